Background: an optimization exercise with open tools, aiming at a short achievable clock period and few clock cycles. Do not read the settings as production practice.
The RTL was checked by simulation tests, not by an equivalence proof against the original design.
The runs stand in the order in which they began. Some may have run side by side, so a run need not build on the results above it, and the first need not be the original design.
Some runs may be left out. An edit can pass the tests and still lose a function that they never use.
Power figures rest on the tool's default switching activity, not on a simulated workload.

## run.sh

```bash
#!/bin/bash
# synth_recipe.tcl (not shown) runs the flow's synth.tcl, then flattens the netlist and writes it again
# the make line also repeats each setting of config.mk as NAME=value (left out here)
make -C /OpenROAD-flow-scripts/flow DESIGN_CONFIG=/design/flow/config.mk WORK_HOME=/design/flow/orfs CLKGATE_MAP_FILE= SYNTH_SCRIPT=/design/flow/synth_recipe.tcl finish
```

## design.v

```verilog
package cpu_pkg;
    localparam int xlen   = 32;
    localparam int addr_w = 16;
    typedef logic [xlen-1:0]   word_t;
    typedef logic [addr_w-1:0] addr_t;
    typedef logic [4:0]        reg_idx_t;
    localparam logic [6:0] op_reg    = 7'b0110011;
    localparam logic [6:0] op_imm    = 7'b0010011;
    localparam logic [6:0] op_load   = 7'b0000011;
    localparam logic [6:0] op_store  = 7'b0100011;
    localparam logic [6:0] op_branch = 7'b1100011;
    localparam logic [6:0] op_lui    = 7'b0110111;
    localparam logic [6:0] op_auipc  = 7'b0010111;
    localparam logic [6:0] op_jal    = 7'b1101111;
    localparam logic [6:0] op_jalr   = 7'b1100111;
    typedef struct packed {
        logic [6:0] funct7;
        reg_idx_t   rs2;
        reg_idx_t   rs1;
        logic [2:0] funct3;
        reg_idx_t   rd;
        logic [6:0] opcode;
    } r_fmt_t;
    typedef struct packed {
        logic [11:0] imm;
        reg_idx_t    rs1;
        logic [2:0]  funct3;
        reg_idx_t    rd;
        logic [6:0]  opcode;
    } i_fmt_t;
    typedef struct packed {
        logic [6:0] imm_hi;
        reg_idx_t   rs2;
        reg_idx_t   rs1;
        logic [2:0] funct3;
        logic [4:0] imm_lo;
        logic [6:0] opcode;
    } s_fmt_t;
    typedef struct packed {
        logic       imm12;
        logic [5:0] imm10_5;
        reg_idx_t   rs2;
        reg_idx_t   rs1;
        logic [2:0] funct3;
        logic [3:0] imm4_1;
        logic       imm11;
        logic [6:0] opcode;
    } b_fmt_t;
    typedef struct packed {
        logic [19:0] imm;
        reg_idx_t    rd;
        logic [6:0]  opcode;
    } u_fmt_t;
    typedef struct packed {
        logic       imm20;
        logic [9:0] imm10_1;
        logic       imm11;
        logic [7:0] imm19_12;
        reg_idx_t   rd;
        logic [6:0] opcode;
    } j_fmt_t;
    typedef union packed {
        r_fmt_t r;
        i_fmt_t i;
        s_fmt_t s;
        b_fmt_t b;
        u_fmt_t u;
        j_fmt_t j;
    } instr_u;
    typedef enum logic [3:0] {
        alu_add, alu_sub, alu_and, alu_or, alu_xor, alu_slt,
        alu_sltu, alu_sll, alu_srl, alu_sra, alu_pass_b
    } alu_op_e;
    typedef enum logic [1:0] {
        src_reg, src_imm, src_pc_imm, src_zero_imm
    } alu_src_e;
    typedef enum logic [2:0] {
        br_none, br_eq, br_ne, br_jal, br_jalr
    } branch_e;
    typedef enum logic [1:0] {mem_none, mem_read, mem_write} mem_op_e;
    typedef enum logic [1:0] {wb_none, wb_alu, wb_mem, wb_pc4} wb_sel_e;
    typedef struct packed {
        alu_op_e  alu_op;
        alu_src_e alu_src;
        branch_e  branch;
        mem_op_e  mem_op;
        wb_sel_e  wb_sel;
    } ctrl_t;
    localparam ctrl_t ctrl_nop = {alu_add, src_reg, br_none, mem_none, wb_none};
    typedef enum logic [4:0] {
        st_if  = 5'b00001,
        st_id  = 5'b00010,
        st_ex  = 5'b00100,
        st_mem = 5'b01000,
        st_wb  = 5'b10000
    } stage_t;
    typedef struct packed {
        addr_t addr;
        word_t wdata;
        logic  rd;
        logic  wr;
    } data_req_t;
endpackage
`timescale 1ns/1ns
import cpu_pkg::*;
module decoder (
    input  cpu_pkg::instr_u instr,
    output cpu_pkg::ctrl_t  ctrl,
    output cpu_pkg::word_t  imm
);
    cpu_pkg::alu_op_e reg_op;
    cpu_pkg::alu_op_e imm_op;
    logic    reg_alt;
    logic    imm_alt;
    assign reg_alt = instr.r.funct7[5];
    assign imm_alt = instr.r.funct3 == 3'b101 && instr.r.funct7[5];
    always_comb begin
        case (instr.r.funct3)
            3'b000:  reg_op = reg_alt ? alu_sub : alu_add;
            3'b001:  reg_op = alu_sll;
            3'b010:  reg_op = alu_slt;
            3'b011:  reg_op = alu_sltu;
            3'b100:  reg_op = alu_xor;
            3'b101:  reg_op = reg_alt ? alu_sra : alu_srl;
            3'b110:  reg_op = alu_or;
            default: reg_op = alu_and;
        endcase
        case (instr.r.funct3)
            3'b000:  imm_op = imm_alt ? alu_sub : alu_add;
            3'b001:  imm_op = alu_sll;
            3'b010:  imm_op = alu_slt;
            3'b011:  imm_op = alu_sltu;
            3'b100:  imm_op = alu_xor;
            3'b101:  imm_op = imm_alt ? alu_sra : alu_srl;
            3'b110:  imm_op = alu_or;
            default: imm_op = alu_and;
        endcase
    end
    always_comb begin
        ctrl = ctrl_nop;
        case (instr.r.opcode)
            op_reg: begin
                ctrl.alu_op = reg_op;
                ctrl.wb_sel = wb_alu;
            end
            op_imm: begin
                ctrl.alu_op  = imm_op;
                ctrl.alu_src = src_imm;
                ctrl.wb_sel  = wb_alu;
            end
            op_load: begin
                ctrl.alu_src = src_imm;
                ctrl.mem_op  = mem_read;
                ctrl.wb_sel  = wb_mem;
            end
            op_store: begin
                ctrl.alu_src = src_imm;
                ctrl.mem_op  = mem_write;
            end
            op_branch: begin
                ctrl.alu_op = alu_sub;
                case (instr.r.funct3)
                    3'b000:  ctrl.branch = br_eq;
                    3'b001:  ctrl.branch = br_ne;
                    default: ctrl.branch = br_none;
                endcase
            end
            op_lui: begin
                ctrl.alu_op  = alu_pass_b;
                ctrl.alu_src = src_zero_imm;
                ctrl.wb_sel  = wb_alu;
            end
            op_auipc: begin
                ctrl.alu_src = src_pc_imm;
                ctrl.wb_sel  = wb_alu;
            end
            op_jal: begin
                ctrl.alu_src = src_pc_imm;
                ctrl.branch  = br_jal;
                ctrl.wb_sel  = wb_pc4;
            end
            op_jalr: begin
                ctrl.alu_src = src_imm;
                ctrl.branch  = br_jalr;
                ctrl.wb_sel  = wb_pc4;
            end
            default: ctrl = ctrl_nop;
        endcase
    end
    always_comb begin
        case (instr.r.opcode)
            op_imm, op_load, op_jalr:
                imm = {{20{instr.i.imm[11]}}, instr.i.imm};
            op_store:
                imm = {{20{instr.s.imm_hi[6]}}, instr.s.imm_hi, instr.s.imm_lo};
            op_branch:
                imm = {{19{instr.b.imm12}}, instr.b.imm12, instr.b.imm11,
                       instr.b.imm10_5, instr.b.imm4_1, 1'b0};
            op_lui, op_auipc:
                imm = {instr.u.imm, 12'b0};
            op_jal:
                imm = {{11{instr.j.imm20}}, instr.j.imm20, instr.j.imm19_12,
                       instr.j.imm11, instr.j.imm10_1, 1'b0};
            default:
                imm = '0;
        endcase
    end
endmodule
`timescale 1ns/1ns
import cpu_pkg::*;
module reg_file (
    input  logic              clk,
    input  logic              rst,
    input  cpu_pkg::reg_idx_t rs1,
    input  cpu_pkg::reg_idx_t rs2,
    input  cpu_pkg::reg_idx_t rd,
    input  logic              we,
    input  cpu_pkg::word_t    wdata,
    output cpu_pkg::word_t    rs1_data,
    output cpu_pkg::word_t    rs2_data
);
    logic [xlen-1:0] regs [31:1];
    always_ff @(posedge clk) begin
        if (!rst) begin
            for (integer i = 1; i < 32; i = i + 1) begin
                regs[i] <= '0;
            end
        end else if (we && rd != '0) begin
            regs[rd] <= wdata;
        end
    end
    assign rs1_data = (rs1 == '0) ? '0 : regs[rs1];
    assign rs2_data = (rs2 == '0) ? '0 : regs[rs2];
endmodule
`timescale 1ns/1ns
import cpu_pkg::*;
module alu (
    input  cpu_pkg::word_t  a,
    input  cpu_pkg::word_t  b,
    input  cpu_pkg::alu_op_e op,
    output cpu_pkg::word_t  result,
    output logic            equal
);
    logic [4:0] shamt;
    assign shamt = b[4:0];
    always_comb begin
        case (op)
            alu_add:    result = a + b;
            alu_sub:    result = a - b;
            alu_and:    result = a & b;
            alu_or:     result = a | b;
            alu_xor:    result = a ^ b;
            alu_slt:    result = {31'b0, $signed(a) < $signed(b)};
            alu_sltu:   result = {31'b0, a < b};
            alu_sll:    result = a << shamt;
            alu_srl:    result = a >> shamt;
            alu_sra:    result = $signed(a) >>> shamt;
            alu_pass_b: result = b;
            default:    result = '0;
        endcase
    end
    assign equal = (a == b);
endmodule
`timescale 1ns/1ns
import cpu_pkg::*;
module cpu_top (
    input  logic               clk,
    input  logic               rst,
    input  logic               rdy,
    output logic               inst_fetch,
    output cpu_pkg::addr_t     inst_addr,
    input  cpu_pkg::word_t     instruction,
    output cpu_pkg::data_req_t data_req,
    input  cpu_pkg::word_t     read_data
);
    cpu_pkg::stage_t stage;
    logic     step;
    cpu_pkg::word_t pc;
    cpu_pkg::instr_u instr_word;
    cpu_pkg::ctrl_t dec_ctrl;
    cpu_pkg::word_t dec_imm;
    cpu_pkg::word_t rs1_data;
    cpu_pkg::word_t rs2_data;
    cpu_pkg::ctrl_t id_ex_ctrl;
    cpu_pkg::word_t id_ex_rs1;
    cpu_pkg::word_t id_ex_rs2;
    cpu_pkg::word_t id_ex_imm;
    cpu_pkg::word_t id_ex_pc;
    cpu_pkg::reg_idx_t id_ex_rd;
    cpu_pkg::word_t ex_mem_result;
    logic     ex_mem_equal;
    cpu_pkg::word_t ex_mem_rs2;
    cpu_pkg::word_t alu_a;
    cpu_pkg::word_t alu_b;
    cpu_pkg::word_t alu_result;
    logic     alu_equal;
    logic     taken;
    cpu_pkg::word_t target;
    logic     wb_we;
    cpu_pkg::word_t wb_data;
    assign step = rdy && rst;
    always_ff @(posedge clk) begin
        if (!rst) begin
            stage <= st_if;
        end else if (step) begin
            case (stage)
                st_if:   stage <= st_id;
                st_id:   stage <= st_ex;
                st_ex:   stage <= st_mem;
                st_mem:  stage <= st_wb;
                default: stage <= st_if;
            endcase
        end
    end
    always_ff @(posedge clk) begin
        if (!rst) begin
            pc <= '0;
        end else if (step && stage == st_mem) begin
            pc <= taken ? target : pc + 32'd4;
        end
    end
    assign inst_fetch = step && stage == st_if;
    assign inst_addr  = pc[addr_w-1:0];
    assign instr_word = instruction;
    decoder u_decoder (
        .instr (instr_word),
        .ctrl  (dec_ctrl),
        .imm   (dec_imm)
    );
    reg_file u_reg_file (
        .clk      (clk),
        .rst      (rst),
        .rs1      (instr_word.r.rs1),
        .rs2      (instr_word.r.rs2),
        .rd       (id_ex_rd),
        .we       (wb_we),
        .wdata    (wb_data),
        .rs1_data (rs1_data),
        .rs2_data (rs2_data)
    );
    always_ff @(posedge clk) begin
        if (!rst) begin
            id_ex_ctrl <= ctrl_nop;
        end else if (step && stage == st_id) begin
            id_ex_ctrl <= dec_ctrl;
        end
    end
    always_ff @(posedge clk) begin
        if (step && stage == st_id) begin
            id_ex_rs1 <= rs1_data;
            id_ex_rs2 <= rs2_data;
            id_ex_imm <= dec_imm;
            id_ex_pc  <= pc;
            id_ex_rd  <= instr_word.r.rd;
        end
    end
    always_comb begin
        case (id_ex_ctrl.alu_src)
            src_pc_imm:   alu_a = id_ex_pc;
            src_zero_imm: alu_a = '0;
            default:      alu_a = id_ex_rs1;
        endcase
        alu_b = (id_ex_ctrl.alu_src == src_reg) ? id_ex_rs2 : id_ex_imm;
    end
    alu u_alu (
        .a      (alu_a),
        .b      (alu_b),
        .op     (id_ex_ctrl.alu_op),
        .result (alu_result),
        .equal  (alu_equal)
    );
    always_ff @(posedge clk) begin
        if (step && stage == st_ex) begin
            ex_mem_result <= alu_result;
            ex_mem_equal  <= alu_equal;
            ex_mem_rs2    <= id_ex_rs2;
        end
    end
    always_comb begin
        case (id_ex_ctrl.branch)
            br_eq:            taken = ex_mem_equal;
            br_ne:            taken = !ex_mem_equal;
            br_jal, br_jalr:  taken = 1'b1;
            default:          taken = 1'b0;
        endcase
    end
    assign target = (id_ex_ctrl.branch == br_jalr) ? {ex_mem_result[xlen-1:1], 1'b0}
                                                   : id_ex_pc + id_ex_imm;
    always_comb begin
        data_req.addr  = ex_mem_result[addr_w-1:0];
        data_req.wdata = ex_mem_rs2;
        data_req.rd    = step && stage == st_mem && id_ex_ctrl.mem_op == mem_read;
        data_req.wr    = step && stage == st_mem && id_ex_ctrl.mem_op == mem_write;
    end
    always_comb begin
        case (id_ex_ctrl.wb_sel)
            wb_mem:  wb_data = read_data;
            wb_pc4:  wb_data = id_ex_pc + 32'd4;
            default: wb_data = ex_mem_result;
        endcase
    end
    assign wb_we = step && stage == st_wb && id_ex_ctrl.wb_sel != wb_none;
endmodule
```

## constraint.sdc

```tcl
create_clock -name core_clock -period 10.0 [get_ports {clk}]
set_input_delay 2.0000 -clock core_clock [delete_from_list [all_inputs] [get_ports {clk}]]
set_output_delay 2.0000 -clock core_clock [all_outputs]
set_load 0.01 [all_outputs]
```

## config.mk

```make
export PLATFORM = sky130hd
export DESIGN_NAME = cpu_top
export DESIGN_NICKNAME = cpu_top
export VERILOG_FILES = /design/flow/design.v
export SDC_FILE = /design/flow/constraint.sdc
export NUM_CORES = 4
export LEC_CHECK = 0
export CAP_MARGIN = 20
export CORE_MARGIN = 2
export CORE_UTILIZATION = 40
export SLEW_MARGIN = 20
```

==> results of run 1 <==
[worst register-to-register path: stages, from the launching register on]
cell and delay, ns:
dfxtp_1 0.37, nor2_4 0.73, a21o_2 0.69, buf_4 0.62
ha_1 0.32, fa_1 0.27, o21bai_1 0.14, a221oi_2 0.48
a211oi_2 0.22, o311ai_1 0.47, a31oi_1 0.19, nand2b_1 0.19
o221ai_1 0.23, xor2_1 0.12, a221o_1 0.32
[metal layers]
metal / global-route usage / wire (um) / up-vias
li1: - / - / 21800
met1: 0.372 / 99600 / 27300
met2: 0.469 / 131000 / 3167
met3: 0.0575 / 27200 / 577
met4: 0.135 / 14700 / 10
met5: 0 / 58 / -
[flip-flops by register name (all words and copies together) (netlist names)]
signal,flops
u_reg_file.regs,1024
ex_mem_result,32
ex_mem_rs2,32
id_ex_imm,32
id_ex_pc,32
id_ex_rs1,32
id_ex_rs2,32
pc,32
id_ex_ctrl,13
id_ex_rd,5
stage,5
ex_mem_equal,1
[path summary, 6_finish.rpt]
check,depth (start not counted),end,slack [ns],start
max,7,data_req[1],3.69,rst
min,2,stage[4],0.49,stage[4]
max reg2reg,14,ex_mem_result[22],4.35,id_ex_ctrl[7]
min reg2reg,2,stage[4],0.49,stage[4]
[through the flow]
step	setup slack [ns]	hold WS, ns	util	std cells	total power [mW]
after floorplan	4.29	0.420	-	5811	6.85
final	3.69	0.485	0.447	8245	12.6
after detailed placement	3.57	0.474	0.422	7979	7.31
after CTS	3.66	0.487	0.447	8242	12.6
after global placement	3.62	0.468	0.421	7978	7.29
after global routing	3.58	0.505	0.447	8245	12.9
[synthesized netlist by cell type (25+ instances only)]
library cell  instances
a221oi_1             40
dfxtp_1              50
buf_4                43
xor2_1               44
nand3_1              86
nor3_1               38
ha_1                130
and3_1               34
o21ai_0             148
a31oi_1              30
buf_1                74
a22oi_1              25
mux2i_1             207
mux4_2              652
inv_1               134
a22o_1               28
clkbuf_1            385
nor2_1             1269
a211oi_1             40
edfxtp_1           1222
a21o_1               55
mux2_2               41
xnor2_1              55
nand2_1             299
buf_2                45
o221ai_1             29
a21oi_1             195
nor2b_1              27
o211ai_1             40
[placed cells by master (no fill, tap or decap), drive strengths merged, types with 63 or more instances in the layout]
| cell type | instances |
|---|---|
| o21ai | 160 |
| nand2 | 299 |
| nor2 | 1271 |
| edfxtp | 1222 |
| mux4 | 652 |
| mux2i | 208 |
| ha | 130 |
| clkdlybuf4s50 | 122 |
| a21oi | 196 |
| buf | 136 |
| clkinv | 63 |
| inv | 149 |
| clkbuf | 183 |
| nand3 | 86 |
[report_power, final]
part | switching [mW] | total, mW | internal, mW
clock network | 2.37 | 5.36 | 2.99
registers | 0.0813 | 6.06 | 5.98
logic | 0.678 | 1.16 | 0.478
[cell type report]
type | instances | area [um2]
Fill cell | 16500 | 101000
Sequential cell | 1272 | 37700
Multi-Input combinational cell | 3844 | 33400
Clock buffer | 183 | 3830
Tap cell | 2464 | 3080
Timing Repair Buffer | 258 | 2380
Clock inverter | 80 | 861
Inverter | 144 | 551
[cell families after synthesis]
family	after synthesis	synth area share
buffers and inverters	695	0.0389
adder cells (fa/ha/maj)	133	0.0229
multiplexers	901	0.234
AND/OR/NAND/NOR	1874	0.105
AO/OA/AOI/OAI	805	0.0738
flip-flops	1272	0.513
other	1	0.0000510
XOR/XNOR	99	0.0118
==> summary.txt, run 1 <==
worst vdd ir: 180 uV
CP max-delay cell: clkdlybuf4s50_1
sequential area share after synthesis: 0.513
Final Skew: 0.0518 ns
clock tree root driver cell: clkbuf_16
Clk Latency, worst-skew pair: 0.81 ns
RSZ-0062 raised after global routing: false
die width: 433 um
Wirelength per Cell: 33.1 um
first-pass GRT wire length: 384000 um
CTS buffer count: 145
core area: 0.183 mm2
mapped cell area: 0.0735 mm2
# resized after CTS: 0
Placed Area: 0.0771 mm2
Post-CTS Setup Bufs: 0
initial antenna violation count: 9
Port-buffer cells: 133
Tightest Pin Transition: 1.18 ns
Leak: 30.0 nW
Slew HR: 0.211
clk sink count: 1272
CP peak stage delay: 0.58 ns
CTS tree: built
Seq cells post-synth: 1272
GRT Resource Usage Total: 0.288
Fmax: 159 MHz
Post-synth EDFFs: 1222
Ys Warns: 4
vias per cell: 6.40
max-slew violations: 0
Synth cell types: 94
Die ar.: 0.187 mm2
most frequent CP cell: buf_4
CTS Hold Buffers Added: 0
Bufs and invs on worst path: 3
Pre-antenna DRT Iters: 7
layout net count: 5865
Worst setup EP type: output pin
# setup viols final: 0
Post-synth top flop: edfxtp_1
Worst EP arrival: 4.31 ns
P&R area growth vs syn: 11.4%
Setup CP Type: in2out
Final Cell Area: 0.0818 mm2
post-detailed-route count of antenna-violating nets: 0
antenna diode count: 0
Worst-path clk slew: 0.06 ns
largest cells by area after synthesis: edfxtp_1 50%, mux4_2 20%, nor2_1 6.5%
CP delay by family, top: buffers and inverters
Setup TNS Final: 0 ns
final RePlAce weighted congestion: 1.02
outcome: complete, no violations
share of post-route cells with drive strength above 1: 0.203
cell taking the most area after synthesis: edfxtp_1
Detailed Place HPWL: 187000 um
DR iter-0 viols: 7221
total gr overflow: 0
vias in the first global route: 51.5k
CP cell instances: buf_4, nand2_1, nor3_1, nand2_2, buf_4, nor3b_1, clkdlybuf4s50_1
routed via count: 52.8k
CTS max path bufs: 3
Pwr Density: 154 mW/mm2
DIE HEIGHT: 433 um
Tcrit/Tclk final: 0.631
CTS H-Tree Depth: 4
Cells after Synth: 5780
Hold Path Class: reg2reg
post-synth top area share: 0.499
drt drc: 0
largest net degree at the start of global routing: 142
largest fanout on the critical path: 52
Max-cap violations: 0
syn_area_per_cell: 12.7 um2
Top Ports: 134
WL final: 273000 um
# rows: 157
Final Hold Vio Count: 0
Async S/R FF share, synth: 0
startpoint types: input port
Data required, critical path: 8.00 ns
Starting Density: 0.402
final worst path period need: 6.31 ns
Testbench counts, summed over its fixed seeds: cycles 267,051.
==> run 2, diff against run 1 <==
==> design.v (replaced) <==
package cpu_pkg;
    localparam int xlen   = 32;
    localparam int addr_w = 16;
    typedef logic [xlen-1:0]   word_t;
    typedef logic [addr_w-1:0] addr_t;
    typedef logic [4:0]        reg_idx_t;
    localparam logic [6:0] op_reg    = 7'b0110011;
    localparam logic [6:0] op_imm    = 7'b0010011;
    localparam logic [6:0] op_load   = 7'b0000011;
    localparam logic [6:0] op_store  = 7'b0100011;
    localparam logic [6:0] op_branch = 7'b1100011;
    localparam logic [6:0] op_lui    = 7'b0110111;
    localparam logic [6:0] op_auipc  = 7'b0010111;
    localparam logic [6:0] op_jal    = 7'b1101111;
    localparam logic [6:0] op_jalr   = 7'b1100111;
    typedef struct packed {
        addr_t addr;
        word_t wdata;
        logic  rd;
        logic  wr;
    } data_req_t;
endpackage
`timescale 1ns/1ns
import cpu_pkg::*;
module decoder (
    input  logic [31:0] instr,
    output logic        use1,       
    output logic        use2,       
    output logic        use_imm,    
    output logic        we,         
    output logic        is_load,
    output logic        is_store,
    output logic        is_beq,
    output logic        is_bne,
    output logic        is_jal,
    output logic        is_jalr,
    output logic        is_lui,
    output logic        is_auipc,
    output logic [9:0]  alu_sel,    
    output logic [31:0] imm
);
    logic [6:0] opc;
    logic [2:0] f3;
    logic       alt;
    logic       is_op, is_opimm, is_br;
    assign opc = instr[6:0];
    assign f3  = instr[14:12];
    assign is_op    = opc == op_reg;
    assign is_opimm = opc == op_imm;
    assign is_load  = opc == op_load;
    assign is_store = opc == op_store;
    assign is_br    = opc == op_branch;
    assign is_lui   = opc == op_lui;
    assign is_auipc = opc == op_auipc;
    assign is_jal   = opc == op_jal;
    assign is_jalr  = opc == op_jalr;
    assign is_beq   = is_br && f3 == 3'b000;
    assign is_bne   = is_br && f3 == 3'b001;
    assign use1    = is_op | is_opimm | is_load | is_store | is_beq | is_bne | is_jalr;
    assign use2    = is_op | is_store | is_beq | is_bne;
    assign use_imm = is_opimm | is_load | is_store | is_jalr;
    assign we      = (is_op | is_opimm | is_load | is_lui | is_auipc | is_jal | is_jalr)
                     && instr[11:7] != 5'd0;
    assign alt = is_op ? instr[30] : (f3 == 3'b101 && instr[30]);
    always_comb begin
        alu_sel = 10'b0;
        if (is_op || is_opimm) begin
            case (f3)
                3'b000:  alu_sel[alt ? 1 : 0] = 1'b1;
                3'b001:  alu_sel[7] = 1'b1;
                3'b010:  alu_sel[5] = 1'b1;
                3'b011:  alu_sel[6] = 1'b1;
                3'b100:  alu_sel[4] = 1'b1;
                3'b101:  alu_sel[alt ? 9 : 8] = 1'b1;
                3'b110:  alu_sel[3] = 1'b1;
                default: alu_sel[2] = 1'b1;
            endcase
        end else begin
            alu_sel[0] = 1'b1;
        end
    end
    always_comb begin
        case (opc)
            op_store:
                imm = {{20{instr[31]}}, instr[31:25], instr[11:7]};
            op_branch:
                imm = {{20{instr[31]}}, instr[7], instr[30:25], instr[11:8], 1'b0};
            op_lui, op_auipc:
                imm = {instr[31:12], 12'b0};
            op_jal:
                imm = {{12{instr[31]}}, instr[19:12], instr[20], instr[30:21], 1'b0};
            default:
                imm = {{20{instr[31]}}, instr[31:20]};
        endcase
    end
endmodule
`timescale 1ns/1ns
import cpu_pkg::*;
module reg_file (
    input  logic        clk,
    input  logic        rst,
    input  logic        en,
    input  logic [4:0]  rs1,
    input  logic [4:0]  rs2,
    input  logic [4:0]  rd,
    input  logic        we,
    input  logic [31:0] wdata,
    output logic [31:0] rs1_data,
    output logic [31:0] rs2_data
);
    logic [31:0] regs [31:1];
    always_ff @(posedge clk) begin
        if (!rst) begin
            for (integer i = 1; i < 32; i = i + 1) begin
                regs[i] <= '0;
            end
        end else if (en && we && rd != 5'd0) begin
            regs[rd] <= wdata;
        end
    end
    assign rs1_data = (rs1 == 5'd0) ? 32'd0 : regs[rs1];
    assign rs2_data = (rs2 == 5'd0) ? 32'd0 : regs[rs2];
endmodule
`timescale 1ns/1ns
import cpu_pkg::*;
module alu (
    input  logic [31:0] a,
    input  logic [31:0] b,
    input  logic [9:0]  sel,
    output logic [31:0] result
);
    logic [31:0] sum, diff, sl, srl_, sra_;
    logic        lt, ltu;
    assign sum  = a + b;
    assign diff = a - b;
    assign lt   = $signed(a) < $signed(b);
    assign ltu  = a < b;
    assign sl   = a << b[4:0];
    assign srl_ = a >> b[4:0];
    assign sra_ = $signed(a) >>> b[4:0];
    assign result = ({32{sel[0]}} & sum)
                  | ({32{sel[1]}} & diff)
                  | ({32{sel[2]}} & (a & b))
                  | ({32{sel[3]}} & (a | b))
                  | ({32{sel[4]}} & (a ^ b))
                  | ({32{sel[5]}} & {31'b0, lt})
                  | ({32{sel[6]}} & {31'b0, ltu})
                  | ({32{sel[7]}} & sl)
                  | ({32{sel[8]}} & srl_)
                  | ({32{sel[9]}} & sra_);
endmodule
`timescale 1ns/1ns
import cpu_pkg::*;
module cpu_top (
    input  logic               clk,
    input  logic               rst,
    input  logic               rdy,
    output logic               inst_fetch,
    output cpu_pkg::addr_t     inst_addr,
    input  cpu_pkg::word_t     instruction,
    output cpu_pkg::data_req_t data_req,
    input  cpu_pkg::word_t     read_data
);
    logic [31:0] f_pc;           
    logic        d_valid;        
    logic [31:0] d_pc;
    logic        e_valid;
    logic        e_hold;         
    logic        e_w1, e_w2;     
    logic        e_useimm;
    logic [31:0] e_a, e_b, e_sd;
    logic [31:0] e_alt;          
    logic        e_altsel;
    logic [31:0] e_tgt;          
    logic [31:0] e_pc4;
    logic [9:0]  e_sel;
    logic        e_we, e_ld, e_st, e_beq, e_bne, e_jal, e_jalr;
    logic [4:0]  e_rd;
    logic        m_we, m_ld;
    logic [4:0]  m_rd;
    logic [31:0] m_res;
    logic        dc_use1, dc_use2, dc_useimm, dc_we, dc_ld, dc_st;
    logic        dc_beq, dc_bne, dc_jal, dc_jalr, dc_lui, dc_auipc;
    logic [9:0]  dc_sel;
    logic [31:0] dc_imm;
    logic [4:0]  rs1, rs2, rd;
    logic [31:0] rf1, rf2;
    logic [31:0] fw1, fw2;
    logic        wait1, wait2;
    logic [31:0] d_tgt, d_pc4;
    logic [31:0] m_val;
    logic [31:0] e_res;
    assign rs1 = instruction[19:15];
    assign rs2 = instruction[24:20];
    assign rd  = instruction[11:7];
    decoder u_decoder (
        .instr    (instruction),
        .use1     (dc_use1),
        .use2     (dc_use2),
        .use_imm  (dc_useimm),
        .we       (dc_we),
        .is_load  (dc_ld),
        .is_store (dc_st),
        .is_beq   (dc_beq),
        .is_bne   (dc_bne),
        .is_jal   (dc_jal),
        .is_jalr  (dc_jalr),
        .is_lui   (dc_lui),
        .is_auipc (dc_auipc),
        .alu_sel  (dc_sel),
        .imm      (dc_imm)
    );
    assign m_val = m_ld ? read_data : m_res;
    reg_file u_reg_file (
        .clk      (clk),
        .rst      (rst),
        .en       (rdy),
        .rs1      (rs1),
        .rs2      (rs2),
        .rd       (m_rd),
        .we       (m_we),
        .wdata    (m_val),
        .rs1_data (rf1),
        .rs2_data (rf2)
    );
    always_comb begin
        if (rs1 == 5'd0)                 fw1 = 32'd0;
        else if (e_we && e_rd == rs1)    fw1 = e_res;
        else if (m_we && m_rd == rs1)    fw1 = m_val;
        else                             fw1 = rf1;
        if (rs2 == 5'd0)                 fw2 = 32'd0;
        else if (e_we && e_rd == rs2)    fw2 = e_res;
        else if (m_we && m_rd == rs2)    fw2 = m_val;
        else                             fw2 = rf2;
    end
    assign wait1 = dc_use1 && e_we && e_ld && e_rd == rs1;
    assign wait2 = dc_use2 && e_we && e_ld && e_rd == rs2;
    assign d_tgt = d_pc + dc_imm;
    assign d_pc4 = d_pc + 32'd4;
    logic [31:0] alu_res;
    logic        eq, taken, redirect;
    logic [31:0] jalr_tgt, rtgt, fetch_pc;
    logic [15:0] daddr;
    alu u_alu (
        .a      (e_a),
        .b      (e_b),
        .sel    (e_sel),
        .result (alu_res)
    );
    assign e_res = e_altsel ? e_alt : alu_res;
    assign eq       = e_a == e_b;
    assign taken    = e_jal || (e_beq && eq) || (e_bne && !eq);
    assign jalr_tgt = (e_a + e_b) & 32'hffff_fffe;
    assign redirect = !e_hold && (e_jalr || (taken && e_tgt != d_pc));
    assign rtgt     = e_jalr ? jalr_tgt : e_tgt;
    assign fetch_pc = redirect ? rtgt : f_pc;
    assign daddr = e_a[15:0] + e_b[15:0];
    assign inst_fetch = rdy && rst && !e_hold;
    assign inst_addr  = fetch_pc[15:0];
    always_comb begin
        data_req.addr  = daddr;
        data_req.wdata = e_sd;
        data_req.rd    = rdy && rst && e_ld && !e_hold;
        data_req.wr    = rdy && rst && e_st && !e_hold;
    end
    always_ff @(posedge clk) begin
        if (!rst) begin
            f_pc    <= 32'd0;
            d_valid <= 1'b0;
            d_pc    <= 32'd0;
            e_valid <= 1'b0;
            e_hold  <= 1'b0;
            e_w1    <= 1'b0;
            e_w2    <= 1'b0;
            e_we    <= 1'b0;
            e_ld    <= 1'b0;
            e_st    <= 1'b0;
            e_beq   <= 1'b0;
            e_bne   <= 1'b0;
            e_jal   <= 1'b0;
            e_jalr  <= 1'b0;
            m_we    <= 1'b0;
            m_ld    <= 1'b0;
        end else if (rdy) begin
            if (e_hold) begin
                if (e_w1) e_a <= read_data;
                if (e_w2) begin
                    e_sd <= read_data;
                    if (!e_useimm) e_b <= read_data;
                end
                e_hold <= 1'b0;
                e_w1   <= 1'b0;
                e_w2   <= 1'b0;
                m_we   <= 1'b0;
                m_ld   <= 1'b0;
            end else begin
                f_pc    <= fetch_pc + 32'd4;
                d_valid <= 1'b1;
                d_pc    <= fetch_pc;
                if (d_valid && !redirect) begin
                    e_valid <= 1'b1;
                    e_hold  <= wait1 || wait2;
                    e_w1    <= wait1;
                    e_w2    <= wait2;
                    e_we    <= dc_we;
                    e_ld    <= dc_ld;
                    e_st    <= dc_st;
                    e_beq   <= dc_beq;
                    e_bne   <= dc_bne;
                    e_jal   <= dc_jal;
                    e_jalr  <= dc_jalr;
                end else begin
                    e_valid <= 1'b0;
                    e_hold  <= 1'b0;
                    e_w1    <= 1'b0;
                    e_w2    <= 1'b0;
                    e_we    <= 1'b0;
                    e_ld    <= 1'b0;
                    e_st    <= 1'b0;
                    e_beq   <= 1'b0;
                    e_bne   <= 1'b0;
                    e_jal   <= 1'b0;
                    e_jalr  <= 1'b0;
                end
                e_useimm <= dc_useimm;
                e_a      <= fw1;
                e_b      <= dc_useimm ? dc_imm : fw2;
                e_sd     <= fw2;
                e_sel    <= dc_sel;
                e_altsel <= dc_lui | dc_auipc | dc_jal | dc_jalr;
                e_alt    <= dc_lui ? dc_imm : (dc_auipc ? d_tgt : d_pc4);
                e_tgt    <= d_tgt;
                e_pc4    <= d_pc4;
                e_rd     <= rd;
                m_we  <= e_we;
                m_ld  <= e_ld;
                m_rd  <= e_rd;
                m_res <= e_res;
            end
        end
    end
endmodule
==> summary.txt, run 2 <==
P&R area growth vs syn: 12.0%
core area: 0.194 mm2
vias per cell: 6.58
# setup viols final: 0
most frequent cell after synthesis: nor2_1
Worst-path clk slew: 0.06 ns
Starting Density: 0.401
outcome: complete, no violations
# placed instances: 8748
Biggest register: u_reg_file.regs
Wirelength per Cell: 35.1 um
CTS max path bufs: 3
clk sink count: 1313
Cells after Synth: 6450
GRT Resource Usage Total: 0.314
Final Cell Area: 0.0874 mm2
Tightest Pin Transition: 1.23 ns
RSZ-0062 raised after global routing: false
die width: 446 um
WL final: 317000 um
Die ar.: 0.199 mm2
Worst EP arrival: 5.61 ns
final setup margin: 2.39 ns
Data required, critical path: 8.00 ns
Post-synth top flop: edfxtp_1
Max-cap violations: 0
CTS Hold Buffers Added: 0
Port-buffer cells: 133
largest net degree at the start of global routing: 120
clock tree root driver cell: clkbuf_16
startpoint types: flop
Top Ports: 134
routed via count: 59.4k
largest fanout on the critical path: 33
post-synth top area share: 0.476
Fmax: 131 MHz
CTS H-Tree Depth: 4
most common cell after layout, fill and taps aside: nor2_1
post-detailed-route count of antenna-violating nets: 0
Final Skew: 0.0499 ns
Worst setup EP type: output pin
first-pass GRT wire length: 439000 um
Post-CTS Setup Bufs: 0
Tcrit/Tclk final: 0.761
final RePlAce weighted congestion: 0.984
worst vdd ir: 168 uV
Detailed Place HPWL: 204000 um
layout net count: 6576
Seq cells post-synth: 1313
CTS buffer count: 143
Post-synth EDFFs: 1238
# resized after CTS: 0
hold_ws: 0.469 ns
final design utilization: 0.450
pre-CTS WS: 2.32 ns
Pwr Density: 158 mW/mm2
Leak: 31.6 nW
leading cell types in the layout, fill and taps excluded: 1355 x nor2_1, 1238 x edfxtp_1, 696 x mux4_2
# rows: 162
Pre-antenna DRT Iters: 7
Setup CP Type: reg2out
DIE HEIGHT: 446 um
number of flip-flops under the largest register name: 1024
syn_area_per_cell: 12.1 um2
largest cells by area after synthesis: edfxtp_1 48%, mux4_2 20%, nor2_1 6.5%
CTS tree: built
final worst path period need: 7.61 ns
mapped cell area: 0.0780 mm2
Clk Latency, worst-skew pair: 0.80 ns
Synth cell types: 108
max-slew violations: 0
share of post-route cells with drive strength above 1: 0.199
Hold Path Class: reg2reg
vias in the first global route: 57.5k
Setup TNS Final: 0 ns
Slew HR: 0.172
total gr overflow: 0
Async S/R FF share, synth: 0
Final Hold Vio Count: 0
initial antenna violation count: 10
Layout Cells excl Fill: 9027
drt drc: 0
cell taking the most area after synthesis: edfxtp_1
DR iter-0 viols: 8966
Ys Warns: 3
commonest cells in the synthesized netlist: 1356 x nor2_1, 1238 x edfxtp_1, 696 x mux4_2
Design Power: 13.8 mW
Placed Area: 0.0824 mm2
sequential area share after synthesis: 0.496
[run 2: final timing paths]
check        cells after the start  slack, ns             to     start
min                              2       0.47       f_pc[25]  f_pc[25]
max reg2reg                     16       3.78        e_a[29]    e_b[1]
min reg2reg                      2       0.47       f_pc[25]  f_pc[25]
max                             12       2.39  inst_addr[11]    e_b[1]
[run 2: per-layer routing]
layer / track usage / wire length [um] / vias to the layer above
met4: 0.177 / 21000 / 4
met2: 0.501 / 148000 / 4098
met5: 0 / 24 / -
met1: 0.394 / 113000 / 30300
met3: 0.0730 / 35300 / 825
li1: - / - / 24200
[run 2: cell families (layout without fill, tap and decap cells)]
group	count (synthesis)	count (layout)	share of synthesized area
buffers and inverters	775	775	0.0390
other	1	36	0.0000481
and+or+nand+nor	2184	2184	0.118
adders and majority gates	143	143	0.0232
xor gates and xnor gates	159	159	0.0178
AOI/OAI and AO/OA	1042	1042	0.0877
muxes	833	833	0.219
DFF	1313	1313	0.496
[run 2: power by group]
group / total [mW] / switching (mW) / internal (mW)
Combinational: 2.14 / 1.33 / 0.814
Sequential: 6.38 / 0.160 / 6.22
Clock: 5.29 / 2.37 / 2.92
Total: 13.8 / 3.86 / 9.96
[run 2: worst max-delay path: stages, from the launching register on]
cell and delay [ns]:
edfxtp_1 0.32, buf_4 0.42, clkinv_1 0.27, buf_4 0.28, ha_1 0.37, a211oi_1 0.12, o21ai_0 0.58, a21oi_1 0.22
o21ai_0 0.34, nor2_1 0.09, xnor2_1 0.69, a221o_1 0.47, clkdlybuf4s50_1 0.61
[run 2: layout make-up]
class	instances	area, um2
diodes	4	10.0
clock buffers	180	3780
clock inverters	80	776
fillers	17500	107000
inverters	191	722
multi-input cells	4393	37100
flip-flops and latches	1313	38700
well taps	2542	3180
repair buffers	324	3150
Testbench counts for the RTL of run 2, summed over its fixed seeds: cycles 62,656.
==> run 3, diff against run 2 <==
--- a/design.v
+++ b/design.v
@@ -174,4 +174,6 @@
     logic [31:0] e_tgt;          
     logic [31:0] e_pc4;
+    logic [15:0] e_pc;           
+    logic        e_seq;          
     logic [9:0]  e_sel;
     logic        e_we, e_ld, e_st, e_beq, e_bne, e_jal, e_jalr;
@@ -252,7 +254,28 @@
     assign taken    = e_jal || (e_beq && eq) || (e_bne && !eq);
     assign jalr_tgt = (e_a + e_b) & 32'hffff_fffe;
-    assign redirect = !e_hold && (e_jalr || (taken && e_tgt != d_pc));
-    assign rtgt     = e_jalr ? jalr_tgt : e_tgt;
+    assign redirect = !e_hold && (e_jalr || (taken ? e_tgt != d_pc : !e_seq));
+    assign rtgt     = e_jalr ? jalr_tgt : (taken ? e_tgt : e_pc4);
     assign fetch_pc = redirect ? rtgt : f_pc;
+    localparam int btb_n = 8;
+    localparam int btb_k = 3;
+    logic              btb_v   [btb_n];
+    logic [15:btb_k+2] btb_tag [btb_n];
+    logic [31:0]       btb_tgt [btb_n];
+    logic [btb_k-1:0]  f_idx, e_idx;
+    logic              btb_hit;
+    logic [31:0]       pred_pc;
+    assign f_idx   = fetch_pc[btb_k+1:2];
+    assign e_idx   = e_pc[btb_k+1:2];
+    assign btb_hit = btb_v[f_idx] && btb_tag[f_idx] == fetch_pc[15:btb_k+2];
+    assign pred_pc = btb_hit ? btb_tgt[f_idx] : fetch_pc + 32'd4;
+    always_ff @(posedge clk) begin
+        if (!rst) begin
+            for (integer i = 0; i < btb_n; i = i + 1) btb_v[i] <= 1'b0;
+        end else if (rdy && !e_hold && taken && e_tgt != {e_pc4[31:16], e_pc} + 32'd4) begin
+            btb_v[e_idx]   <= 1'b1;
+            btb_tag[e_idx] <= e_pc[15:btb_k+2];
+            btb_tgt[e_idx] <= e_tgt;
+        end
+    end
     assign daddr = e_a[15:0] + e_b[15:0];
     assign inst_fetch = rdy && rst && !e_hold;
@@ -280,4 +303,5 @@
             e_jal   <= 1'b0;
             e_jalr  <= 1'b0;
+            e_seq   <= 1'b1;
             m_we    <= 1'b0;
             m_ld    <= 1'b0;
@@ -295,5 +319,5 @@
                 m_ld   <= 1'b0;
             end else begin
-                f_pc    <= fetch_pc + 32'd4;
+                f_pc    <= pred_pc;
                 d_valid <= 1'b1;
                 d_pc    <= fetch_pc;
@@ -332,4 +356,6 @@
                 e_tgt    <= d_tgt;
                 e_pc4    <= d_pc4;
+                e_pc     <= d_pc[15:0];
+                e_seq    <= !(d_valid && !redirect) || f_pc == d_pc4;
                 e_rd     <= rd;
                 m_we  <= e_we;
--- a/config.mk
+++ b/config.mk
@@ -6,6 +6,8 @@
 export NUM_CORES = 4
 export LEC_CHECK = 0
+export ABC_CLOCK_PERIOD_IN_PS = 4000
 export CAP_MARGIN = 20
 export CORE_MARGIN = 2
 export CORE_UTILIZATION = 40
+export SETUP_SLACK_MARGIN = 5
 export SLEW_MARGIN = 20
==> summary.txt, run 3 <==
outcome: complete, no violations
share of post-route cells with drive strength above 1: 0.252
max-slew violations: 0
Tcrit/Tclk final: 0.679
leading cell types in the layout, fill and taps excluded: 1628 x edfxtp_1, 1329 x nor2_1, 666 x mux4_2
hold_ws: 0.466 ns
CTS max path bufs: 3
Hold Path Class: reg2reg
Post-synth EDFFs: 1628
Tightest Pin Transition: 1.20 ns
GRT Resource Usage Total: 0.306
Biggest register: u_reg_file.regs
# rows: 178
Pwr Density: 164 mW/mm2
most common cell after layout, fill and taps aside: edfxtp_1
routed via count: 73.3k
clock tree root driver cell: clkbuf_16
Flop pwr share: 0.449
Port-buffer cells: 133
WL final: 382000 um
most frequent cell after synthesis: edfxtp_1
vias per cell: 6.45
internal power consumption: 13.3 mW
final setup margin: 3.21 ns
drt drc: 0
vias in the first global route: 69.5k
Placed Area: 0.100 mm2
Die ar.: 0.241 mm2
Slew HR: 0.202
Post-synth top flop: edfxtp_1
worst vdd ir: 240 uV
final worst path period need: 6.79 ns
Async S/R FF share, synth: 0
startpoint types: flop
core area: 0.235 mm2
Clk Latency, worst-skew pair: 0.88 ns
Worst EP arrival: 4.79 ns
mapped cell area: 0.0948 mm2
syn_area_per_cell: 12.1 um2
Data required, critical path: 8.00 ns
Gate power share: 0.168
Cells after Synth: 7806
cell taking the most area after synthesis: edfxtp_1
DIE HEIGHT: 491 um
number of flip-flops under the largest register name: 1024
P&R area growth vs syn: 19.0%
Sw Share: 0.284
post-detailed-route count of antenna-violating nets: 0
die width: 491 um
clock power share: 0.382
Pre-antenna DRT Iters: 6
Detailed Place HPWL: 239000 um
# setup viols final: 0
clk sink count: 1714
commonest cells in the synthesized netlist: 1628 x edfxtp_1, 1348 x nor2_1, 666 x mux4_2, 666 x nand2_1, 556 x clkbuf_1
CTS buffer count: 188
switching power: 5.27 mW
Worst-path clk slew: 0.07 ns
RSZ-0062 raised after global routing: true
DR iter-0 viols: 10.5k
Fmax: 147 MHz
biggest regs: u_reg_file.regs x1024, btb_tgt x256, btb_tag x88
Leak: 40.7 nW
initial antenna violation count: 33
Worst setup EP type: output pin
largest cells by area after synthesis: edfxtp_1 52%, mux4_2 16%, nor2_1 5.3%
post-synth top area share: 0.516
largest fanout on the critical path: 8
largest net degree at the start of global routing: 164
Setup TNS Final: 0 ns
Seq cells post-synth: 1714
Wirelength per Cell: 33.6 um
layout net count: 8245
total gr overflow: 0
pre-CTS WS: 2.13 ns
Max-cap violations: 0
CTS tree: built
Final Hold Vio Count: 0
CTS H-Tree Depth: 4
Starting Density: 0.403
sequential area share after synthesis: 0.534
Ys Warns: 3
first-pass GRT wire length: 529000 um
final RePlAce weighted congestion: 0.995
Synth cell types: 93
Top Ports: 134
Final Skew: 0.126 ns
Setup CP Type: reg2out
Final Cell Area: 0.113 mm2
[run 3: per-layer routing]
layer,vias to the layer above,wire [um],global-route usage
li1,29900,-,-
met1,37000,137000,0.390
met2,5183,175000,0.477
met3,1119,45500,0.0809
met4,16,24600,0.166
met5,-,108,0
[run 3: power by group through the flow]
stage / Clock, mW / Combinational [mW] / Sequential [mW]
2_1_floorplan: 0 / 1.65 / 8.37
3_3_place_gp: 0 / 2.59 / 8.47
3_5_place_dp: 0 / 2.60 / 8.49
4_1_cts: 7.14 / 2.90 / 8.33
5_1_grt: 7.41 / 3.23 / 8.35
6_report: 7.09 / 3.12 / 8.33
[run 3: path summary, 6_finish.rpt]
path	start	slack [ns]	to	cells past startpoint
worst max-delay path	e_a[25]	3.21	inst_addr[12]	13
worst min-delay path	btb_v[3]	0.47	btb_v[3]	1
worst max register to register	e_a[25]	3.48	f_pc[17]	24
worst min register to register	btb_v[3]	0.47	btb_v[3]	1
[run 3: kinds of logic (layout without fill, tap and decap cells)]
kind of cell	count (synthesis)	after routing	share of synthesized area
flip-flops	1714	1714	0.534
other	1	42	0.0000395
multiplexers	847	847	0.178
buffers and inverters	912	1274	0.0374
AO/OA/AOI/OAI	1272	1273	0.0889
XOR/XNOR	233	233	0.0215
AND/OR/NAND/NOR	2687	2687	0.122
adder cells (fa/ha/maj)	140	140	0.0187
[run 3: final cells by class]
type | count | area (um2)
Fill cell | 20500 | 123000
Sequential cell | 1714 | 50600
Multi-Input combinational cell | 5212 | 43900
Timing Repair Buffer | 688 | 7060
Clock buffer | 224 | 4860
Tap cell | 3150 | 3940
Clock inverter | 128 | 1410
Inverter | 228 | 980
Timing Repair inverter | 6 | 70.1
Antenna cell | 10 | 25.0
[run 3: metrics by stage]
step	utilization	cells	total power, mW
detailed placement	0.426	10600	11.1
global route	0.479	11400	19.0
global placement	0.426	10600	11.1
finish	0.480	11400	18.5
floorplan	-	7837	10.0
CTS	0.471	11200	18.4
[run 3: repair_timing]
action | 4_1_cts | 5_1_grt
gates resized for setup | 557 | 210
pin swaps | 89 | 108
endpoints found under the setup margin | 561 | 464
hold buffers | 0 | 0
cloned | 23 | 6
setup buffers | 218 | 103
[run 3: critical path, cell delays in order, from the launching register on]
cell        delay (ns)
edfxtp_1          0.43
inv_2             0.11
ha_4              0.24
or4_4             0.59
or4b_4            0.62
or4b_4            0.56
nand2_8           0.09
buf_12            0.11
mux2_4            0.29
mux2_4            0.26
a21boi_1          0.12
buf_4             0.16
clkinvlp_4        0.19
buf_6             0.18
Testbench counts for the RTL of run 3, summed over its fixed seeds: cycles 59,481.
==> run 4, diff against run 3 <==
--- a/design.v
+++ b/design.v
@@ -165,4 +165,5 @@
     logic        d_valid;        
     logic [31:0] d_pc;
+    logic        d_pred;         
     logic        e_valid;
     logic        e_hold;         
@@ -170,10 +171,14 @@
     logic        e_useimm;
     logic [31:0] e_a, e_b, e_sd;
+    logic        e_eq;           
+    logic [15:0] e_ea;           
+    logic        e_c16;          
     logic [31:0] e_alt;          
     logic        e_altsel;
     logic [31:0] e_tgt;          
+    logic [31:0] e_pc;
     logic [31:0] e_pc4;
-    logic [15:0] e_pc;           
-    logic        e_seq;          
+    logic        e_imm4;         
+    logic        e_pred;
     logic [9:0]  e_sel;
     logic        e_we, e_ld, e_st, e_beq, e_bne, e_jal, e_jalr;
@@ -188,7 +193,8 @@
     logic [4:0]  rs1, rs2, rd;
     logic [31:0] rf1, rf2;
-    logic [31:0] fw1, fw2;
+    logic [31:0] fw1, fw2, opb;
     logic        wait1, wait2;
     logic [31:0] d_tgt, d_pc4;
+    logic [16:0] d_ea;
     logic [31:0] m_val;
     logic [31:0] e_res;
@@ -238,10 +244,12 @@
     assign wait1 = dc_use1 && e_we && e_ld && e_rd == rs1;
     assign wait2 = dc_use2 && e_we && e_ld && e_rd == rs2;
+    assign opb   = dc_useimm ? dc_imm : fw2;
+    assign d_ea  = {1'b0, fw1[15:0]} + {1'b0, dc_imm[15:0]};
     assign d_tgt = d_pc + dc_imm;
     assign d_pc4 = d_pc + 32'd4;
     logic [31:0] alu_res;
-    logic        eq, taken, redirect;
-    logic [31:0] jalr_tgt, rtgt, fetch_pc;
-    logic [15:0] daddr;
+    logic        taken, redirect;
+    logic [15:0] jalr_hi;
+    logic [31:0] jalr_tgt, tk_pc, nt_pc, fetch_pc;
     alu u_alu (
         .a      (e_a),
@@ -251,14 +259,15 @@
     );
     assign e_res = e_altsel ? e_alt : alu_res;
-    assign eq       = e_a == e_b;
-    assign taken    = e_jal || (e_beq && eq) || (e_bne && !eq);
-    assign jalr_tgt = (e_a + e_b) & 32'hffff_fffe;
-    assign redirect = !e_hold && (e_jalr || (taken ? e_tgt != d_pc : !e_seq));
-    assign rtgt     = e_jalr ? jalr_tgt : (taken ? e_tgt : e_pc4);
-    assign fetch_pc = redirect ? rtgt : f_pc;
+    assign taken    = e_jalr || ((e_jal || (e_beq && e_eq) || (e_bne && !e_eq)) && !e_imm4);
+    assign redirect = !e_hold && (taken != e_pred);
+    assign jalr_hi  = e_a[31:16] + e_b[31:16] + {15'd0, e_c16};
+    assign jalr_tgt = {jalr_hi, e_ea[15:1], 1'b0};
+    assign tk_pc    = e_jalr ? jalr_tgt : (e_pred ? f_pc : e_tgt);
+    assign nt_pc    = e_pred ? e_pc4 : f_pc;
+    assign fetch_pc = taken ? tk_pc : nt_pc;
     localparam int btb_n = 8;
     localparam int btb_k = 3;
     logic              btb_v   [btb_n];
-    logic [15:btb_k+2] btb_tag [btb_n];
+    logic [31:btb_k+2] btb_tag [btb_n];
     logic [31:0]       btb_tgt [btb_n];
     logic [btb_k-1:0]  f_idx, e_idx;
@@ -267,24 +276,28 @@
     assign f_idx   = fetch_pc[btb_k+1:2];
     assign e_idx   = e_pc[btb_k+1:2];
-    assign btb_hit = btb_v[f_idx] && btb_tag[f_idx] == fetch_pc[15:btb_k+2];
+    assign btb_hit = btb_v[f_idx] && btb_tag[f_idx] == fetch_pc[31:btb_k+2];
     assign pred_pc = btb_hit ? btb_tgt[f_idx] : fetch_pc + 32'd4;
     always_ff @(posedge clk) begin
         if (!rst) begin
             for (integer i = 0; i < btb_n; i = i + 1) btb_v[i] <= 1'b0;
-        end else if (rdy && !e_hold && taken && e_tgt != {e_pc4[31:16], e_pc} + 32'd4) begin
+        end else if (rdy && !e_hold && taken && !e_jalr && !e_pred) begin
             btb_v[e_idx]   <= 1'b1;
-            btb_tag[e_idx] <= e_pc[15:btb_k+2];
+            btb_tag[e_idx] <= e_pc[31:btb_k+2];
             btb_tgt[e_idx] <= e_tgt;
         end
     end
-    assign daddr = e_a[15:0] + e_b[15:0];
     assign inst_fetch = rdy && rst && !e_hold;
     assign inst_addr  = fetch_pc[15:0];
     always_comb begin
-        data_req.addr  = daddr;
+        data_req.addr  = e_ea;
         data_req.wdata = e_sd;
         data_req.rd    = rdy && rst && e_ld && !e_hold;
         data_req.wr    = rdy && rst && e_st && !e_hold;
     end
+    logic [31:0] h_a, h_b;
+    logic [16:0] h_ea;
+    assign h_a  = e_w1 ? read_data : e_a;
+    assign h_b  = (e_w2 && !e_useimm) ? read_data : e_b;
+    assign h_ea = {1'b0, h_a[15:0]} + {1'b0, e_b[15:0]};
     always_ff @(posedge clk) begin
         if (!rst) begin
@@ -292,4 +305,5 @@
             d_valid <= 1'b0;
             d_pc    <= 32'd0;
+            d_pred  <= 1'b0;
             e_valid <= 1'b0;
             e_hold  <= 1'b0;
@@ -303,14 +317,15 @@
             e_jal   <= 1'b0;
             e_jalr  <= 1'b0;
-            e_seq   <= 1'b1;
+            e_pred  <= 1'b0;
             m_we    <= 1'b0;
             m_ld    <= 1'b0;
         end else if (rdy) begin
             if (e_hold) begin
-                if (e_w1) e_a <= read_data;
-                if (e_w2) begin
-                    e_sd <= read_data;
-                    if (!e_useimm) e_b <= read_data;
-                end
+                e_a    <= h_a;
+                e_b    <= h_b;
+                e_eq   <= h_a == h_b;
+                e_ea   <= h_ea[15:0];
+                e_c16  <= h_ea[16];
+                if (e_w2) e_sd <= read_data;
                 e_hold <= 1'b0;
                 e_w1   <= 1'b0;
@@ -322,4 +337,5 @@
                 d_valid <= 1'b1;
                 d_pc    <= fetch_pc;
+                d_pred  <= btb_hit;
                 if (d_valid && !redirect) begin
                     e_valid <= 1'b1;
@@ -334,4 +350,5 @@
                     e_jal   <= dc_jal;
                     e_jalr  <= dc_jalr;
+                    e_pred  <= d_pred;
                 end else begin
                     e_valid <= 1'b0;
@@ -346,16 +363,20 @@
                     e_jal   <= 1'b0;
                     e_jalr  <= 1'b0;
+                    e_pred  <= 1'b0;
                 end
                 e_useimm <= dc_useimm;
                 e_a      <= fw1;
-                e_b      <= dc_useimm ? dc_imm : fw2;
+                e_b      <= opb;
                 e_sd     <= fw2;
+                e_eq     <= fw1 == fw2;
+                e_ea     <= d_ea[15:0];
+                e_c16    <= d_ea[16];
                 e_sel    <= dc_sel;
                 e_altsel <= dc_lui | dc_auipc | dc_jal | dc_jalr;
                 e_alt    <= dc_lui ? dc_imm : (dc_auipc ? d_tgt : d_pc4);
                 e_tgt    <= d_tgt;
+                e_pc     <= d_pc;
                 e_pc4    <= d_pc4;
-                e_pc     <= d_pc[15:0];
-                e_seq    <= !(d_valid && !redirect) || f_pc == d_pc4;
+                e_imm4   <= dc_imm == 32'd4;
                 e_rd     <= rd;
                 m_we  <= e_we;
--- a/config.mk
+++ b/config.mk
@@ -6,5 +6,5 @@
 export NUM_CORES = 4
 export LEC_CHECK = 0
-export ABC_CLOCK_PERIOD_IN_PS = 4000
+export ABC_CLOCK_PERIOD_IN_PS = 2000
 export CAP_MARGIN = 20
 export CORE_MARGIN = 2
==> summary.txt, run 4 <==
outcome: complete, no violations
Die ar.: 0.263 mm2
# setup viols final: 0
worst hold path depth: 1
Port-buffer cells: 133
Pre-antenna DRT Iters: 6
leading cell types in the layout, fill and taps excluded: 1791 x edfxtp_1, 1309 x nor2_1, 785 x mux4_2
Async S/R FF share, synth: 0
core area: 0.257 mm2
worst vdd ir: 193 uV
Clk Latency, worst-skew pair: 0.92 ns
Ys Warns: 3
GRT Resource Usage Total: 0.317
largest net degree at the start of global routing: 158
layout net count: 8440
CTS H-Tree Depth: 4
Flop pwr share: 0.449
most common cell after layout, fill and taps aside: edfxtp_1
CTS buffer count: 200
Post-synth EDFFs: 1791
largest fanout on the critical path: 24
vias per cell: 6.54
filler instances: 22.4k
share of post-route cells with drive strength above 1: 0.246
Gate power share: 0.159
largest cells by area after synthesis: edfxtp_1 52%, mux4_2 17%, nor2_1 4.8%
internal power consumption: 14.7 mW
cell taking the most area after synthesis: edfxtp_1
initial antenna violation count: 40
Sw Share: 0.275
Worst-path clk slew: 0.06 ns
Wirelength per Cell: 36.2 um
vias in the first global route: 74.4k
clock tree root driver cell: clkbuf_16
drt drc: 0
Detailed Place HPWL: 260000 um
RSZ-0062 raised after global routing: true
total gr overflow: 0
startpoint types: input port
max-slew violations: 0
Top Ports: 134
Leak: 43.6 nW
Starting Density: 0.402
Seq cells post-synth: 1878
# placed instances: 11.1k
number of flip-flops under the largest register name: 1024
biggest regs: u_reg_file.regs x1024, btb_tgt x256, btb_tag x216
Tightest Pin Transition: 1.19 ns
Post-synth top flop: edfxtp_1
sequential area share after synthesis: 0.537
die width: 513 um
final worst path period need: 5.61 ns
Setup CP Type: in2reg
# rows: 186
clk sink count: 1878
CTS tree: built
CTS Hold Buffers Added: 0
Worst EP arrival: 6.18 ns
Layout Cells excl Fill: 11.8k
Cells after Synth: 8032
WL final: 426000 um
DIE HEIGHT: 513 um
commonest cells in the synthesized netlist: 1791 x edfxtp_1, 1326 x nor2_1, 785 x mux4_2
Max-cap violations: 0
Fmax: 178 MHz
CTS max path bufs: 3
clock power share: 0.392
Biggest register: u_reg_file.regs
Slew HR: 0.199
most frequent cell after synthesis: edfxtp_1
Hold Path Class: reg2reg
P&R area growth vs syn: 17.5%
Worst setup EP type: flop
Pwr Density: 166 mW/mm2
Final Hold Vio Count: 0
mapped cell area: 0.103 mm2
DR iter-0 viols: 11.8k
first-pass GRT wire length: 586000 um
switching power: 5.56 mW
post-synth top area share: 0.520
routed via count: 77.1k
Final Skew: 0.114 ns
Synth cell types: 94
Data required, critical path: 10.57 ns
post-detailed-route count of antenna-violating nets: 0
Tcrit/Tclk final: 0.561
syn_area_per_cell: 12.9 um2
final setup margin: 4.39 ns
Design Power: 20.2 mW
final RePlAce weighted congestion: 0.985
r2r worst-path depth: 25
pre-CTS WS: 2.24 ns
Setup TNS Final: 0 ns
## run 4: changes by cell type in the layout (fill, tap and decap cells not counted), moves of 44 or more
| cell | delta |
|---|---|
| mux2i_1 | +145 |
| mux4_2 | +119 |
| nand2_1 | -44 |
| a211oi_1 | -55 |
| nand3_1 | -61 |
| mux2_2 | +44 |
| buf_6 | -47 |
| xnor2_1 | +51 |
| a21oi_1 | +52 |
| edfxtp_1 | +163 |
| buf_4 | -75 |
## run 4: worst paths after layout
| check | startpoint | endpoint | slack (ns) |
|---|---|---|---|
| hold / removal | btb_v[2] | btb_v[2] | 0.45 |
| setup / recovery | instruction[15] | e_ea[15] | 4.39 |
| setup reg to reg | e_a[28] | e_ea[14] | 4.46 |
| hold reg to reg | btb_v[2] | btb_v[2] | 0.45 |
## run 4: critical path: stages
cell and delay, ns:
buf_16 0.14, clkbuf_8 0.35, mux4_2 0.56, mux4_2 0.51, mux2i_2 0.47, nand2_1 0.14, a32o_1 0.38, ha_1 0.38
or3_1 0.36, o211ai_1 0.10, buf_4 0.16, o2111ai_2 0.11, a21oi_2 0.15, xnor2_1 0.07, mux2_2 0.25
## run 4: layout make-up
| class | count | area [um2] | area share |
|---|---|---|---|
| Timing Repair Buffer | 612 | 7110 | 0.0585 |
| Antenna cell | 21 | 52.6 | 0.000432 |
| Tap cell | 3384 | 4230 | 0.0348 |
| Multi-Input combinational cell | 5268 | 46600 | 0.384 |
| Sequential cell | 1878 | 55500 | 0.457 |
| Clock inverter | 119 | 1690 | 0.0139 |
| Timing Repair inverter | 3 | 26.3 | 0.000216 |
| Clock buffer | 255 | 5280 | 0.0435 |
| Inverter | 241 | 962 | 0.00792 |
## run 4: timing repair
action,in CTS,in global routing
setup buffers,139,53
endpoints found under the setup margin,599,221
gates resized for setup,426,140
hold endpoints to repair,0,0
gates cloned,48,6
pin swaps,69,65
## run 4: routing by layer
layer | track usage | vias to the layer above | share of wire
met4 | 0.204 | 14 | 0.075
met5 | 0 | - | 0.00025
met1 | 0.405 | 39400 | 0.36
met2 | 0.481 | 5470 | 0.45
met3 | 0.0779 | 1219 | 0.12
li1 | - | 31000 | -
## run 4: logic make-up after synthesis
family                   count (synthesis)  share of synthesized area
AO/OA/AOI/OAI                         1224                     0.0783
XOR/XNOR                               255                     0.0216
adder cells (fa/ha/maj)                169                     0.0209
buffers and inverters                  924                     0.0359
flip-flops                            1878                      0.537
multiplexers                          1155                      0.208
other                                    1                  0.0000362
AND/OR/NAND/NOR                       2426                     0.0989
## run 4: power by group through the flow
stage	clock [mW]	combinational, mW	sequential, mW
floorplan	0	1.78	9.12
global placement	0	2.81	9.23
detailed placement	0	2.81	9.25
CTS	7.95	3.07	9.06
global route	8.24	3.32	9.09
finish	7.92	3.22	9.08
## run 4: metrics by stage
| stage | utilization | hold slack (ns) | cell area [um2] |
|---|---|---|---|
| after floorplan | - | 0.422 | 104000 |
| after global placement | 0.424 | 0.433 | 109000 |
| after detailed placement | 0.425 | 0.439 | 109000 |
| after CTS | 0.467 | 0.454 | 120000 |
| after global routing | 0.473 | 0.467 | 122000 |
| final | 0.473 | 0.453 | 122000 |
Testbench counts for the RTL of run 4, summed over its fixed seeds: cycles 59,491.
==> run 5, diff against run 4 <==
==> design.v (replaced) <==
package cpu_pkg;
    localparam int xlen   = 32;
    localparam int addr_w = 16;
    typedef logic [xlen-1:0]   word_t;
    typedef logic [addr_w-1:0] addr_t;
    typedef logic [4:0]        reg_idx_t;
    localparam logic [6:0] op_reg    = 7'b0110011;
    localparam logic [6:0] op_imm    = 7'b0010011;
    localparam logic [6:0] op_load   = 7'b0000011;
    localparam logic [6:0] op_store  = 7'b0100011;
    localparam logic [6:0] op_branch = 7'b1100011;
    localparam logic [6:0] op_lui    = 7'b0110111;
    localparam logic [6:0] op_auipc  = 7'b0010111;
    localparam logic [6:0] op_jal    = 7'b1101111;
    localparam logic [6:0] op_jalr   = 7'b1100111;
    typedef struct packed {
        addr_t addr;
        word_t wdata;
        logic  rd;
        logic  wr;
    } data_req_t;
endpackage
`timescale 1ns/1ns
import cpu_pkg::*;
module decoder (
    input  logic [31:0] instr,
    output logic        use1,       
    output logic        use2,       
    output logic        use_imm,    
    output logic        we,         
    output logic        is_load,
    output logic        is_store,
    output logic        is_beq,
    output logic        is_bne,
    output logic        is_jal,
    output logic        is_jalr,
    output logic        is_lui,
    output logic        is_auipc,
    output logic [7:0]  alu_sel,    
    output logic        alu_sub,    
    output logic        alu_sra,
    output logic [31:0] imm
);
    logic [6:0] opc;
    logic [2:0] f3;
    logic       alt;
    logic       is_op, is_opimm, is_br;
    assign opc = instr[6:0];
    assign f3  = instr[14:12];
    assign is_op    = opc == op_reg;
    assign is_opimm = opc == op_imm;
    assign is_load  = opc == op_load;
    assign is_store = opc == op_store;
    assign is_br    = opc == op_branch;
    assign is_lui   = opc == op_lui;
    assign is_auipc = opc == op_auipc;
    assign is_jal   = opc == op_jal;
    assign is_jalr  = opc == op_jalr;
    assign is_beq   = is_br && f3 == 3'b000;
    assign is_bne   = is_br && f3 == 3'b001;
    assign use1    = is_op | is_opimm | is_load | is_store | is_beq | is_bne | is_jalr;
    assign use2    = is_op | is_store | is_beq | is_bne;
    assign use_imm = is_opimm | is_load | is_store | is_jalr;
    assign we      = (is_op | is_opimm | is_load | is_lui | is_auipc | is_jal | is_jalr)
                     && instr[11:7] != 5'd0;
    assign alt = is_op ? instr[30] : (f3 == 3'b101 && instr[30]);
    always_comb begin
        alu_sel = 8'b0;
        alu_sub = 1'b0;
        alu_sra = 1'b0;
        if (is_op || is_opimm) begin
            case (f3)
                3'b000:  begin alu_sel[0] = 1'b1; alu_sub = alt; end
                3'b001:  alu_sel[6] = 1'b1;
                3'b010:  begin alu_sel[4] = 1'b1; alu_sub = 1'b1; end
                3'b011:  begin alu_sel[5] = 1'b1; alu_sub = 1'b1; end
                3'b100:  alu_sel[3] = 1'b1;
                3'b101:  begin alu_sel[7] = 1'b1; alu_sra = alt; end
                3'b110:  alu_sel[2] = 1'b1;
                default: alu_sel[1] = 1'b1;
            endcase
        end else begin
            alu_sel[0] = 1'b1;
        end
    end
    always_comb begin
        case (opc)
            op_store:
                imm = {{20{instr[31]}}, instr[31:25], instr[11:7]};
            op_branch:
                imm = {{20{instr[31]}}, instr[7], instr[30:25], instr[11:8], 1'b0};
            op_lui, op_auipc:
                imm = {instr[31:12], 12'b0};
            op_jal:
                imm = {{12{instr[31]}}, instr[19:12], instr[20], instr[30:21], 1'b0};
            default:
                imm = {{20{instr[31]}}, instr[31:20]};
        endcase
    end
endmodule
`timescale 1ns/1ns
import cpu_pkg::*;
module reg_read (
    input  logic [1023:0] regs,
    input  logic [4:0]    idx,
    output logic [31:0]   data
);
    always_comb begin
        data = 32'd0;
        for (integer i = 1; i < 32; i = i + 1) begin
            if (idx == i[4:0]) data = regs[i*32 +: 32];
        end
    end
endmodule
`timescale 1ns/1ns
import cpu_pkg::*;
module kadd #(
    parameter int W = 32,
    parameter int L = 5          
) (
    input  logic [W-1:0] a,
    input  logic [W-1:0] b,
    input  logic         cin,
    output logic [W-1:0] sum,
    output logic         cout
);
    logic [(L+1)*W-1:0] g;
    logic [(L+1)*W-1:0] p;
    logic [W:0]         c;
    assign g[W-1:0] = a & b;
    assign p[W-1:0] = a ^ b;
    genvar lv, i;
    generate
        for (lv = 0; lv < L; lv = lv + 1) begin : g_lv
            for (i = 0; i < W; i = i + 1) begin : g_bit
                if (i >= (1 << lv)) begin : g_op
                    assign g[(lv+1)*W+i] = g[lv*W+i] | (p[lv*W+i] & g[lv*W+i-(1<<lv)]);
                    assign p[(lv+1)*W+i] = p[lv*W+i] & p[lv*W+i-(1<<lv)];
                end else begin : g_pass
                    assign g[(lv+1)*W+i] = g[lv*W+i];
                    assign p[(lv+1)*W+i] = p[lv*W+i];
                end
            end
        end
        assign c[0] = cin;
        for (i = 0; i < W; i = i + 1) begin : g_c
            assign c[i+1] = g[L*W+i] | (p[L*W+i] & cin);
        end
    endgenerate
    assign sum  = p[W-1:0] ^ c[W-1:0];
    assign cout = c[W];
endmodule
module alu (
    input  logic [31:0] a,
    input  logic [31:0] b,
    input  logic        sub,
    input  logic        sra,
    input  logic [7:0]  sel,
    output logic [31:0] result
);
    logic [31:0] sum, sl, sr;
    logic        cout, lt, ltu;
    kadd #(.W(32)) u_add (
        .a    (a),
        .b    (b ^ {32{sub}}),
        .cin  (sub),
        .sum  (sum),
        .cout (cout)
    );
    assign ltu = !cout;
    assign lt  = (a[31] ^ b[31]) ? a[31] : sum[31];
    assign sl  = a << b[4:0];
    assign sr  = $signed({sra & a[31], a}) >>> b[4:0];
    assign result = ({32{sel[0]}} & sum)
                  | ({32{sel[1]}} & (a & b))
                  | ({32{sel[2]}} & (a | b))
                  | ({32{sel[3]}} & (a ^ b))
                  | ({32{sel[4]}} & {31'b0, lt})
                  | ({32{sel[5]}} & {31'b0, ltu})
                  | ({32{sel[6]}} & sl)
                  | ({32{sel[7]}} & sr);
endmodule
module mispredict (
    input  logic [31:0] a,
    input  logic [31:0] b,
    input  logic        jx,
    input  logic        bq,
    input  logic        bn,
    input  logic        pred,
    output logic        mis
);
    logic eq;
    assign eq  = a == b;
    assign mis = (jx || (bq && eq) || (bn && !eq)) != pred;
endmodule
module mispredict_port (
    input  logic [31:0] a,
    input  logic [31:0] b,
    input  logic        jx,
    input  logic        bq,
    input  logic        bn,
    input  logic        pred,
    output logic        mis
);
    logic eq;
    assign eq  = a == b;
    assign mis = (jx || (bq && eq) || (bn && !eq)) != pred;
endmodule
module btb_lookup #(
    parameter int N = 8,
    parameter int K = 3
) (
    input  logic [31:0]          pc,
    input  logic [N-1:0]         valid,
    input  logic [N*(30-K)-1:0]  tags,
    input  logic [N*32-1:0]      targets,
    output logic                 hit,
    output logic [31:0]          next
);
    logic [K-1:0] idx;
    assign idx  = pc[K+1:2];
    assign hit  = valid[idx] && tags[idx*(30-K) +: (30-K)] == pc[31:K+2];
    assign next = hit ? targets[idx*32 +: 32] : pc + 32'd4;
endmodule
`timescale 1ns/1ns
import cpu_pkg::*;
module cpu_top (
    input  logic               clk,
    input  logic               rst,
    input  logic               rdy,
    output logic               inst_fetch,
    output cpu_pkg::addr_t     inst_addr,
    input  cpu_pkg::word_t     instruction,
    output cpu_pkg::data_req_t data_req,
    input  cpu_pkg::word_t     read_data
);
    logic [31:0] f_pc;           
    logic        d_valid;        
    logic [31:0] d_pc;
    logic        d_pred;         
    logic        e_hold;         
    logic        e_w1, e_w2;     
    logic        e_useimm;
    logic [31:0] e_a, e_b, e_sd;
    logic [7:0]  e_ea;           
    logic        e_c8;           
    logic        e_eq;           
    logic [31:0] e_alt;          
    logic        e_altsel;
    logic [31:0] e_pc;
    logic        e_pred;
    logic        e_jx;           
    logic        e_bq, e_bn;     
    logic [31:0] e_tgt;          
    logic [31:0] e_corr;         
    logic [7:0]  e_sel;
    logic        e_sub, e_sra;
    logic        e_we, e_ld, e_st, e_beq, e_bne, e_jal, e_jalr;
    logic [4:0]  e_rd;
    logic        m_we, m_ld;
    logic [4:0]  m_rd;
    logic [31:0] m_res;
    logic        dc_use1, dc_use2, dc_useimm, dc_we, dc_ld, dc_st;
    logic        dc_beq, dc_bne, dc_jal, dc_jalr, dc_lui, dc_auipc;
    logic [7:0]  dc_sel;
    logic        dc_sub, dc_sra;
    logic [31:0] dc_imm;
    logic [4:0]  rs1, rs2, rd;
    logic [31:0] rf1, rf2;
    logic [31:0] fw1, fw2, opb;
    logic        wait1, wait2;
    logic [31:0] d_tgt, d_pc4;
    logic [7:0]  d_ea;
    logic        d_c8;
    logic        d_imm4;
    logic [31:0] fa1;            
    logic        e_fast;         
    logic [31:0] m_val;
    logic [31:0] e_res;
    assign rs1 = instruction[19:15];
    assign rs2 = instruction[24:20];
    assign rd  = instruction[11:7];
    decoder u_decoder (
        .instr    (instruction),
        .use1     (dc_use1),
        .use2     (dc_use2),
        .use_imm  (dc_useimm),
        .we       (dc_we),
        .is_load  (dc_ld),
        .is_store (dc_st),
        .is_beq   (dc_beq),
        .is_bne   (dc_bne),
        .is_jal   (dc_jal),
        .is_jalr  (dc_jalr),
        .is_lui   (dc_lui),
        .is_auipc (dc_auipc),
        .alu_sel  (dc_sel),
        .alu_sub  (dc_sub),
        .alu_sra  (dc_sra),
        .imm      (dc_imm)
    );
    assign m_val = m_ld ? read_data : m_res;
    logic [1023:0] rf;
    always_ff @(posedge clk) begin
        if (!rst) begin
            rf <= '0;
        end else if (rdy && m_we) begin
            for (integer i = 1; i < 32; i = i + 1) begin
                if (m_rd == i[4:0]) rf[i*32 +: 32] <= m_val;
            end
        end
    end
    reg_read u_rd1 (.regs (rf), .idx (rs1), .data (rf1));
    reg_read u_rd2 (.regs (rf), .idx (rs2), .data (rf2));
    always_comb begin
        if (rs1 == 5'd0)                 fw1 = 32'd0;
        else if (e_we && e_rd == rs1)    fw1 = e_res;
        else if (m_we && m_rd == rs1)    fw1 = m_val;
        else                             fw1 = rf1;
        if (rs2 == 5'd0)                 fw2 = 32'd0;
        else if (e_we && e_rd == rs2)    fw2 = e_res;
        else if (m_we && m_rd == rs2)    fw2 = m_val;
        else                             fw2 = rf2;
    end
    always_comb begin
        if (rs1 == 5'd0)                 fa1 = 32'd0;
        else if (e_we && e_rd == rs1)    fa1 = e_alt;
        else if (m_we && m_rd == rs1)    fa1 = m_val;
        else                             fa1 = rf1;
    end
    assign e_fast = e_altsel;
    assign wait1 = dc_use1 && e_we && e_rd == rs1
                   && (e_ld || (!e_fast && (dc_ld || dc_st || dc_jalr)));
    assign wait2 = dc_use2 && e_we && e_ld && e_rd == rs2;
    assign opb = dc_useimm ? dc_imm : fw2;
    assign {d_c8, d_ea} = {1'b0, fa1[7:0]} + {1'b0, dc_imm[7:0]};
    logic [31:0] tgt_b, tgt_j, tgt_u;
    assign tgt_b = d_pc + {{20{instruction[31]}}, instruction[7], instruction[30:25],
                           instruction[11:8], 1'b0};
    assign tgt_j = d_pc + {{12{instruction[31]}}, instruction[19:12], instruction[20],
                           instruction[30:21], 1'b0};
    assign tgt_u = d_pc + {instruction[31:12], 12'b0};
    assign d_tgt = dc_jal ? tgt_j : (dc_auipc ? tgt_u : tgt_b);
    assign d_pc4 = d_pc + 32'd4;
    assign d_imm4 = dc_imm == 32'd4;
    logic [31:0] alu_res;
    logic [31:8] ea_hi;          
    logic [31:0] jalr_pc, fetch_pc, corr_pc;
    logic        taken, mis, redirect;
    alu u_alu (
        .a      (e_a),
        .b      (e_b),
        .sub    (e_sub),
        .sra    (e_sra),
        .sel    (e_sel),
        .result (alu_res)
    );
    assign e_res = alu_res | ({32{e_altsel}} & e_alt);
    assign taken    = e_jx || (e_bq && e_eq) || (e_bn && !e_eq);
    assign mis      = taken != e_pred;
    assign redirect = !e_hold && mis;
    logic [32:8] ea_hi_x;
    assign ea_hi_x  = {e_a[31:8], 1'b1} + {e_b[31:8], e_c8};
    assign ea_hi    = ea_hi_x[32:9];
    assign jalr_pc  = {ea_hi, e_ea[7:1], 1'b0};
    assign corr_pc  = e_jalr ? jalr_pc : e_corr;
    assign fetch_pc = mis ? corr_pc : f_pc;
    localparam int btb_n = 8;
    localparam int btb_k = 3;
    logic [btb_n-1:0]            btb_v;
    logic [btb_n*(30-btb_k)-1:0] btb_tag;
    logic [btb_n*32-1:0]         btb_tgt;
    logic [btb_k-1:0]            e_idx, w_idx;
    logic                        w_en;
    logic [31:btb_k+2]           w_tag;
    logic [31:0]                 w_tgt;
    logic                        hit_f, hit_c, btb_hit;
    logic [31:0]                 next_f, next_c, pred_pc;
    btb_lookup #(.N(btb_n), .K(btb_k)) u_btb_f (
        .pc (f_pc), .valid (btb_v), .tags (btb_tag), .targets (btb_tgt),
        .hit (hit_f), .next (next_f)
    );
    btb_lookup #(.N(btb_n), .K(btb_k)) u_btb_c (
        .pc (corr_pc), .valid (btb_v), .tags (btb_tag), .targets (btb_tgt),
        .hit (hit_c), .next (next_c)
    );
    assign btb_hit = mis ? hit_c : hit_f;
    assign pred_pc = mis ? next_c : next_f;
    assign e_idx = e_pc[btb_k+1:2];
    always_ff @(posedge clk) begin
        if (!rst) begin
            w_en <= 1'b0;
        end else if (rdy) begin
            w_en <= !e_hold && mis && !e_pred && !e_jalr;
        end
    end
    always_ff @(posedge clk) begin
        if (rdy) begin
            w_idx <= e_idx;
            w_tag <= e_pc[31:btb_k+2];
            w_tgt <= e_tgt;
        end
    end
    always_ff @(posedge clk) begin
        if (!rst) begin
            btb_v <= '0;
        end else if (rdy && w_en) begin
            btb_v[w_idx]                          <= 1'b1;
            btb_tag[w_idx*(30-btb_k) +: 30-btb_k] <= w_tag;
            btb_tgt[w_idx*32 +: 32]               <= w_tgt;
        end
    end
    assign inst_fetch = rdy && rst && !e_hold;
    assign inst_addr  = mis ? corr_pc[15:0] : f_pc[15:0];
    always_comb begin
        data_req.addr  = {ea_hi[15:8], e_ea};
        data_req.wdata = e_sd;
        data_req.rd    = rdy && rst && e_ld && !e_hold;
        data_req.wr    = rdy && rst && e_st && !e_hold;
    end
    logic [31:0] h_a, h_b;
    logic [7:0]  h_ea;
    logic        h_c8;
    assign h_a = e_w1 ? m_val : e_a;
    assign h_b = (e_w2 && !e_useimm) ? read_data : e_b;
    assign {h_c8, h_ea} = {1'b0, h_a[7:0]} + {1'b0, e_b[7:0]};
    always_ff @(posedge clk) begin
        if (!rst) begin
            f_pc    <= 32'd0;
            d_valid <= 1'b0;
            d_pc    <= 32'd0;
            d_pred  <= 1'b0;
            e_hold  <= 1'b0;
            e_w1    <= 1'b0;
            e_w2    <= 1'b0;
            e_we    <= 1'b0;
            e_ld    <= 1'b0;
            e_st    <= 1'b0;
            e_beq   <= 1'b0;
            e_bne   <= 1'b0;
            e_jal   <= 1'b0;
            e_jalr  <= 1'b0;
            e_pred  <= 1'b0;
            e_jx    <= 1'b0;
            e_bq    <= 1'b0;
            e_bn    <= 1'b0;
            m_we    <= 1'b0;
            m_ld    <= 1'b0;
        end else if (rdy) begin
            if (e_hold) begin
                e_a     <= h_a;
                e_b     <= h_b;
                e_ea    <= h_ea;
                e_c8    <= h_c8;
                e_eq    <= h_a == h_b;
                if (e_w2) e_sd <= read_data;
                e_hold  <= 1'b0;
                e_w1    <= 1'b0;
                e_w2    <= 1'b0;
                m_we    <= 1'b0;
                m_ld    <= 1'b0;
            end else begin
                f_pc    <= pred_pc;
                d_valid <= 1'b1;
                d_pc    <= fetch_pc;
                d_pred  <= btb_hit;
                if (d_valid && !redirect) begin
                    e_hold  <= wait1 || wait2;
                    e_w1    <= wait1;
                    e_w2    <= wait2;
                    e_we    <= dc_we;
                    e_ld    <= dc_ld;
                    e_st    <= dc_st;
                    e_beq   <= dc_beq;
                    e_bne   <= dc_bne;
                    e_jal   <= dc_jal;
                    e_jalr  <= dc_jalr;
                    e_pred  <= d_pred;
                    e_jx    <= dc_jalr || (dc_jal && !d_imm4);
                    e_bq    <= dc_beq && !d_imm4;
                    e_bn    <= dc_bne && !d_imm4;
                end else begin
                    e_hold  <= 1'b0;
                    e_w1    <= 1'b0;
                    e_w2    <= 1'b0;
                    e_we    <= 1'b0;
                    e_ld    <= 1'b0;
                    e_st    <= 1'b0;
                    e_beq   <= 1'b0;
                    e_bne   <= 1'b0;
                    e_jal   <= 1'b0;
                    e_jalr  <= 1'b0;
                    e_pred  <= 1'b0;
                    e_jx    <= 1'b0;
                    e_bq    <= 1'b0;
                    e_bn    <= 1'b0;
                end
                e_useimm <= dc_useimm;
                e_a      <= fw1;
                e_b      <= opb;
                e_sd     <= fw2;
                e_ea     <= d_ea;
                e_c8     <= d_c8;
                e_eq     <= fw1 == fw2;
                e_sel    <= (dc_lui | dc_auipc | dc_jal | dc_jalr) ? 8'd0 : dc_sel;
                e_sub    <= dc_sub;
                e_sra    <= dc_sra;
                e_altsel <= dc_lui | dc_auipc | dc_jal | dc_jalr;
                e_alt    <= dc_lui ? dc_imm : (dc_auipc ? d_tgt : d_pc4);
                e_tgt    <= d_tgt;
                e_corr   <= d_pred ? d_pc4 : d_tgt;
                e_pc     <= d_pc;
                e_rd     <= rd;
                m_we  <= e_we;
                m_ld  <= e_ld;
                m_rd  <= e_rd;
                m_res <= e_res;
            end
        end
    end
endmodule
--- a/config.mk
+++ b/config.mk
@@ -6,5 +6,5 @@
 export NUM_CORES = 4
 export LEC_CHECK = 0
-export ABC_CLOCK_PERIOD_IN_PS = 2000
+export ABC_CLOCK_PERIOD_IN_PS = 100
 export CAP_MARGIN = 20
 export CORE_MARGIN = 2
==> summary.txt, run 5 <==
biggest regs: rf x992, btb_tgt x256, btb_tag x216
Data required, critical path: 10.84 ns
P&R area growth vs syn: 19.1%
layout net count: 13.0k
RSZ-0062 raised after global routing: true
routed via count: 122k
Detailed Place HPWL: 527000 um
Flop pwr share: 0.400
Worst Hold Path EP: w_tgt[21]
die width: 541 um
total gr overflow: 0
most common cell after layout, fill and taps aside: nand2_1
Biggest register: rf
# setup viols final: 0
CTS buffer count: 224
vias in the first global route: 111k
mapped cell area: 0.115 mm2
first-pass GRT wire length: 1010000 um
R2R Setup Slk: 4.47 ns
DR iter-0 viols: 20.3k
outcome: complete, no violations
Final Skew: 0.0628 ns
worst vdd ir: 208 uV
Ys Warns: 3
share of post-route cells with drive strength above 1: 0.172
commonest cells in the synthesized netlist: 2326 x nand2_1, 1080 x dfxtp_1, 1008 x clkbuf_1
Tightest Pin Transition: 1.20 ns
Worst-path clk slew: 0.06 ns
r2r worst-path depth: 13
final RePlAce weighted congestion: 1.07
Tcrit/Tclk final: 0.585
Worst EP arrival: 6.69 ns
Port-buffer cells: 133
Sw Share: 0.304
clk sink count: 1899
drt drc: 0
Setup CP Type: in2reg
leading cell types in the layout, fill and taps excluded: 2287 x nand2_1, 1072 x dfxtp_1, 1005 x o211a_1
Post-synth EDFFs: 819
worst hold path depth: 0
largest cells by area after synthesis: edfxtp_1 21%, dfxtp_1 19%, o211a_1 8.7%
post-synth top area share: 0.213
Post-synth top flop: dfxtp_1
initial antenna violation count: 89
DIE HEIGHT: 541 um
most frequent cell after synthesis: nand2_1
cell taking the most area after synthesis: edfxtp_1
largest net degree at the start of global routing: 226
vias per cell: 7.31
internal power consumption: 14.5 mW
Setup TNS Final: 0 ns
Final Cell Area: 0.137 mm2
filler instances: 27.0k
Design Power: 20.8 mW
Pwr Density: 151 mW/mm2
Top Ports: 134
final worst path period need: 5.85 ns
Max-cap violations: 0
switching power: 6.32 mW
Leak: 61.7 nW
startpoint types: input port
CTS max path bufs: 4
Clk Latency, worst-skew pair: 0.99 ns
GRT Resource Usage Total: 0.502
Cells after Synth: 12.8k
clock power share: 0.436
WL final: 767000 um
Gate power share: 0.164
Die ar.: 0.293 mm2
CTS H-Tree Depth: 4
core area: 0.288 mm2
Wirelength per Cell: 45.8 um
Crit Reg-Reg Endpoint: e_eq
clock tree root driver cell: clkbuf_16
max-slew violations: 0
number of flip-flops under the largest register name: 992
Placed Area: 0.122 mm2
Synth cell types: 104
CTS tree: built
Seq cells post-synth: 1899
Worst R2R Start: e_b[4]
Pre-antenna DRT Iters: 11
Hold Path Class: reg2reg
syn_area_per_cell: 9.05 um2
largest fanout on the critical path: 27
sequential area share after synthesis: 0.400
Fmax: 171 MHz
post-detailed-route count of antenna-violating nets: 0
Hold Startpoint: e_tgt[21]
Slew HR: 0.191
Starting Density: 0.401
# rows: 197
Final Hold Vio Count: 0
Async S/R FF share, synth: 0
Worst setup EP type: flop
run 5: stage by stage:
| stage | cells | utilization | setup WS (ns) | hold WS (ns) |
|---|---|---|---|---|
| final | 16700 | 0.478 | 4.15 | 0.411 |
| after global routing | 16700 | 0.477 | 4.34 | 0.410 |
| after CTS | 16600 | 0.471 | 4.59 | 0.405 |
| after detailed placement | 15900 | 0.424 | 1.77 | 0.405 |
| after global placement | 15900 | 0.423 | 1.47 | 0.403 |
| after floorplan | 12800 | - | -0.176 | 0.400 |
run 5: power by group through the flow:
| stage | registers, mW | logic (mW) | clock network [mW] |
|---|---|---|---|
| 3_3_place_gp | 8.51 | 2.84 | 0 |
| 4_1_cts | 8.33 | 3.13 | 9.07 |
| 3_5_place_dp | 8.51 | 2.84 | 0 |
| 2_1_floorplan | 8.40 | 1.59 | 0 |
| 5_1_grt | 8.33 | 3.42 | 9.36 |
| 6_report | 8.34 | 3.40 | 9.08 |
run 5: final cells by class:
type | count | area, um2 | share of cell area
well taps | 3781 | 4730 | 0.0344
clock buffers | 301 | 6320 | 0.0460
diodes | 58 | 145 | 0.00106
flip-flops and latches | 1899 | 46200 | 0.336
multi-input cells | 9431 | 67800 | 0.493
repair buffers | 979 | 9810 | 0.0713
clock inverters | 118 | 1650 | 0.0120
inverters | 182 | 741 | 0.00539
run 5: worst max path at each step:
stage	startpoint	to	slack [ns]	cells past startpoint
floorplan	rdy	btb_tag[0]	-0.18	4
global placement	instruction[17]	e_eq	1.47	15
detailed placement	instruction[18]	e_eq	1.77	15
CTS	instruction[23]	e_eq	4.59	17
global route	instruction[18]	e_eq	4.34	18
finish	instruction[15]	e_eq	4.15	16
run 5: critical path: stages:
cell      delay, ns
buf_16         0.21
and2_2         0.38
buf_8          0.42
nand2_1        0.41
o21bai_1       0.29
a32oi_2        0.35
o31ai_1        0.37
buf_4          0.29
a21oi_1        0.14
o211ai_1       0.41
o211ai_1       0.15
o211ai_1       0.25
nand2b_1       0.16
nand3_1        0.12
or4_1          0.49
o21ai_1        0.14
run 5: timing repair:
action | 4_1_cts | 5_1_grt
pin swaps | 127 | 129
resized for setup | 698 | 216
setup buffers | 251 | 85
endpoints found under the setup margin | 335 | 124
gates cloned | 26 | 10
hold buffers | 0 | 0
run 5: kinds of logic after synthesis:
logic type	synth area share
AND/OR/NAND/NOR	0.166
multiplexers	0.0664
buffers and inverters	0.0491
adder cells (fa/ha/maj)	0.0202
XOR/XNOR	0.0228
flip-flops	0.400
AO/OA/AOI/OAI	0.276
run 5: layer usage:
metal  GRT usage  wire length (um)
met5     0.00247               294
met1       0.586            267000
met2       0.733            320000
met3       0.149             90100
met4       0.477             90100
Testbench counts for the RTL of run 5, summed over its fixed seeds: cycles 59,741.
==> run 6, diff against run 5 <==
--- a/design.v
+++ b/design.v
@@ -106,10 +106,7 @@
     output logic [31:0]   data
 );
-    always_comb begin
-        data = 32'd0;
-        for (integer i = 1; i < 32; i = i + 1) begin
-            if (idx == i[4:0]) data = regs[i*32 +: 32];
-        end
-    end
+    logic [1023:0] z;
+    assign z    = {regs[1023:32], 32'd0};
+    assign data = z[idx*32 +: 32];
 endmodule
 `timescale 1ns/1ns
@@ -245,4 +242,5 @@
     logic [7:0]  e_ea;           
     logic        e_c8;           
+    logic [8:0]  e_hi0, e_hi1;   
     logic        e_eq;           
     logic [31:0] e_alt;          
@@ -273,4 +271,6 @@
     logic [7:0]  d_ea;
     logic        d_c8;
+    logic [8:0]  d_hi0, d_hi1;
+    logic        d_eq;
     logic        d_imm4;
     logic [31:0] fa1;            
@@ -335,4 +335,25 @@
     assign opb = dc_useimm ? dc_imm : fw2;
     assign {d_c8, d_ea} = {1'b0, fa1[7:0]} + {1'b0, dc_imm[7:0]};
+    assign d_hi0 = {1'b0, fa1[15:8]} + {1'b0, dc_imm[15:8]};
+    logic [9:0] d_hi1_x;
+    assign d_hi1_x = {1'b0, fa1[15:8], 1'b1} + {1'b0, dc_imm[15:8], 1'b1};
+    assign d_hi1   = d_hi1_x[9:1];
+    logic s1e, s1m, s2e, s2m;
+    logic eq_rr, eq_1e, eq_1m, eq_e2, eq_m2, eq_em;
+    assign s1e = rs1 != 5'd0 && e_we && e_rd == rs1;
+    assign s1m = rs1 != 5'd0 && !s1e && m_we && m_rd == rs1;
+    assign s2e = rs2 != 5'd0 && e_we && e_rd == rs2;
+    assign s2m = rs2 != 5'd0 && !s2e && m_we && m_rd == rs2;
+    assign eq_rr = rf1 == rf2;
+    assign eq_1e = rf1 == e_res;
+    assign eq_1m = rf1 == m_val;
+    assign eq_e2 = e_res == rf2;
+    assign eq_m2 = m_val == rf2;
+    assign eq_em = e_res == m_val;
+    always_comb begin
+        if (s1e)      d_eq = s2e ? 1'b1 : (s2m ? eq_em : eq_e2);
+        else if (s1m) d_eq = s2e ? eq_em : (s2m ? 1'b1 : eq_m2);
+        else          d_eq = s2e ? eq_1e : (s2m ? eq_1m : eq_rr);
+    end
     logic [31:0] tgt_b, tgt_j, tgt_u;
     assign tgt_b = d_pc + {{20{instruction[31]}}, instruction[7], instruction[30:25],
@@ -345,5 +366,7 @@
     assign d_imm4 = dc_imm == 32'd4;
     logic [31:0] alu_res;
-    logic [31:8] ea_hi;          
+    logic [7:0]  ea_mid;         
+    logic        c16;
+    logic [31:16] ea_hi;         
     logic [31:0] jalr_pc, fetch_pc, corr_pc;
     logic        taken, mis, redirect;
@@ -360,8 +383,10 @@
     assign mis      = taken != e_pred;
     assign redirect = !e_hold && mis;
-    logic [32:8] ea_hi_x;
-    assign ea_hi_x  = {e_a[31:8], 1'b1} + {e_b[31:8], e_c8};
-    assign ea_hi    = ea_hi_x[32:9];
-    assign jalr_pc  = {ea_hi, e_ea[7:1], 1'b0};
+    assign ea_mid   = e_c8 ? e_hi1[7:0] : e_hi0[7:0];
+    assign c16      = e_c8 ? e_hi1[8] : e_hi0[8];
+    logic [32:16] ea_hi_x;
+    assign ea_hi_x  = {e_a[31:16], 1'b1} + {e_b[31:16], c16};
+    assign ea_hi    = ea_hi_x[32:17];
+    assign jalr_pc  = {ea_hi, ea_mid, e_ea[7:1], 1'b0};
     assign corr_pc  = e_jalr ? jalr_pc : e_corr;
     assign fetch_pc = mis ? corr_pc : f_pc;
@@ -414,5 +439,5 @@
     assign inst_addr  = mis ? corr_pc[15:0] : f_pc[15:0];
     always_comb begin
-        data_req.addr  = {ea_hi[15:8], e_ea};
+        data_req.addr  = {ea_mid, e_ea};
         data_req.wdata = e_sd;
         data_req.rd    = rdy && rst && e_ld && !e_hold;
@@ -422,7 +447,12 @@
     logic [7:0]  h_ea;
     logic        h_c8;
+    logic [8:0]  h_hi0, h_hi1;
     assign h_a = e_w1 ? m_val : e_a;
     assign h_b = (e_w2 && !e_useimm) ? read_data : e_b;
     assign {h_c8, h_ea} = {1'b0, h_a[7:0]} + {1'b0, e_b[7:0]};
+    assign h_hi0 = {1'b0, h_a[15:8]} + {1'b0, e_b[15:8]};
+    logic [9:0] h_hi1_x;
+    assign h_hi1_x = {1'b0, h_a[15:8], 1'b1} + {1'b0, e_b[15:8], 1'b1};
+    assign h_hi1   = h_hi1_x[9:1];
     always_ff @(posedge clk) begin
         if (!rst) begin
@@ -453,4 +483,6 @@
                 e_ea    <= h_ea;
                 e_c8    <= h_c8;
+                e_hi0   <= h_hi0;
+                e_hi1   <= h_hi1;
                 e_eq    <= h_a == h_b;
                 if (e_w2) e_sd <= read_data;
@@ -502,5 +534,7 @@
                 e_ea     <= d_ea;
                 e_c8     <= d_c8;
-                e_eq     <= fw1 == fw2;
+                e_hi0    <= d_hi0;
+                e_hi1    <= d_hi1;
+                e_eq     <= d_eq;
                 e_sel    <= (dc_lui | dc_auipc | dc_jal | dc_jalr) ? 8'd0 : dc_sel;
                 e_sub    <= dc_sub;
==> summary.txt, run 6 <==
sequential area share after synthesis: 0.399
max-slew violations: 0
CTS Hold Buffers Added: 0
die width: 545 um
final RePlAce weighted congestion: 1.08
Detailed Place HPWL: 369000 um
most common cell after layout, fill and taps aside: nor2_1
Cells after Synth: 12.1k
vias per cell: 6.85
Setup CP Type: in2reg
mux contribution to synthesized area: 0.162
biggest regs: rf x992, btb_tgt x256, btb_tag x216
share of post-route cells with drive strength above 1: 0.184
Slew HR: 0.151
Worst-path clk slew: 0.06 ns
largest net degree at the start of global routing: 242
Gate power share: 0.173
drt drc: 0
clk sink count: 1917
Biggest register: rf
final design utilization: 0.465
Pwr Density: 150 mW/mm2
Starting Density: 0.403
filler instances: 26.8k
initial antenna violation count: 21
Post-synth top flop: dfxtp_1
most frequent cell after synthesis: nor2_1
clock power share: 0.411
Hold Path Class: reg2reg
number of flip-flops under the largest register name: 992
post-synth top area share: 0.215
wire length on met2: 241000 um
adder-cell share of the synthesized area: 0.0232
CTS max path bufs: 4
Placed Area: 0.122 mm2
largest fanout on the critical path: 25
Synth cell types: 106
Post-synth EDFFs: 837
Ys Warns: 2
max layer used: met5
syn_area_per_cell: 9.69 um2
Tcrit/Tclk final: 0.531
Leak: 46.9 nW
Sequential cell area: 0.0468 mm2
worst hold path depth: 0
post-synthesis compound-gate area fraction: 0.203
Setup TNS Final: 0 ns
P&R area growth vs syn: 15.4%
Clk Latency, worst-skew pair: 0.95 ns
DR iter-0 viols: 17.3k
Design Power: 20.3 mW
routed via count: 109k
Die ar.: 0.297 mm2
clock tree root driver cell: clkbuf_16
Seq cells post-synth: 1917
# rows: 198
post-detailed-route count of antenna-violating nets: 0
RSZ-0062 raised after global routing: true
Layout Cells excl Fill: 15.9k
Fmax: 188 MHz
area of the multi-input gates: 0.0672 mm2
core area: 0.291 mm2
Worst EP arrival: 6.07 ns
largest cells by area after synthesis: edfxtp_1 21%, dfxtp_1 18%, mux4_2 11%
xor and xnor area share after synthesis: 0.0277
Worst setup EP type: flop
Sw Share: 0.301
first-pass GRT wire length: 785000 um
Final Skew: 0.0679 ns
final worst path period need: 5.31 ns
GRT Resource Usage Total: 0.363
layout net count: 12.1k
startpoint types: input port
commonest cells in the synthesized netlist: 1491 x nor2_1, 1180 x nand2_1, 1116 x a211oi_1
WL final: 572000 um
DIE HEIGHT: 545 um
CTS tree: built
internal power consumption: 14.2 mW
Max-cap violations: 0
leading cell types in the layout, fill and taps excluded: 1434 x nor2_1, 1163 x nand2_1, 1096 x a211oi_1
r2r worst-path depth: 15
Port-buffer cells: 133
outcome: complete, no violations
Final Cell Area: 0.135 mm2
Met3 Wirelength: 72900 um
CTS buffer count: 219
Wirelength per Cell: 35.9 um
simple-gate share of the synthesized area: 0.134
CTS H-Tree Depth: 4
pre-CTS WS: 2.27 ns
# setup viols final: 0
Top Ports: 134
Tightest Pin Transition: 1.27 ns
Data required, critical path: 10.76 ns
largest family of logic cells by synthesized area: compound AO/OA/AOI/OAI gates
# placed instances: 15.3k
vias in the first global route: 101k
Async S/R FF share, synth: 0
cell taking the most area after synthesis: edfxtp_1
Flop pwr share: 0.416
worst vdd ir: 146 uV
mapped cell area: 0.117 mm2
Pre-antenna DRT Iters: 10
hold_ws: 0.416 ns
wl on met1: 209000 um
Final Hold Vio Count: 0
total gr overflow: 0
final setup margin: 4.69 ns
switching power: 6.09 mW
==> run 6: cell types whose count changed in the layout (fill, tap and decap cells not counted), sizes merged, moves of 100 or more <==
cell / delta
a211oi: +985
o211a: -995
a22oi: -299
mux2: +100
o21ai: -156
buf: -257
mux4: +384
nand2: -1145
and3: -100
mux2i: +157
nor2: +833
==> run 6: logic make-up after synthesis <==
group                      count (synthesis)
adders and majority gates                211
xor gates and xnor gates                 371
muxes                                   1162
AOI/OAI and AO/OA                       3392
buffers and inverters                   1419
and+or+nand+nor                         3616
DFF                                     1917
==> run 6: critical path, cell delays in order <==
cell and delay, ns:
clkbuf_4 0.29, buf_16 0.29, nand2b_1 0.68, o21ai_0 0.47, nor3_4 0.22, buf_4 0.20, a21oi_1 0.09, o21ai_1 0.46
xnor2_1 0.19, nand4_1 0.20, nor4_2 0.19, nand4_1 0.19, nor3_4 0.20, a21oi_2 0.09, nor4_2 0.23
==> run 6: area by class of cell <==
type                       count  share of cell area
multi-input combinational   8757               0.497
clock buffer                 312              0.0464
sequential                  1917               0.346
clock inverter                94             0.00669
inverter                     207             0.00621
timing repair inverter         3            0.000361
antenna                       14            0.000259
tap                         3900              0.0361
timing repair buffer         740              0.0612
==> run 6: timing repair <==
item | CTS | global route
setup buffers | 93 | 81
gates cloned | 38 | 18
setup endpoints to repair | 294 | 180
gates resized for setup | 497 | 263
pin swaps | 46 | 71
==> run 6: worst paths after layout <==
path | startpoint | to | slack, ns
max reg2reg | e_a[23] | e_eq | 4.70
min | e_pc[12] | w_tag[12] | 0.42
min reg2reg | e_pc[12] | w_tag[12] | 0.42
max | instruction[24] | e_eq | 4.69
==> run 6: metal layers <==
| layer | up-vias | GRT usage |
|---|---|---|
| li1 | 45100 | - |
| met1 | 53500 | 0.462 |
| met2 | 8563 | 0.530 |
| met3 | 2035 | 0.0976 |
| met4 | 16 | 0.263 |
| met5 | - | 0.00256 |
==> run 6: power by group through the flow <==
stage	Combinational [mW]	Clock (mW)	Sequential, mW
2_1_floorplan	1.81	0	8.49
3_3_place_gp	3.01	0	8.60
3_5_place_dp	3.01	0	8.60
4_1_cts	3.22	8.32	8.42
5_1_grt	3.57	8.64	8.43
6_report	3.50	8.33	8.43
Testbench counts for the RTL of run 6, summed over its fixed seeds: cycles 59,741.
==> run 7, diff against run 6 <==
--- a/design.v
+++ b/design.v
@@ -347,8 +347,8 @@
     assign eq_rr = rf1 == rf2;
     assign eq_1e = rf1 == e_res;
-    assign eq_1m = rf1 == m_val;
+    assign eq_1m = m_ld ? rf1 == read_data : rf1 == m_res;
     assign eq_e2 = e_res == rf2;
-    assign eq_m2 = m_val == rf2;
-    assign eq_em = e_res == m_val;
+    assign eq_m2 = m_ld ? read_data == rf2 : m_res == rf2;
+    assign eq_em = m_ld ? e_res == read_data : e_res == m_res;
     always_comb begin
         if (s1e)      d_eq = s2e ? 1'b1 : (s2m ? eq_em : eq_e2);
@@ -391,6 +391,6 @@
     assign corr_pc  = e_jalr ? jalr_pc : e_corr;
     assign fetch_pc = mis ? corr_pc : f_pc;
-    localparam int btb_n = 8;
-    localparam int btb_k = 3;
+    localparam int btb_n = 16;
+    localparam int btb_k = 4;
     logic [btb_n-1:0]            btb_v;
     logic [btb_n*(30-btb_k)-1:0] btb_tag;
==> summary.txt, run 7 <==
die width: 618 um
RSZ-0062 raised after global routing: true
CTS Hold Buffers Added: 0
Layout Cells excl Fill: 19.8k
WL final: 730000 um
routed via count: 137k
CTS buffer count: 280
Hold Path Class: reg2reg
Top Ports: 134
first-pass GRT wire length: 1000000 um
clock tree root driver cell: clkbuf_16
# rows: 225
CTS tree: built
total gr overflow: 0
filler instances: 34.7k
CP cell instances: dlygate4sd2_1, clkinvlp_4, nor2_1, nand4_1, nor2_1, a21oi_2, inv_2, nand3_1, nand2_1, buf_4, a21oi_1, a21o_1
commonest cells in the synthesized netlist: 2634 x nand2_1, 1293 x edfxtp_1, 1088 x dfxtp_1
CTS H-Tree Depth: 5
cell taking the most area after synthesis: edfxtp_1
clk sink count: 2381
Wirelength per Cell: 36.8 um
number of flip-flops under the largest register name: 992
Bufs and invs on worst path: 4
final setup margin: 4.88 ns
Biggest register: rf
# placed instances: 18.9k
Tcrit/Tclk final: 0.512
Leak: 73.4 nW
Placed Area: 0.158 mm2
layout net count: 14.9k
final worst path period need: 5.12 ns
Clk Latency, worst-skew pair: 0.97 ns
syn_area_per_cell: 10.2 um2
most frequent CP cell: nor2_1
critical path depth in cells: 12
Data required, critical path: 10.72 ns
initial antenna violation count: 41
Setup TNS Final: 0 ns
Detailed Place HPWL: 478000 um
Async S/R FF share, synth: 0
GRT Resource Usage Total: 0.367
Worst-path clk slew: 0.06 ns
CP peak stage delay: 0.78 ns
core area: 0.376 mm2
Final Skew: 0.0466 ns
largest net degree at the start of global routing: 170
vias per cell: 6.90
startpoint types: input port
pre-CTS WS: 2.38 ns
worst hold path depth: 0
drt drc: 0
post-synth top area share: 0.257
Max-cap violations: 0
Final Hold Vio Count: 0
Starting Density: 0.402
post-detailed-route count of antenna-violating nets: 0
Pre-antenna DRT Iters: 7
Worst EP arrival: 5.83 ns
R2R Setup Slk: 4.91 ns
DR iter-0 viols: 22.0k
Pwr Density: 157 mW/mm2
r2r worst-path depth: 14
Synth cell types: 97
share of post-route cells with drive strength above 1: 0.228
DIE HEIGHT: 618 um
CP delay by family, top: simple AND/OR/NAND/NOR gates
Worst setup EP type: flop
final RePlAce weighted congestion: 1.09
leading cell types in the layout, fill and taps excluded: 2601 x nand2_1, 1293 x edfxtp_1, 1079 x dfxtp_1
most common cell after layout, fill and taps aside: nand2_1
Seq cells post-synth: 2381
outcome: complete, no violations
Slew HR: 0.0990
max-slew violations: 0
Post-synth top flop: edfxtp_1
mapped cell area: 0.151 mm2
Design Power: 27.6 mW
Port-buffer cells: 133
largest fanout on the critical path: 17
largest cells by area after synthesis: edfxtp_1 26%, dfxtp_1 14%, mux4_2 12%
CP max-delay cell: nand2_1
sequential area share after synthesis: 0.402
Setup CP Type: in2reg
vias in the first global route: 125k
Fmax: 195 MHz
Die ar.: 0.382 mm2
worst vdd ir: 143 uV
most frequent cell after synthesis: nand2_1
Final Cell Area: 0.176 mm2
Ys Warns: 2
# setup viols final: 0
biggest regs: rf x992, btb_tgt x512, btb_tag x416
Cells after Synth: 14.7k
P&R area growth vs syn: 16.4%
Tightest Pin Transition: 1.35 ns
CTS max path bufs: 4
Post-synth EDFFs: 1293
[run 7: power breakdown]
part / total [mW] / switching (mW) / internal, mW
clock network: 10.8 / 4.63 / 6.21
logic: 6.14 / 4.23 / 1.91
registers: 10.6 / 0.155 / 10.4
[run 7: worst register-to-register path, cell delays in order, from the launching register on]
cell and delay, ns:
edfxtp_1 0.87, a21o_1 0.22, buf_4 0.46, nand2_1 0.13, buf_4 0.26, o22ai_1 0.91, a31oi_2 0.30, xor2_1 0.24
nand3_1 0.09, or3_1 0.35, a2111oi_4 0.27, buf_4 0.21, buf_12 0.20, mux2_2 0.40, a21oi_1 0.14
[run 7: area by class of cell]
class,count,area [um2],area share
multi-input combinational,10800,88000,0.501
clock inverter,124,1510,0.00857
sequential,2381,60600,0.345
inverter,217,882,0.00502
clock buffer,379,7900,0.0449
antenna,30,75.1,0.000427
timing repair buffer,967,10400,0.0595
tap,4994,6250,0.0356
[run 7: final timing paths]
path	start	end
min	e_tgt[2]	w_tgt[2]
max	instruction[5]	e_b[25]
max reg2reg	e_ea[5]	f_pc[1]
min reg2reg	e_tgt[2]	w_tgt[2]
[run 7: metrics by stage]
step	utilization	hold WS, ns
6_report	0.468	0.415
2_1_floorplan	-	0.400
3_5_place_dp	0.421	0.405
5_1_grt	0.468	0.398
4_1_cts	0.460	0.385
3_3_place_gp	0.420	0.401
[run 7: metal layers]
layer,up-vias,global-route usage,share of wire,wire (um)
met5,-,0,0.00062,450
met4,26,0.299,0.10,74300
met3,2796,0.0969,0.12,86100
met2,10200,0.542,0.42,309000
met1,68000,0.451,0.36,260000
li1,55900,-,-,-
[run 7: repair_timing]
item / 4_1_cts / 5_1_grt
cloned: 43 / 13
pin swaps: 72 / 88
setup buffers: 178 / 140
gates resized for setup: 697 / 308
endpoints found under the setup margin: 616 / 475
[run 7: kinds of logic after synthesis]
group,count (synthesis),share of synthesized area
AOI/OAI and AO/OA,3785,0.189
xor gates and xnor gates,381,0.0221
and+or+nand+nor,4470,0.128
DFF,2381,0.402
muxes,1890,0.197
buffers and inverters,1622,0.0430
adders and majority gates,219,0.0187
Testbench counts for the RTL of run 7, summed over its fixed seeds: cycles 59,629.
==> run 8, diff against run 7 <==
--- a/design.v
+++ b/design.v
@@ -305,5 +305,5 @@
         if (!rst) begin
             rf <= '0;
-        end else if (rdy && m_we) begin
+        end else if (m_we) begin
             for (integer i = 1; i < 32; i = i + 1) begin
                 if (m_rd == i[4:0]) rf[i*32 +: 32] <= m_val;
@@ -430,5 +430,5 @@
         if (!rst) begin
             btb_v <= '0;
-        end else if (rdy && w_en) begin
+        end else if (w_en) begin
             btb_v[w_idx]                          <= 1'b1;
             btb_tag[w_idx*(30-btb_k) +: 30-btb_k] <= w_tag;
==> summary.txt, run 8 <==
Sequential cell area: 0.0606 mm2
most frequent cell after synthesis: nor2_1
CTS tree: built
final RePlAce weighted congestion: 1.04
# placed instances: 18.7k
Data required, critical path: 10.67 ns
first-pass GRT wire length: 984000 um
Biggest register: rf
largest cells by area after synthesis: edfxtp_1 26%, dfxtp_1 15%, mux4_2 12%
Top Ports: 134
clock tree root driver cell: clkbuf_16
Design Power: 27.4 mW
Wirelength per Cell: 36.9 um
CTS max path bufs: 4
worst vdd ir: 138 uV
Max-cap violations: 0
Die ar.: 0.374 mm2
max-slew violations: 0
wire length on met2: 302000 um
Slew HR: 0.175
filler instances: 34.3k
Flop pwr share: 0.388
Worst EP arrival: 5.80 ns
vias in the first global route: 121k
CTS Hold Buffers Added: 0
CP max-delay cell: mux2i_1
routed via count: 134k
internal power consumption: 18.5 mW
Tightest Pin Transition: 1.23 ns
area of the multi-input gates: 0.0844 mm2
syn_area_per_cell: 10.1 um2
Setup TNS Final: 0 ns
Leak: 59.2 nW
RSZ-0062 raised after global routing: true
cell taking the most area after synthesis: edfxtp_1
Layout Cells excl Fill: 19.6k
Hold Startpoint: e_pc[29]
Final Skew: 0.0851 ns
Async S/R FF share, synth: 0
Post-synth EDFFs: 1293
commonest cells in the synthesized netlist: 1691 x nor2_1, 1672 x nand2_1, 1293 x edfxtp_1
Cells after Synth: 14.6k
Clk Latency, worst-skew pair: 1.00 ns
P&R area growth vs syn: 16.7%
CP cell instances: buf_16, buf_16, buf_12, buf_16, mux4_2, mux4_2, mux2i_1, mux2i_1, o21ai_1, nor2_1, ha_1, xor2_1, o21ai_0
post-detailed-route count of antenna-violating nets: 0
Ys Warns: 2
Fmax: 195 MHz
# rows: 223
Tcrit/Tclk final: 0.513
DIE HEIGHT: 611 um
Detailed Place HPWL: 473000 um
number of flip-flops under the largest register name: 992
most common cell after layout, fill and taps aside: nand2_1
sequential area share after synthesis: 0.411
clock power share: 0.397
layout net count: 14.8k
Synth cell types: 111
Hold Path Class: reg2reg
Worst-path clk slew: 0.06 ns
CP peak stage delay: 0.69 ns
hold_ws: 0.397 ns
GRT Resource Usage Total: 0.369
CTS H-Tree Depth: 5
Gate power share: 0.216
Sw Share: 0.326
Pre-antenna DRT Iters: 7
CTS buffer count: 281
startpoint types: input port
Seq cells post-synth: 2381
DR iter-0 viols: 21.5k
wl on met1: 270000 um
total gr overflow: 0
core area: 0.368 mm2
Worst setup EP type: flop
clk sink count: 2381
CP Launch Point: instruction[16]
largest fanout on the critical path: 63
WL final: 723000 um
post-synth top area share: 0.263
Met3 Wirelength: 89800 um
Pwr Density: 159 mW/mm2
vias per cell: 6.84
drt drc: 0
largest net degree at the start of global routing: 190
Worst R2R Start: e_jalr
Port-buffer cells: 133
share of post-route cells with drive strength above 1: 0.233
Starting Density: 0.401
Post-synth top flop: edfxtp_1
mapped cell area: 0.148 mm2
switching power: 8.92 mW
biggest regs: rf x992, btb_tgt x512, btb_tag x416
initial antenna violation count: 39
Final Hold Vio Count: 0
leading cell types in the layout, fill and taps excluded: 1638 x nand2_1, 1600 x nor2_1, 1293 x edfxtp_1
outcome: complete, no violations
most frequent CP cell: buf_16
# setup viols final: 0
Setup CP Type: in2reg
max layer used: met5
die width: 611 um
final worst path period need: 5.13 ns
## run 8: cell families (layout without fill, tap and decap cells)
family,after synthesis,count (layout),share of synthesized area
other,0,28,0
AO/OA/AOI/OAI,3691,3691,0.169
buffers and inverters,1552,1729,0.0446
AND/OR/NAND/NOR,4397,4400,0.127
XOR/XNOR,406,406,0.0241
multiplexers,1918,1918,0.206
flip-flops,2381,2381,0.411
adder cells (fa/ha/maj),219,219,0.0191
## run 8: through the flow
step | util | setup WS (ns) | instance area, um2
finish | 0.468 | 4.87 | 172000
global route | 0.468 | 4.94 | 172000
CTS | 0.459 | 4.95 | 169000
detailed placement | 0.420 | 2.64 | 154000
global placement | 0.420 | 2.61 | 154000
floorplan | - | 1.02 | 148000
## run 8: timing repair
| action | CTS | global route |
|---|---|---|
| pin swaps | 68 | 100 |
| endpoints found under the setup margin | 600 | 466 |
| setup buffers | 148 | 180 |
| cloned | 41 | 25 |
| endpoints found under the hold margin | 0 | 0 |
| resized for setup | 647 | 282 |
## run 8: metal layers
metal,up-vias,global-route usage
li1,55200,-
met2,10100,0.533
met1,66500,0.484
met4,16,0.254
met3,2304,0.0933
met5,-,0
## run 8: layout make-up
cell class | count | area share
repair inverters | 3 | 0.000283
inverters | 194 | 0.00460
well taps | 4837 | 0.0351
repair buffers | 1016 | 0.0630
diodes | 28 | 0.000407
clock buffers | 387 | 0.0469
flip-flops and latches | 2381 | 0.352
clock inverters | 129 | 0.00803
multi-input cells | 10600 | 0.490
## run 8: power groups by stage
stage / Clock [mW] / Sequential [mW] / Combinational, mW
after floorplan: 0 / 10.7 / 2.71
after global placement: 0 / 10.8 / 5.05
after CTS: 10.9 / 10.6 / 5.42
after global routing: 11.2 / 10.6 / 5.91
final: 10.9 / 10.6 / 5.91
after detailed placement: 0 / 10.8 / 5.04
## run 8: worst paths after layout
| check | to | slack, ns | cells past startpoint |
|---|---|---|---|
| worst max-delay path | e_ea[7] | 4.87 | 13 |
| worst min-delay path | w_tag[29] | 0.40 | 0 |
| worst max register to register | f_pc[3] | 4.94 | 14 |
| worst min register to register | w_tag[29] | 0.40 | 0 |
## run 8: critical path, delay by kind of cell
family | cells | cell delay (ns)
muxes | 4 | 1.78
adders and majority gates | 1 | 0.35
and+or+nand+nor | 1 | 0.11
xor gates and xnor gates | 1 | 0.15
AOI/OAI and AO/OA | 2 | 0.56
buffers and inverters | 4 | 0.68
Testbench counts for the RTL of run 8, summed over its fixed seeds: cycles 59,629.
==> run 9, diff against run 8 <==
--- a/design.v
+++ b/design.v
@@ -220,4 +220,22 @@
     assign next = hit ? targets[idx*32 +: 32] : pc + 32'd4;
 endmodule
+module sum_eq (
+    input  logic [31:0] a,
+    input  logic [31:0] b,
+    input  logic [31:0] c,
+    output logic        eq
+);
+    logic [31:0] k;
+    logic [31:1] ok;
+    assign k     = a ^ b ^ c;
+    assign ok[1] = (a[0] & b[0]) == k[1];
+    genvar i;
+    generate
+        for (i = 2; i < 32; i = i + 1) begin : g_ok
+            assign ok[i] = ((a[i-1] & b[i-1]) | (k[i-1] & (a[i-1] | b[i-1]))) == k[i];
+        end
+    endgenerate
+    assign eq = &ok;
+endmodule
 `timescale 1ns/1ns
 import cpu_pkg::*;
@@ -249,4 +267,5 @@
     logic        e_pred;
     logic        e_jx;           
+    logic        e_jbad;         
     logic        e_bq, e_bn;     
     logic [31:0] e_tgt;          
@@ -365,4 +384,6 @@
     assign d_pc4 = d_pc + 32'd4;
     assign d_imm4 = dc_imm == 32'd4;
+    logic d_jmatch;
+    sum_eq u_jeq (.a (fa1), .b (dc_imm), .c (f_pc), .eq (d_jmatch));
     logic [31:0] alu_res;
     logic [7:0]  ea_mid;         
@@ -381,5 +402,5 @@
     assign e_res = alu_res | ({32{e_altsel}} & e_alt);
     assign taken    = e_jx || (e_bq && e_eq) || (e_bn && !e_eq);
-    assign mis      = taken != e_pred;
+    assign mis      = (taken != e_pred) || e_jbad;
     assign redirect = !e_hold && mis;
     assign ea_mid   = e_c8 ? e_hi1[7:0] : e_hi0[7:0];
@@ -417,5 +438,5 @@
             w_en <= 1'b0;
         end else if (rdy) begin
-            w_en <= !e_hold && mis && !e_pred && !e_jalr;
+            w_en <= !e_hold && mis && (!e_pred || e_jalr);
         end
     end
@@ -424,5 +445,5 @@
             w_idx <= e_idx;
             w_tag <= e_pc[31:btb_k+2];
-            w_tgt <= e_tgt;
+            w_tgt <= e_jalr ? jalr_pc : e_tgt;
         end
     end
@@ -445,8 +466,10 @@
     end
     logic [31:0] h_a, h_b;
+    logic        h_jmatch;
     logic [7:0]  h_ea;
     logic        h_c8;
     logic [8:0]  h_hi0, h_hi1;
     assign h_a = e_w1 ? m_val : e_a;
+    sum_eq u_hjeq (.a (h_a), .b (e_b), .c (d_pc), .eq (h_jmatch));
     assign h_b = (e_w2 && !e_useimm) ? read_data : e_b;
     assign {h_c8, h_ea} = {1'b0, h_a[7:0]} + {1'b0, e_b[7:0]};
@@ -473,4 +496,5 @@
             e_pred  <= 1'b0;
             e_jx    <= 1'b0;
+            e_jbad  <= 1'b0;
             e_bq    <= 1'b0;
             e_bn    <= 1'b0;
@@ -481,4 +505,5 @@
                 e_a     <= h_a;
                 e_b     <= h_b;
+                e_jbad  <= e_jalr && !(e_pred && h_jmatch);
                 e_ea    <= h_ea;
                 e_c8    <= h_c8;
@@ -510,4 +535,5 @@
                     e_pred  <= d_pred;
                     e_jx    <= dc_jalr || (dc_jal && !d_imm4);
+                    e_jbad  <= dc_jalr && !(d_pred && d_jmatch);
                     e_bq    <= dc_beq && !d_imm4;
                     e_bn    <= dc_bne && !d_imm4;
@@ -525,4 +551,5 @@
                     e_pred  <= 1'b0;
                     e_jx    <= 1'b0;
+                    e_jbad  <= 1'b0;
                     e_bq    <= 1'b0;
                     e_bn    <= 1'b0;
==> summary.txt, run 9 <==
number of flip-flops under the largest register name: 992
routed via count: 142k
Worst setup EP type: flop
biggest regs: rf x992, btb_tgt x512, btb_tag x416
# rows: 227
Worst EP arrival: 6.20 ns
layout net count: 15.6k
share of post-route cells with drive strength above 1: 0.225
post-detailed-route count of antenna-violating nets: 0
Leak: 76.0 nW
hold_ws: 0.414 ns
Post-synth top flop: edfxtp_1
Synth cell types: 102
mux contribution to synthesized area: 0.188
Async S/R FF share, synth: 0
most frequent cell after synthesis: nand2_1
CP cell instances: clkdlybuf4s50_1, mux2i_4, buf_4, nand2_1, o21ai_1, a21oi_2, o21ai_0, inv_1, fa_1, xor2_1, nand4_1, nor4_2, nand4_1, a21oi_2, o311ai_1, o211a_1
cell taking the most area after synthesis: edfxtp_1
leading cell types in the layout, fill and taps excluded: 2840 x nand2_1, 1293 x edfxtp_1, 1081 x dfxtp_1
Slew HR: 0.112
WL final: 764000 um
Pwr Density: 159 mW/mm2
largest net degree at the start of global routing: 201
xor and xnor area share after synthesis: 0.0264
CP peak stage delay: 0.76 ns
Final Skew: 0.113 ns
Max-cap violations: 0
r2r worst-path depth: 16
Data required, critical path: 10.82 ns
Post-synth EDFFs: 1293
final RePlAce weighted congestion: 1.09
largest cells by area after synthesis: edfxtp_1 25%, dfxtp_1 14%, mux4_2 11%
Cells after Synth: 15.3k
Port-buffer cells: 133
Final Hold Vio Count: 0
Top Ports: 134
outcome: complete, no violations
most common cell after layout, fill and taps aside: nand2_1
max-slew violations: 0
Pre-antenna DRT Iters: 9
CTS tree: built
simple-gate share of the synthesized area: 0.136
Setup TNS Final: 0 ns
total gr overflow: 0
startpoint types: input port
DIE HEIGHT: 625 um
vias per cell: 6.92
Fmax: 186 MHz
final worst path period need: 5.38 ns
CTS max path bufs: 4
Detailed Place HPWL: 504000 um
CTS H-Tree Depth: 5
largest family of logic cells by synthesized area: multiplexers
syn_area_per_cell: 10.1 um2
Seq cells post-synth: 2382
initial antenna violation count: 73
Ys Warns: 2
mapped cell area: 0.154 mm2
adder-cell share of the synthesized area: 0.0285
worst hold path depth: 0
vias in the first global route: 129k
die width: 625 um
largest fanout on the critical path: 35
worst vdd ir: 147 uV
Placed Area: 0.161 mm2
commonest cells in the synthesized netlist: 2874 x nand2_1, 1293 x edfxtp_1, 1089 x dfxtp_1
sequential area share after synthesis: 0.393
first-pass GRT wire length: 1040000 um
DR iter-0 viols: 24.1k
Setup CP Type: in2reg
Worst-path clk slew: 0.07 ns
post-synthesis compound-gate area fraction: 0.183
core area: 0.383 mm2
Clk Latency, worst-skew pair: 0.99 ns
Biggest register: rf
GRT Resource Usage Total: 0.375
Die ar.: 0.390 mm2
P&R area growth vs syn: 16.7%
# setup viols final: 0
Hold Path Class: reg2reg
CTS buffer count: 292
clk sink count: 2382
post-synth top area share: 0.252
Tcrit/Tclk final: 0.538
filler instances: 35.5k
Tightest Pin Transition: 1.32 ns
Starting Density: 0.403
CP max-delay cell: clkdlybuf4s50_1
CTS Hold Buffers Added: 0
clock tree root driver cell: clkbuf_16
Final Cell Area: 0.180 mm2
Wirelength per Cell: 37.2 um
RSZ-0062 raised after global routing: true
drt drc: 0
## run 9: cell count changes after synthesis, moves of 50 or more
cell,before,now
nor2_1,1691,699
nand3_1,365,485
mux4_2,806,728
o21ai_0,761,642
mux2_2,663,713
a211oi_1,1118,107
a311oi_1,70,123
nand2_1,1672,2874
inv_1,184,266
o211a_1,8,1018
fa_1,11,71
clkbuf_1,984,1046
## run 9: final timing paths
check	from	to	slack, ns
setup reg to reg	e_sub	e_eq	4.81
hold reg to reg	e_pc[19]	w_tag[19]	0.41
hold / removal	e_pc[19]	w_tag[19]	0.41
setup / recovery	read_data[10]	e_jbad	4.62
## run 9: cells by family (layout without fill, tap and decap cells)
kind of cell | count (synthesis) | count (layout)
and+or+nand+nor | 4890 | 4902
xor gates and xnor gates | 465 | 465
muxes | 1887 | 1888
adders and majority gates | 309 | 309
buffers and inverters | 1684 | 1778
AOI/OAI and AO/OA | 3721 | 3721
other | 0 | 56
DFF | 2382 | 2382
## run 9: per-stage QoR
stage,setup slack [ns],utilization,power [mW],cells
floorplan,0.755,-,14.0,15300
global placement,2.37,0.421,16.7,19600
detailed placement,2.36,0.421,16.7,19600
CTS,4.85,0.464,28.1,20400
global route,4.65,0.470,29.1,20500
finish,4.62,0.470,28.7,20500
## run 9: timing repair
action,CTS,global route
cloned,65,9
pin swaps,89,93
setup endpoints to repair,623,553
setup buffers,210,84
resized for setup,782,263
## run 9: area by class of cell
class | instances | area (um2) | area share
Clock buffer | 400 | 8240 | 0.0458
Sequential cell | 2382 | 60700 | 0.337
Timing Repair Buffer | 971 | 10900 | 0.0605
Tap cell | 5038 | 6300 | 0.0350
Inverter | 274 | 1110 | 0.00618
Timing Repair inverter | 1 | 11.3 | 0.0000626
Multi-Input combinational cell | 11300 | 91000 | 0.506
Antenna cell | 56 | 140 | 0.000779
Clock inverter | 132 | 1470 | 0.00817
## run 9: critical path: cells and delay by family
family                     cells  cell delay [ns]
AOI/OAI and AO/OA              6             0.84
buffers and inverters          3             1.41
and+or+nand+nor                4             0.76
muxes                          1             0.39
xor gates and xnor gates       1             0.23
adders and majority gates      1             0.53
## run 9: power by group
group	total (mW)	switching (mW)	internal (mW)	leakage (nW)
logic	6.82	4.71	2.10	50.7
registers	10.8	0.232	10.5	20.6
clock network	11.1	4.68	6.40	4.74
## run 9: per-layer routing
layer | track usage | up-vias | wire [um]
li1 | - | 57600 | -
met1 | 0.481 | 70700 | 279000
met2 | 0.535 | 11000 | 314000
met3 | 0.118 | 2682 | 105000
met4 | 0.264 | 30 | 66700
met5 | 0 | - | 192
Testbench counts for the RTL of run 9, summed over its fixed seeds: cycles 58,985.
==> run 10, diff against run 9 <==
--- a/design.v
+++ b/design.v
@@ -265,7 +265,7 @@
     logic        e_altsel;
     logic [31:0] e_pc;
-    logic        e_pred;
+    logic        e_pred;         
+    logic        e_praw;         
     logic        e_jx;           
-    logic        e_jbad;         
     logic        e_bq, e_bn;     
     logic [31:0] e_tgt;          
@@ -384,6 +384,7 @@
     assign d_pc4 = d_pc + 32'd4;
     assign d_imm4 = dc_imm == 32'd4;
-    logic d_jmatch;
-    sum_eq u_jeq (.a (fa1), .b (dc_imm), .c (f_pc), .eq (d_jmatch));
+    logic d_jsum, d_jmatch;
+    sum_eq u_jeq (.a (e_alt), .b (dc_imm), .c (f_pc), .eq (d_jsum));
+    assign d_jmatch = e_we && e_fast && e_rd == rs1 && d_jsum;
     logic [31:0] alu_res;
     logic [7:0]  ea_mid;         
@@ -402,5 +403,5 @@
     assign e_res = alu_res | ({32{e_altsel}} & e_alt);
     assign taken    = e_jx || (e_bq && e_eq) || (e_bn && !e_eq);
-    assign mis      = (taken != e_pred) || e_jbad;
+    assign mis      = taken != e_pred;
     assign redirect = !e_hold && mis;
     assign ea_mid   = e_c8 ? e_hi1[7:0] : e_hi0[7:0];
@@ -495,6 +496,6 @@
             e_jalr  <= 1'b0;
             e_pred  <= 1'b0;
+            e_praw  <= 1'b0;
             e_jx    <= 1'b0;
-            e_jbad  <= 1'b0;
             e_bq    <= 1'b0;
             e_bn    <= 1'b0;
@@ -505,5 +506,5 @@
                 e_a     <= h_a;
                 e_b     <= h_b;
-                e_jbad  <= e_jalr && !(e_pred && h_jmatch);
+                e_pred  <= e_praw && (!e_jalr || h_jmatch);
                 e_ea    <= h_ea;
                 e_c8    <= h_c8;
@@ -533,7 +534,7 @@
                     e_jal   <= dc_jal;
                     e_jalr  <= dc_jalr;
-                    e_pred  <= d_pred;
+                    e_pred  <= d_pred && (!dc_jalr || d_jmatch);
+                    e_praw  <= d_pred;
                     e_jx    <= dc_jalr || (dc_jal && !d_imm4);
-                    e_jbad  <= dc_jalr && !(d_pred && d_jmatch);
                     e_bq    <= dc_beq && !d_imm4;
                     e_bn    <= dc_bne && !d_imm4;
@@ -550,6 +551,6 @@
                     e_jalr  <= 1'b0;
                     e_pred  <= 1'b0;
+                    e_praw  <= 1'b0;
                     e_jx    <= 1'b0;
-                    e_jbad  <= 1'b0;
                     e_bq    <= 1'b0;
                     e_bn    <= 1'b0;
==> summary.txt, run 10 <==
outcome: complete, no violations
Worst EP arrival: 6.18 ns
Post-synth top flop: edfxtp_1
sequential area share after synthesis: 0.394
final worst path period need: 5.35 ns
initial antenna violation count: 44
Fmax: 187 MHz
CP peak stage delay: 0.78 ns
GRT Resource Usage Total: 0.390
Setup TNS Final: 0 ns
Setup CP Type: in2reg
Slew HR: 0.117
CTS Hold Buffers Added: 0
syn_area_per_cell: 10.1 um2
total gr overflow: 0
Leak: 76.5 nW
Layout Cells excl Fill: 20.6k
DR iter-0 viols: 21.7k
wire length on met2: 340000 um
first-pass GRT wire length: 1070000 um
die width: 624 um
DIE HEIGHT: 624 um
Final Hold Vio Count: 0
vias per cell: 6.82
Met3 Wirelength: 86500 um
share of post-route cells with drive strength above 1: 0.234
Seq cells post-synth: 2382
Wirelength per Cell: 38.6 um
filler instances: 35.4k
pre-CTS WS: 2.58 ns
Biggest register: rf
RSZ-0062 raised after global routing: true
Max-cap violations: 0
Pwr Density: 159 mW/mm2
# setup viols final: 0
# placed instances: 19.6k
largest cells by area after synthesis: edfxtp_1 25%, dfxtp_1 14%, mux4_2 11%
CP cell instances: dlygate4sd2_1, mux2i_4, buf_4, a21o_1, xnor2_1, nand3_1, or4_1, o221ai_1, a31oi_1, o21ai_0, a21oi_1, nor4_2
number of flip-flops under the largest register name: 992
hold_ws: 0.405 ns
CP max-delay cell: or4_1
clk sink count: 2382
Die ar.: 0.390 mm2
max layer used: met5
Tightest Pin Transition: 1.32 ns
P&R area growth vs syn: 17.6%
Async S/R FF share, synth: 0
CTS buffer count: 293
worst vdd ir: 138 uV
# rows: 227
post-detailed-route count of antenna-violating nets: 0
Post-synth EDFFs: 1293
Data required, critical path: 10.84 ns
Placed Area: 0.161 mm2
Worst-path clk slew: 0.07 ns
CTS tree: built
Pre-antenna DRT Iters: 9
biggest regs: rf x992, btb_tgt x512, btb_tag x416
leading cell types in the layout, fill and taps excluded: 2920 x nand2_1, 1293 x edfxtp_1, 1080 x dfxtp_1
final setup margin: 4.65 ns
clock tree root driver cell: clkbuf_16
CTS max path bufs: 4
Starting Density: 0.402
layout net count: 15.6k
most frequent cell after synthesis: nand2_1
post-synth top area share: 0.252
Final Cell Area: 0.181 mm2
Synth cell types: 111
vias in the first global route: 128k
Worst setup EP type: flop
startpoint types: input port
Bufs and invs on worst path: 2
wl on met1: 285000 um
WL final: 794000 um
commonest cells in the synthesized netlist: 2962 x nand2_1, 1293 x edfxtp_1, 1089 x dfxtp_1
cell taking the most area after synthesis: edfxtp_1
largest net degree at the start of global routing: 185
CP delay by family, top: simple AND/OR/NAND/NOR gates
Top Ports: 134
CTS H-Tree Depth: 5
largest fanout on the critical path: 36
Ys Warns: 2
Tcrit/Tclk final: 0.535
Port-buffer cells: 133
most common cell after layout, fill and taps aside: nand2_1
Hold Path Class: reg2reg
mapped cell area: 0.154 mm2
Final Skew: 0.0547 ns
drt drc: 0
Cells after Synth: 15.3k
final RePlAce weighted congestion: 1.06
Clk Latency, worst-skew pair: 1.01 ns
routed via count: 140k
core area: 0.383 mm2
max-slew violations: 0
Detailed Place HPWL: 530000 um
==> run 10: cell types whose count changed in the layout (fill, tap and decap cells not counted), sizes merged, moves of 32 or more <==
cell and delta:
a21oi -49, a31oi +41, nor2 -48, nand2 +88, mux2i -64, nor3 -32
buf +143
==> run 10: kinds of logic (layout without fill, tap and decap cells) <==
group	count (synthesis)	after routing	synth area share
other cells	0	36	0
buf+inv	1680	1940	0.0454
mux	1825	1828	0.186
fa+ha+maj	294	294	0.0274
simple gates	4943	4947	0.139
xor+xnor	458	459	0.0261
flops	2382	2382	0.394
compound gates	3671	3671	0.182
==> run 10: timing repair <==
| item | 4_1_cts | 5_1_grt |
|---|---|---|
| resized for setup | 772 | 417 |
| pin swaps | 93 | 159 |
| setup buffers | 204 | 175 |
| setup endpoints to repair | 606 | 455 |
| cloned | 48 | 20 |
==> run 10: layout make-up <==
| class | count | area [um2] | share of cell area |
|---|---|---|---|
| diodes | 36 | 90.1 | 0.000498 |
| clock buffers | 402 | 8170 | 0.0452 |
| clock inverters | 132 | 1300 | 0.00717 |
| inverters | 286 | 1130 | 0.00623 |
| multi-input cells | 11200 | 91100 | 0.504 |
| flip-flops and latches | 2382 | 60700 | 0.335 |
| well taps | 5038 | 6300 | 0.0348 |
| repair buffers | 1120 | 12100 | 0.0670 |
==> run 10: through the flow <==
stage,util,power [mW]
2_1_floorplan,-,13.9
3_3_place_gp,0.422,16.8
3_5_place_dp,0.422,16.8
4_1_cts,0.463,28.0
5_1_grt,0.473,29.1
6_report,0.473,28.7
==> run 10: worst paths after layout <==
path	startpoint	endpoint	slack (ns)	depth (start not counted)
max	read_data[4]	e_eq	4.65	12
min	e_pc[9]	w_tag[9]	0.40	0
max reg2reg	e_b[16]	e_eq	4.75	15
min reg2reg	e_pc[9]	w_tag[9]	0.40	0
==> run 10: power by group <==
part	internal, mW	switching [mW]	total, mW
clock	6.22	4.69	10.9
sequential	10.5	0.185	10.6
combinational	2.19	4.95	7.14
==> run 10: metal layers <==
metal,up-vias,global-route usage
li1,57600,-
met1,70200,0.478
met2,9942,0.583
met3,2695,0.0925
met4,10,0.325
met5,-,0
==> run 10: worst reg2reg max path, cell delays in order (launching register included) <==
cell,delay (ns)
edfxtp_1,0.74
inv_1,0.18
ha_1,0.39
a22oi_1,0.16
o211ai_1,0.52
a311oi_2,0.45
o2111ai_2,0.21
a221o_2,0.54
o21ai_2,0.26
nor2_1,0.11
xor2_1,0.20
a311o_1,0.38
a221o_1,0.32
nor4_4,0.29
a21oi_1,0.12
nor4_2,0.27
Testbench counts for the RTL of run 10, summed over its fixed seeds: cycles 58,985.

==> port drivers added, routing unchanged <==
No port has a modelled driver above. Below, the same layouts with a new extraction and two added sets of constraints. Step 1 (the two cells are an assumption about what drives the block):
set clk [get_ports {clk}]
set_driving_cell -lib_cell sky130_fd_sc_hd__clkbuf_16 $clk
set_driving_cell -lib_cell sky130_fd_sc_hd__buf_2 [delete_from_list [all_inputs] $clk]
Step 2 also shifts input and output timing later by t, the mid clock arrival at the registers, as if the neighbouring blocks saw the same clock. Slacks: no drivers / after step 1 / after step 2; pairs: no drivers / after step 1.
| run | t (ns) | setup slack, ns | worst hold slack (ns) | clock arrival spread, ns | pins driven straight from the clock port |
|---|---|---|---|---|---|
| run 1 | 0.873 | 3.693 / 3.670 / 3.468 | 0.485 / 0.485 / 0.485 | 0.052 / 0.052 | 1 |
| run 2 | 0.864 | 2.394 / 2.309 / 2.226 | 0.469 / 0.469 / 0.469 | 0.050 / 0.050 | 1 |
| run 3 | 0.931 | 3.215 / 3.119 / 3.034 | 0.466 / 0.466 / 0.466 | 0.169 / 0.170 | 1 |
| run 4 | 0.968 | 4.393 / 3.952 / 2.985 | 0.453 / 0.453 / 0.453 | 0.117 / 0.117 | 1 |
| run 5 | 1.078 | 4.154 / 3.975 / 2.897 | 0.411 / 0.411 / 0.411 | 0.064 / 0.064 | 1 |
| run 6 | 1.012 | 4.690 / 4.450 / 3.438 | 0.416 / 0.416 / 0.416 | 0.080 / 0.081 | 1 |
| run 7 | 1.066 | 4.881 / 4.650 / 3.584 | 0.415 / 0.415 / 0.415 | 0.068 / 0.068 | 1 |
| run 8 | 1.061 | 4.869 / 4.548 / 3.487 | 0.397 / 0.397 / 0.397 | 0.106 / 0.106 | 1 |
| run 9 | 1.047 | 4.624 / 4.341 / 3.294 | 0.414 / 0.414 / 0.414 | 0.117 / 0.118 | 1 |
| run 10 | 1.112 | 4.653 / 4.458 / 3.346 | 0.405 / 0.405 / 0.405 | 0.063 / 0.064 | 1 |
After both steps every run listed still meets setup and hold. For run 4, which loses most, drivers alone change the setup slack by -0.441 ns; drivers and shift together by -1.408 ns.
